What follows belongs to an exercise in optimizing a design on an open flow for small area, a short achievable clock period and few clock cycles per item; a production flow would make more cautious choices.
Where RTL was checked, it was by simulation tests only, not by an equivalence proof against the original.
Runs are listed by start time; runs that overlapped did not see each other's results, and the first one shown may already differ from the original design.
Not every run is shown, and edits may drop behaviour that the tests do not exercise.
The RTL of run 2 was laid out without a check of its function.
No activity file was given, so power comes from the tool's default toggle rates.

==> design/flow/design.v <==
package data_mem_sized_pkg;
   localparam int WORD = 64;
   localparam logic [1:0] SZ_B = 2'b00;
   localparam logic [1:0] SZ_H = 2'b01;
   localparam logic [1:0] SZ_W = 2'b10;
   localparam logic [1:0] SZ_D = 2'b11;
endpackage
module dmem_store_lanes
(
   input  logic [1:0]      size,
   input  logic [2:0]      offset,
   input  logic [data_mem_sized_pkg::WORD-1:0] wdata,
   output logic            misaligned,
   output logic [7:0]      lane_en,
   output logic [data_mem_sized_pkg::WORD-1:0] lane_data
);
   always_comb begin
      case (size)
         data_mem_sized_pkg::SZ_B: misaligned = 1'b0;
         data_mem_sized_pkg::SZ_H: misaligned = offset[0];
         data_mem_sized_pkg::SZ_W: misaligned = |offset[1:0];
         default:                  misaligned = |offset;
      endcase
   end
   always_comb begin
      for (int k = 0; k < 8; k++) begin
         case (size)
            data_mem_sized_pkg::SZ_B: begin
               lane_data[8*k +: 8] = wdata[7:0];
               lane_en[k]          = (3'(k) == offset);
            end
            data_mem_sized_pkg::SZ_H: begin
               lane_data[8*k +: 8] = wdata[8*(k%2) +: 8];
               lane_en[k]          = (2'(k/2) == offset[2:1]);
            end
            data_mem_sized_pkg::SZ_W: begin
               lane_data[8*k +: 8] = wdata[8*(k%4) +: 8];
               lane_en[k]          = (1'(k/4) == offset[2]);
            end
            default: begin
               lane_data[8*k +: 8] = wdata[8*k +: 8];
               lane_en[k]          = 1'b1;
            end
         endcase
      end
   end
endmodule
module dmem_load_align
(
   input  logic [1:0]      size,
   input  logic            sign_ext,
   input  logic [2:0]      offset,
   input  logic [data_mem_sized_pkg::WORD-1:0] mem_word,
   output logic [data_mem_sized_pkg::WORD-1:0] load_data
);
   logic [7:0] b0, b1;
   logic [15:0] b23;
   logic       ext;
   always_comb begin
      b0  = mem_word[8*offset +: 8];
      b1  = mem_word[8*{offset[2:1], 1'b1} +: 8];
      b23 = mem_word[16*{offset[2], 1'b1} +: 16];
      case (size)
         data_mem_sized_pkg::SZ_B: ext = sign_ext & b0[7];
         data_mem_sized_pkg::SZ_H: ext = sign_ext & b1[7];
         data_mem_sized_pkg::SZ_W: ext = sign_ext & b23[15];
         default:                  ext = 1'b0;
      endcase
      load_data[7:0]   = b0;
      load_data[15:8]  = (size == data_mem_sized_pkg::SZ_B) ? {8{ext}} : b1;
      load_data[31:16] = (size[1] == 1'b0) ? {16{ext}} : b23;
      load_data[63:32] = (size == data_mem_sized_pkg::SZ_D) ? mem_word[63:32] : {32{ext}};
   end
endmodule
module data_mem_sized
#(
   parameter int WIDTH   = 64,
   parameter int DEPTH   = 32,
   parameter int LATENCY = 0
) (
   input  logic             im_clk,
   input  logic             im_rst_n,
   input  logic             req_valid,
   output logic             req_ready,
   input  logic             req_write,
   input  logic [1:0]       req_size,
   input  logic             req_signed,
   input  logic [WIDTH-1:0] req_addr,
   input  logic [WIDTH-1:0] req_wdata,
   output logic             resp_valid,
   output logic [WIDTH-1:0] resp_rdata,
   output logic             resp_fault
);
   localparam int AW = $clog2(DEPTH);
   logic             v1_q;
   logic             wr1_q;
   logic [1:0]       sz1_q;
   logic             sg1_q;
   logic [AW+2:0]    a1_q;
   logic             oor1_q;
   logic [WIDTH-1:0] wd1_q;
   logic             v2_q;
   logic             flt2_q;
   logic             ld2_q;
   logic [1:0]       sz2_q;
   logic             sg2_q;
   logic [2:0]       off2_q;
   logic [WIDTH-1:0] raw2_q;
   logic             v3_q;
   logic             flt3_q;
   logic [WIDTH-1:0] rd3_q;
   logic [WIDTH-1:0] mem_q [DEPTH];
   logic             mis1;
   logic             flt1;
   logic [7:0]       lane_en1;
   logic [WIDTH-1:0] lane_data1;
   logic [WIDTH-1:0] load_data2;
   assign req_ready  = 1'b1;
   assign resp_valid = v3_q;
   assign resp_rdata = rd3_q;
   assign resp_fault = flt3_q;
   always_ff @(posedge im_clk or negedge im_rst_n) begin
      if (!im_rst_n) begin
         v1_q <= 1'b0;
      end else begin
         v1_q <= req_valid;
      end
   end
   always_ff @(posedge im_clk) begin
      wr1_q  <= req_write;
      sz1_q  <= req_size;
      sg1_q  <= req_signed;
      a1_q   <= req_addr[AW+2:0];
      oor1_q <= |req_addr[WIDTH-1:AW+3];
      wd1_q  <= req_wdata;
   end
   dmem_store_lanes u_store (
      .size       (sz1_q),
      .offset     (a1_q[2:0]),
      .wdata      (wd1_q),
      .misaligned (mis1),
      .lane_en    (lane_en1),
      .lane_data  (lane_data1)
   );
   assign flt1 = oor1_q | mis1;
   always_ff @(posedge im_clk) begin
      for (int w = 0; w < DEPTH; w++) begin
         for (int k = 0; k < 8; k++) begin
            if (v1_q && wr1_q && !flt1 && a1_q[AW+2:3] == AW'(w) && lane_en1[k]) begin
               mem_q[w][8*k +: 8] <= lane_data1[8*k +: 8];
            end
         end
      end
   end
   always_ff @(posedge im_clk or negedge im_rst_n) begin
      if (!im_rst_n) begin
         v2_q <= 1'b0;
      end else begin
         v2_q <= v1_q;
      end
   end
   always_ff @(posedge im_clk) begin
      flt2_q <= flt1;
      ld2_q  <= !wr1_q && !flt1;
      sz2_q  <= sz1_q;
      sg2_q  <= sg1_q;
      off2_q <= a1_q[2:0];
      raw2_q <= mem_q[a1_q[AW+2:3]];
   end
   dmem_load_align u_load (
      .size      (sz2_q),
      .sign_ext  (sg2_q),
      .offset    (off2_q),
      .mem_word  (raw2_q),
      .load_data (load_data2)
   );
   always_ff @(posedge im_clk or negedge im_rst_n) begin
      if (!im_rst_n) begin
         v3_q <= 1'b0;
      end else begin
         v3_q <= v2_q;
      end
   end
   always_ff @(posedge im_clk) begin
      flt3_q <= flt2_q;
      rd3_q  <= ld2_q ? load_data2 : '0;
   end
endmodule
==> design/flow/run.sh <==
#!/bin/bash
# synth_recipe.tcl (not shown) runs the flow's synth.tcl, then flattens the netlist and writes it again
# the make line also repeats each setting of config.mk as NAME=value (left out here)
make -C /OpenROAD-flow-scripts/flow DESIGN_CONFIG=/design/flow/config.mk WORK_HOME=/design/flow/orfs CLKGATE_MAP_FILE= SYNTH_SCRIPT=/design/flow/synth_recipe.tcl finish
==> design/flow/config.mk <==
export PLATFORM = sky130hd
export DESIGN_NAME = data_mem_sized
export DESIGN_NICKNAME = data_mem_sized
export VERILOG_FILES = /design/flow/design.v
export SDC_FILE = /design/flow/constraint.sdc
export NUM_CORES = 4
export LEC_CHECK = 0
export CAP_MARGIN = 20
export CORE_MARGIN = 2
export CORE_UTILIZATION = 40
export SLEW_MARGIN = 20
==> design/flow/constraint.sdc <==
create_clock -name core_clock -period 5.5 [get_ports {im_clk}]
set_input_delay 1.1000 -clock core_clock [delete_from_list [all_inputs] [get_ports {im_clk}]]
set_output_delay 1.1000 -clock core_clock [all_outputs]
set_load 0.01 [all_outputs]
==> impl_metrics.env, run 1 <==
export IMPL_status="complete, no violations"
export IMPL_die_y_um=456
export IMPL_dp_hpwl_mm=188
export IMPL_netlist_area_um2=81700
export IMPL_pwr_density_cell_nw_per_um2=381
export IMPL_htreeDepth=4
export IMPL_critPathCapture="mem_q[1][44]"
export IMPL_die_area_um2=208000
export IMPL_fmax_mhz=247
export IMPL_critPathLaunch="sz1_q[1]"
export IMPL_initial_core_util=0.403
export IMPL_seq_area_frac_synth=0.806
export IMPL_finalWorstSetupSlack_ns=1.45
export IMPL_fin_crit_sh=0.737
export IMPL_numCtsBuffers=220
export IMPL_hold_violations=0
export IMPL_via_per_inst=6.23
export IMPL_rsz0062_at_grt="false"
export IMPL_antenna_found_initial=28
export IMPL_stdcell_area_um2=95600
export IMPL_drt_initial_drc_count=8831
export IMPL_total_power_mw=36.4
export IMPL_dp_cells=7771
export IMPL_grt_ovfl_total=0
export IMPL_end_kind="register"
export IMPL_drt_pass1_iter_count=8
export IMPL_insertion_delay_ns=0.90
export IMPL_ys_async_sr_fraction=0.00132
export IMPL_synth_area_leader_cell="edfxtp_1"
export IMPL_synth_top_area_share=0.753
export IMPL_layout_drive_gt1_share=0.127
export IMPL_synth_fa_ha_area_frac=0.00138
export IMPL_num_rows=165
export IMPL_synthCells=4955
export IMPL_crit_buf_inv=2
export IMPL_worst_endpoint_required_ns=6.01
export IMPL_cp_common_cell="nor2_1"
export IMPL_ys_seq_elements=2265
export IMPL_slowest_delay_ns=0.75
export IMPL_synth_xor_area_share=0
export IMPL_gp_congestion=0.942
export IMPL_cts_hold_buf=0
export IMPL_numPortBuffers=200
export IMPL_avgRoutedWirePerCell_um=35.6
export IMPL_r2r_cells=9
export IMPL_clock_sinks=2265
export IMPL_cts_setup_buffers=0
export IMPL_p_leak_nw=30.7
export IMPL_synth_edf_count=2048
export IMPL_nFillCells=17000
export IMPL_period_minus_slack_ns=4.05
export IMPL_layout_cells_non_filler=8198
export IMPL_syn_to_final_growth_pct=17.0
export IMPL_cp_data_arrival_time_ns=4.56
export IMPL_grt_max_degree=54
export IMPL_routed_wl_mm=292
export IMPL_vias=51100
export IMPL_hold_class="register to register"
export IMPL_vdd_drop_max_v=0.000349
export IMPL_synth_simple_gate_area_share=0.0594
export IMPL_synth_area_leaders="edfxtp_1, a22oi_1, dfxtp_1"
export IMPL_setup_tns_ns=0
export IMPL_avgSynthCellArea_um2=16.5
export IMPL_synthFlopType="edfxtp_1"
export IMPL_path_cells="inv_1 -> ha_1 -> a21oi_1 -> o21bai_1 -> a21o_1 -> nor2_1 -> o21ai_2 -> buf_4 -> nor2_1"
export IMPL_cts_tree="built"
export IMPL_track_usage=0.274
export IMPL_drcViolationCount=0
export IMPL_coreArea_um2=203000
export IMPL_crit_family="simple AND/OR/NAND/NOR gates"
export IMPL_r2r_setup_slack_ns=1.45
export IMPL_synth_comb_area_leader="compound AO/OA/AOI/OAI gates"
export IMPL_drv_slew=0
export IMPL_ys_warnings_count=4
export IMPL_whs_ns=0.348
export IMPL_synth_compound_area_frac=0.106
export IMPL_post_route_util=0.472
export IMPL_grt_pass1_vias=48500
export IMPL_critPathKind="register to register"
export IMPL_clock_root_buffer="clkbuf_16"
export IMPL_worst_pin_slew_ns=1.25
export IMPL_grt_pass1_wl_mm=398
export IMPL_syn_nets=5099
export IMPL_max_cap_violations=0
export IMPL_cts_buffer_depth=3
export IMPL_synth_cell_types=54
export IMPL_crit_slowest_cell="nor2_1"
export IMPL_clkTransAtPathRegs_ns=0.06
export IMPL_relSlewSlack=0.166
export IMPL_route_antenna_remaining_nets=0
export IMPL_io_pins=202
export IMPL_dpl_worst_slack_ns=1.59
export IMPL_cp_max_fo=17
export IMPL_startpoint_type="register"
export IMPL_reg2reg_from="sz1_q[1]"
export IMPL_place_area_um2=88100
export IMPL_finalSetupViolCount=0
export IMPL_cts_resized=0
export IMPL_worstReg2RegEnd="mem_q[1][44]"
export IMPL_cp_depth=9
export IMPL_worst_clock_skew_ns=0.0770
export IMPL_nets=5465
export IMPL_muxShareOfSynthArea=0.0110
export IMPL_dieWidth_um=456
sequential cells by signal, summed over array words and instances, names as in the netlist, 2 cells and up:
name,count
mem_q,2048
sz2_q,2
rd3_q,64
off2_q,3
a1_q,8
raw2_q,64
sz1_q,2
wd1_q,64
kinds of logic (layout without fill, tap and decap cells):
kind of cell | Yosys count | in the layout
DFF | 2265 | 2265
AOI/OAI and AO/OA | 1207 | 1207
and+or+nand+nor | 1107 | 1107
buffers and inverters | 300 | 858
muxes | 66 | 66
adders and majority gates | 9 | 9
other | 1 | 14
cells in the mapped netlist, types with 4 or more instances:
master and number:
nor4_1 61, a211oi_1 7, o21ai_0 40, nor2_2 11, nor3_1 75, dfxtp_1 214, nand4_1 89, mux4_2 16
inv_1 15, nand2b_1 7, nand3_1 23, nand2_1 431, clkbuf_1 182, a21o_1 33, a22oi_1 952, a22o_1 5
and3_1 7, a21oi_1 128, nor2_1 362, o21bai_1 4, ha_1 9, nor3b_1 4, edfxtp_1 2048, a221oi_1 8
buf_1 15, o21ai_1 7, mux2_2 28, buf_2 82, nor2b_1 18, mux2i_1 22, a222oi_1 10
layout by cell type (no fill, tap or decap), drive strengths merged, types with 5 or more instances in the layout:
master            n
edfxtp         2048
a22oi           952
nand2           431
nor2            374
clkbuf          276
buf             229
dfxtp           214
clkdlybuf4s50   200
a21oi           128
clkinv           96
nand4            89
nor3             75
nor4             61
o21ai            47
a21o             33
mux2             28
inv              24
nand3            23
mux2i            22
bufinv           22
nor2b            18
mux4             16
diode            13
clkinvlp         11
a222oi           10
ha                9
a221oi            8
nand2b            7
a211oi            7
and3              7
a22o              5
how the worst min path moves through the flow:
stage,depth (start not counted),slack (ns),startpoint,endpoint
floorplan,0,0.31,flt2_q,flt3_q
global placement,0,0.32,sg1_q,sg2_q
detailed placement,0,0.31,sg1_q,sg2_q
CTS,0,0.34,sg1_q,sg2_q
global route,0,0.35,sg1_q,sg2_q
finish,0,0.35,sg1_q,sg2_q
where the power goes:
part	switching (mW)	internal (mW)	leakage, nW	total (mW)
Clock	6.73	8.78	3.67	15.5
Sequential	0.340	19.0	19.5	19.4
Combinational	1.13	0.416	7.46	1.55
Total	8.20	28.2	30.7	36.4
final cells by class:
type / count / area, µm² / share of cell area
clock buffer: 276 / 5970 / 0.0624
inverter: 15 / 56.3 / 0.000589
clock inverter: 138 / 1520 / 0.0159
antenna: 13 / 32.5 / 0.000340
multi-input combinational: 2390 / 14900 / 0.156
timing repair buffer: 429 / 3920 / 0.0410
tap: 2672 / 3340 / 0.0350
sequential: 2265 / 65900 / 0.689
layer usage:
metal,wire (µm),vias up,GRT usage
li1,-,20400,-
met1,106000,25900,0.366
met2,130000,4058,0.412
met3,39400,698,0.0768
met4,16000,20,0.136
met5,152,-,0
Testbench counts, summed over its fixed seeds: cycles 16,024, items 16,000.
==> run 2, diff against run 1 <==
==> design/flow/design.v (replaced) <==
package data_mem_sized_pkg;
   localparam int WORD = 64;
   localparam logic [1:0] SZ_B = 2'b00;
   localparam logic [1:0] SZ_H = 2'b01;
   localparam logic [1:0] SZ_W = 2'b10;
   localparam logic [1:0] SZ_D = 2'b11;
endpackage
module dmem_store_lanes
(
   input  logic [1:0]      size,
   input  logic [2:0]      offset,
   input  logic [data_mem_sized_pkg::WORD-1:0] wdata,
   output logic            misaligned,
   output logic [7:0]      lane_en,
   output logic [data_mem_sized_pkg::WORD-1:0] lane_data
);
   always_comb begin
      case (size)
         data_mem_sized_pkg::SZ_B: misaligned = 1'b0;
         data_mem_sized_pkg::SZ_H: misaligned = offset[0];
         data_mem_sized_pkg::SZ_W: misaligned = |offset[1:0];
         default:                  misaligned = |offset;
      endcase
   end
   always_comb begin
      for (int k = 0; k < 8; k++) begin
         case (size)
            data_mem_sized_pkg::SZ_B: begin
               lane_data[8*k +: 8] = wdata[7:0];
               lane_en[k]          = (3'(k) == offset);
            end
            data_mem_sized_pkg::SZ_H: begin
               lane_data[8*k +: 8] = wdata[8*(k%2) +: 8];
               lane_en[k]          = (2'(k/2) == offset[2:1]);
            end
            data_mem_sized_pkg::SZ_W: begin
               lane_data[8*k +: 8] = wdata[8*(k%4) +: 8];
               lane_en[k]          = (1'(k/4) == offset[2]);
            end
            default: begin
               lane_data[8*k +: 8] = wdata[8*k +: 8];
               lane_en[k]          = 1'b1;
            end
         endcase
      end
   end
endmodule
module dmem_load_decode
(
   input  logic            load,
   input  logic [1:0]      size,
   input  logic            sign_ext,
   input  logic [2:0]      offset,
   output logic [7:0]      sel_b0,
   output logic [3:0]      sel_b1,
   output logic [1:0]      sel_b23,
   output logic            sel_b47,
   output logic [7:0]      sel_msb
);
   logic [2:0] top;
   always_comb begin
      case (size)
         data_mem_sized_pkg::SZ_B: top = offset;
         data_mem_sized_pkg::SZ_H: top = {offset[2:1], 1'b1};
         default:                  top = {offset[2], 2'b11};
      endcase
      for (int o = 0; o < 8; o++) begin
         sel_b0[o]  = load && (offset == 3'(o));
         sel_msb[o] = load && sign_ext && (size != data_mem_sized_pkg::SZ_D) && (top == 3'(o));
      end
      for (int i = 0; i < 4; i++) begin
         sel_b1[i] = load && (size != data_mem_sized_pkg::SZ_B) && (offset[2:1] == 2'(i));
      end
      for (int i = 0; i < 2; i++) begin
         sel_b23[i] = load && size[1] && (offset[2] == 1'(i));
      end
      sel_b47 = load && (size == data_mem_sized_pkg::SZ_D);
   end
endmodule
module dmem_load_align
(
   input  logic [7:0]      sel_b0,
   input  logic [3:0]      sel_b1,
   input  logic [1:0]      sel_b23,
   input  logic            sel_b47,
   input  logic [7:0]      sel_msb,
   input  logic [data_mem_sized_pkg::WORD-1:0] mem_word,
   output logic [data_mem_sized_pkg::WORD-1:0] load_data
);
   logic [7:0]  b0, b1;
   logic [15:0] b23;
   logic        ext;
   logic        has_b1, has_b23;
   always_comb begin
      b0  = '0;
      b1  = '0;
      b23 = '0;
      ext = 1'b0;
      for (int o = 0; o < 8; o++) begin
         b0  = b0 | ({8{sel_b0[o]}} & mem_word[8*o +: 8]);
         ext = ext | (sel_msb[o] & mem_word[8*o+7]);
      end
      for (int i = 0; i < 4; i++) begin
         b1 = b1 | ({8{sel_b1[i]}} & mem_word[16*i+8 +: 8]);
      end
      for (int i = 0; i < 2; i++) begin
         b23 = b23 | ({16{sel_b23[i]}} & mem_word[32*i+16 +: 16]);
      end
      has_b1  = |sel_b1;
      has_b23 = |sel_b23;
      load_data[7:0]   = b0;
      load_data[15:8]  = has_b1  ? b1  : {8{ext}};
      load_data[31:16] = has_b23 ? b23 : {16{ext}};
      load_data[63:32] = sel_b47 ? mem_word[63:32] : {32{ext}};
   end
endmodule
module data_mem_sized
#(
   parameter int WIDTH   = 64,
   parameter int DEPTH   = 32,
   parameter int LATENCY = 0
) (
   input  logic             im_clk,
   input  logic             im_rst_n,
   input  logic             req_valid,
   output logic             req_ready,
   input  logic             req_write,
   input  logic [1:0]       req_size,
   input  logic             req_signed,
   input  logic [WIDTH-1:0] req_addr,
   input  logic [WIDTH-1:0] req_wdata,
   output logic             resp_valid,
   output logic [WIDTH-1:0] resp_rdata,
   output logic             resp_fault
);
   localparam int AW = $clog2(DEPTH);
   logic             v1_q;
   logic             flt1_q;
   logic [DEPTH-1:0] sel1_q;
   logic [7:0]       lane1_q;
   logic [WIDTH-1:0] wd1_q;
   logic [7:0]       sb0_q;
   logic [3:0]       sb1_q;
   logic [1:0]       sb23_q;
   logic             sb47_q;
   logic [7:0]       smsb_q;
   logic             v2_q;
   logic             flt2_q;
   logic [WIDTH-1:0] rd2_q;
   logic [WIDTH-1:0] mem_q [DEPTH];
   logic             mis0;
   logic             flt0;
   logic [DEPTH-1:0] dec0;
   logic [7:0]       lane_en0;
   logic [WIDTH-1:0] lane_data0;
   logic [7:0]       sb0_0;
   logic [3:0]       sb1_0;
   logic [1:0]       sb23_0;
   logic             sb47_0;
   logic [7:0]       smsb_0;
   logic [WIDTH-1:0] raw1;
   logic [WIDTH-1:0] load_data1;
   assign req_ready  = 1'b1;
   assign resp_valid = v2_q;
   assign resp_rdata = rd2_q;
   assign resp_fault = flt2_q;
   dmem_store_lanes u_store (
      .size       (req_size),
      .offset     (req_addr[2:0]),
      .wdata      (req_wdata),
      .misaligned (mis0),
      .lane_en    (lane_en0),
      .lane_data  (lane_data0)
   );
   assign flt0 = (|req_addr[WIDTH-1:AW+3]) | mis0;
   dmem_load_decode u_ldec (
      .load     (!req_write && !flt0),
      .size     (req_size),
      .sign_ext (req_signed),
      .offset   (req_addr[2:0]),
      .sel_b0   (sb0_0),
      .sel_b1   (sb1_0),
      .sel_b23  (sb23_0),
      .sel_b47  (sb47_0),
      .sel_msb  (smsb_0)
   );
   always_comb begin
      for (int w = 0; w < DEPTH; w++) begin
         dec0[w] = (req_addr[AW+2:3] == AW'(w));
      end
   end
   always_ff @(posedge im_clk or negedge im_rst_n) begin
      if (!im_rst_n) begin
         v1_q    <= 1'b0;
         lane1_q <= '0;
      end else begin
         v1_q    <= req_valid;
         lane1_q <= (req_valid && req_write && !flt0) ? lane_en0 : 8'd0;
      end
   end
   always_ff @(posedge im_clk) begin
      flt1_q <= flt0;
      sel1_q <= dec0;
      wd1_q  <= lane_data0;
      sb0_q  <= sb0_0;
      sb1_q  <= sb1_0;
      sb23_q <= sb23_0;
      sb47_q <= sb47_0;
      smsb_q <= smsb_0;
   end
   always_ff @(posedge im_clk) begin
      for (int w = 0; w < DEPTH; w++) begin
         for (int k = 0; k < 8; k++) begin
            if (sel1_q[w] && lane1_q[k]) begin
               mem_q[w][8*k +: 8] <= wd1_q[8*k +: 8];
            end
         end
      end
   end
   always_comb begin
      raw1 = '0;
      for (int w = 0; w < DEPTH; w++) begin
         raw1 = raw1 | ({WIDTH{sel1_q[w]}} & mem_q[w]);
      end
   end
   dmem_load_align u_load (
      .sel_b0    (sb0_q),
      .sel_b1    (sb1_q),
      .sel_b23   (sb23_q),
      .sel_b47   (sb47_q),
      .sel_msb   (smsb_q),
      .mem_word  (raw1),
      .load_data (load_data1)
   );
   always_ff @(posedge im_clk or negedge im_rst_n) begin
      if (!im_rst_n) begin
         v2_q <= 1'b0;
      end else begin
         v2_q <= v1_q;
      end
   end
   always_ff @(posedge im_clk) begin
      flt2_q <= flt1_q;
      rd2_q  <= load_data1;
   end
endmodule
--- a/design/flow/config.mk
+++ b/design/flow/config.mk
@@ -8,4 +8,5 @@
 export CAP_MARGIN = 20
 export CORE_MARGIN = 2
 export CORE_UTILIZATION = 40
+export SETUP_SLACK_MARGIN = 2.9
 export SLEW_MARGIN = 20
==> run 2 against run 1 <==
  * Synthesized area shrank 1.1%
  * Flip-flop and latch count shrank 22
  * First-iteration DRC count grew 0.74%
  * Critical endpoint is now rd2_q[58]
  * Highest routed layer unchanged
==> impl_metrics.env, run 2 <==
export IMPL_dieWidth_um=453
export IMPL_clkTransAtPathRegs_ns=0.07
export IMPL_grt_max_degree=50
export IMPL_antenna_found_initial=22
export IMPL_hold_class="register to register"
export IMPL_synth_top_area_share=0.761
export IMPL_period_minus_slack_ns=3.08
export IMPL_hold_violations=0
export IMPL_hold_end="flt2_q"
export IMPL_synthCells=4588
export IMPL_route_antenna_remaining_nets=0
export IMPL_end_kind="register"
export IMPL_synth_most_common_cell="edfxtp_1"
export IMPL_ys_async_sr_fraction=0.00446
export IMPL_dp_cells=7281
export IMPL_syn_nets=4728
export IMPL_avgRoutedWirePerCell_um=39.4
export IMPL_setup_tns_ns=0
export IMPL_status="complete, no violations"
export IMPL_final_cell_mix="edfxtp_1, a22oi_1, and2_1"
export IMPL_grt_pass1_vias=47900
export IMPL_drv_slew=0
export IMPL_gp_congestion=0.979
export IMPL_via_per_inst=6.42
export IMPL_startpoint_type="register"
export IMPL_insertion_delay_ns=0.87
export IMPL_rsz0062_at_grt="true"
export IMPL_clock_root_buffer="clkbuf_16"
export IMPL_clock_sinks=2243
export IMPL_layout_cells_non_filler=7922
export IMPL_routed_wl_mm=312
export IMPL_synth_area_leader_cell="edfxtp_1"
export IMPL_syn_to_final_growth_pct=20.8
export IMPL_reg2reg_from="sel1_q[18]"
export IMPL_synth_edf_count=2048
export IMPL_relSlewSlack=0.115
export IMPL_num_rows=164
export IMPL_grt_ovfl_total=0
export IMPL_cp_data_arrival_time_ns=3.80
export IMPL_synth_area_leaders="edfxtp_1, a22oi_1, dfxtp_1"
export IMPL_max_cap_violations=0
export IMPL_pwr_density_cell_nw_per_um2=361
export IMPL_p_leak_nw=31.3
export IMPL_ys_warnings_count=5
export IMPL_vdd_drop_max_v=0.000344
export IMPL_largest_register="mem_q"
export IMPL_crit_family="compound AO/OA/AOI/OAI gates"
export IMPL_finalSetupViolCount=0
export IMPL_path_cells="buf_4 -> a22oi_2 -> nand4_1 -> or4_4 -> a2111oi_4 -> buf_4 -> a21oi_4 -> buf_6 -> buf_16 -> a21o_1"
export IMPL_critPathKind="register to register"
export IMPL_worst_clock_skew_ns=0.0467
export IMPL_initial_core_util=0.403
export IMPL_hold_path_depth=0
export IMPL_avgSynthCellArea_um2=17.6
export IMPL_hp_start="flt1_q"
export IMPL_worstReg2RegEnd="rd2_q[58]"
export IMPL_reg_top3="mem_q x2048, rd2_q x64, wd1_q x64"
export IMPL_coreArea_um2=200000
export IMPL_worst_endpoint_required_ns=6.22
export IMPL_crit_buf_inv=4
export IMPL_synthTopCellsByCount="edfxtp_1, a22oi_1, and2_1"
export IMPL_numCtsBuffers=216
export IMPL_dp_hpwl_mm=189
export IMPL_fin_crit_sh=0.560
export IMPL_crit_slowest_cell="or4_4"
export IMPL_numPortBuffers=200
export IMPL_slowest_delay_ns=0.59
export IMPL_cp_common_cell="buf_4"
export IMPL_drt_initial_drc_count=8896
export IMPL_largest_reg_flops=2048
export IMPL_synth_cell_types=42
export IMPL_grt_pass1_wl_mm=417
export IMPL_r2r_cells=10
export IMPL_ys_seq_elements=2243
export IMPL_netlist_area_um2=80800
export IMPL_worst_pin_slew_ns=1.33
export IMPL_die_area_um2=206000
export IMPL_cp_max_fo=17
export IMPL_nets=5207
export IMPL_htreeDepth=4
export IMPL_seq_area_frac_synth=0.810
export IMPL_fmax_mhz=325
export IMPL_r2r_setup_slack_ns=2.42
export IMPL_track_usage=0.298
export IMPL_io_pins=202
export IMPL_drt_pass1_iter_count=6
export IMPL_mostFrequentLayoutCell="edfxtp_1"
export IMPL_layout_drive_gt1_share=0.200
export IMPL_total_power_mw=35.2
export IMPL_cts_tree="built"
export IMPL_drcViolationCount=0
export IMPL_die_y_um=453
export IMPL_vias=50900
export IMPL_synthFlopType="edfxtp_1"
export IMPL_cts_buffer_depth=3
-- run 2: logic make-up after synthesis --
kind of cell,after synthesis,share of synthesized area
flops,2243,0.810
compound gates,1190,0.114
simple gates,782,0.0552
buf+inv,343,0.0161
mux,24,0.00335
fa+ha+maj,5,0.000774
other cells,1,0.0000464
-- run 2: per-layer routing --
| layer | vias up | GRT usage | part of all wire |
|---|---|---|---|
| li1 | 19900 | - | - |
| met1 | 26200 | 0.382 | 0.35 |
| met2 | 3987 | 0.447 | 0.45 |
| met3 | 772 | 0.0758 | 0.13 |
| met4 | 14 | 0.201 | 0.078 |
| met5 | - | 0 | 0.00032 |
-- run 2: final cells by class --
cell class,count,area (µm²)
Antenna cell,8,20.0
Clock buffer,288,5880
Clock inverter,121,1030
Fill cell,16600,103000
Inverter,15,56.3
Multi-Input combinational cell,2002,15300
Sequential cell,2243,65700
Tap cell,2656,3320
Timing Repair Buffer,589,6190
-- run 2: how the worst max path moves through the flow --
stage,start,slack [ns],to,cells past startpoint
CTS,mem_q[20][39],2.54,rd2_q[58],10
finish,sel1_q[18],2.42,rd2_q[58],10
detailed placement,req_size[0],1.50,smsb_q[1],10
global route,sel1_q[30],2.44,rd2_q[56],13
global placement,req_size[0],1.53,smsb_q[5],10
floorplan,req_size[1],2.91,smsb_q[1],10
-- run 2: stage by stage --
step           setup WS [ns]  hold WS, ns  cell area (µm²)   util
2_1_floorplan           2.91        0.310            80800      -
3_3_place_gp            1.53        0.317            86400  0.431
3_5_place_dp            1.50        0.322            86400  0.431
4_1_cts                 2.54        0.330            96700  0.483
5_1_grt                 2.44        0.335            97600  0.487
6_report                2.42        0.328            97600  0.487
-- run 2: what timing repair did --
action                     in CTS  in global routing
hold buffers                    0                  0
setup buffers                 187                 32
pin swaps                      74                 61
gates resized for setup       480                 91
gates cloned                    5                  0
setup endpoints to repair     166                105
-- run 2: power by group --
part,switching [mW],internal [mW],total (mW)
registers,0.351,18.8,19.2
clock network,6.55,8.09,14.6
logic,0.975,0.468,1.44
==> run 3, diff against run 2 <==
==> design/flow/design.v (replaced) <==
package data_mem_sized_pkg;
   localparam int WORD = 64;
   localparam logic [1:0] SZ_B = 2'b00;
   localparam logic [1:0] SZ_H = 2'b01;
   localparam logic [1:0] SZ_W = 2'b10;
   localparam logic [1:0] SZ_D = 2'b11;
endpackage
module dmem_store_lanes
(
   input  logic [1:0]      size,
   input  logic [2:0]      offset,
   input  logic [data_mem_sized_pkg::WORD-1:0] wdata,
   output logic            misaligned,
   output logic [7:0]      lane_en,
   output logic [data_mem_sized_pkg::WORD-1:0] lane_data
);
   always_comb begin
      case (size)
         data_mem_sized_pkg::SZ_B: misaligned = 1'b0;
         data_mem_sized_pkg::SZ_H: misaligned = offset[0];
         data_mem_sized_pkg::SZ_W: misaligned = |offset[1:0];
         default:                  misaligned = |offset;
      endcase
   end
   always_comb begin
      for (int k = 0; k < 8; k++) begin
         case (size)
            data_mem_sized_pkg::SZ_B: begin
               lane_data[8*k +: 8] = wdata[7:0];
               lane_en[k]          = (3'(k) == offset);
            end
            data_mem_sized_pkg::SZ_H: begin
               lane_data[8*k +: 8] = wdata[8*(k%2) +: 8];
               lane_en[k]          = (2'(k/2) == offset[2:1]);
            end
            data_mem_sized_pkg::SZ_W: begin
               lane_data[8*k +: 8] = wdata[8*(k%4) +: 8];
               lane_en[k]          = (1'(k/4) == offset[2]);
            end
            default: begin
               lane_data[8*k +: 8] = wdata[8*k +: 8];
               lane_en[k]          = 1'b1;
            end
         endcase
      end
   end
endmodule
module dmem_load_align
(
   input  logic [1:0]      size,
   input  logic            sign_ext,
   input  logic [2:0]      offset,
   input  logic [data_mem_sized_pkg::WORD-1:0] mem_word,
   output logic [data_mem_sized_pkg::WORD-1:0] load_data
);
   logic [7:0] b0, b1;
   logic [15:0] b23;
   logic       ext;
   always_comb begin
      b0  = mem_word[8*offset +: 8];
      b1  = mem_word[8*{offset[2:1], 1'b1} +: 8];
      b23 = mem_word[16*{offset[2], 1'b1} +: 16];
      case (size)
         data_mem_sized_pkg::SZ_B: ext = sign_ext & b0[7];
         data_mem_sized_pkg::SZ_H: ext = sign_ext & b1[7];
         data_mem_sized_pkg::SZ_W: ext = sign_ext & b23[15];
         default:                  ext = 1'b0;
      endcase
      load_data[7:0]   = b0;
      load_data[15:8]  = (size == data_mem_sized_pkg::SZ_B) ? {8{ext}} : b1;
      load_data[31:16] = (size[1] == 1'b0) ? {16{ext}} : b23;
      load_data[63:32] = (size == data_mem_sized_pkg::SZ_D) ? mem_word[63:32] : {32{ext}};
   end
endmodule
module data_mem_sized
#(
   parameter int WIDTH   = 64,
   parameter int DEPTH   = 32,
   parameter int LATENCY = 0
) (
   input  logic             im_clk,
   input  logic             im_rst_n,
   input  logic             req_valid,
   output logic             req_ready,
   input  logic             req_write,
   input  logic [1:0]       req_size,
   input  logic             req_signed,
   input  logic [WIDTH-1:0] req_addr,
   input  logic [WIDTH-1:0] req_wdata,
   output logic             resp_valid,
   output logic [WIDTH-1:0] resp_rdata,
   output logic             resp_fault
);
   localparam int AW = $clog2(DEPTH);
   logic             v1_q;
   logic             flt1_q;
   logic             ld1_q;
   logic [1:0]       sz1_q;
   logic             sg1_q;
   logic [2:0]       off1_q;
   logic [DEPTH-1:0] sel1_q;
   logic [7:0]       lane1_q;
   logic [WIDTH-1:0] wd1_q;
   logic             v2_q;
   logic             flt2_q;
   logic             ld2_q;
   logic [1:0]       sz2_q;
   logic             sg2_q;
   logic [2:0]       off2_q;
   logic [WIDTH-1:0] raw2_q;
   logic             v3_q;
   logic             flt3_q;
   logic [WIDTH-1:0] rd3_q;
   logic [WIDTH-1:0] mem_q [DEPTH];
   logic             mis0;
   logic             flt0;
   logic [DEPTH-1:0] dec0;
   logic [7:0]       lane_en0;
   logic [WIDTH-1:0] lane_data0;
   logic [WIDTH-1:0] raw1;
   logic [WIDTH-1:0] load_data2;
   assign req_ready  = 1'b1;
   assign resp_valid = v3_q;
   assign resp_rdata = rd3_q;
   assign resp_fault = flt3_q;
   dmem_store_lanes u_store (
      .size       (req_size),
      .offset     (req_addr[2:0]),
      .wdata      (req_wdata),
      .misaligned (mis0),
      .lane_en    (lane_en0),
      .lane_data  (lane_data0)
   );
   assign flt0 = (|req_addr[WIDTH-1:AW+3]) | mis0;
   always_comb begin
      for (int w = 0; w < DEPTH; w++) begin
         dec0[w] = (req_addr[AW+2:3] == AW'(w));
      end
   end
   always_ff @(posedge im_clk or negedge im_rst_n) begin
      if (!im_rst_n) begin
         v1_q    <= 1'b0;
         lane1_q <= '0;
      end else begin
         v1_q    <= req_valid;
         lane1_q <= (req_valid && req_write && !flt0) ? lane_en0 : 8'd0;
      end
   end
   always_ff @(posedge im_clk) begin
      flt1_q  <= flt0;
      ld1_q   <= !req_write && !flt0;
      sz1_q   <= req_size;
      sg1_q   <= req_signed;
      off1_q  <= req_addr[2:0];
      sel1_q  <= dec0;
      wd1_q   <= lane_data0;
   end
   always_ff @(posedge im_clk) begin
      for (int w = 0; w < DEPTH; w++) begin
         for (int k = 0; k < 8; k++) begin
            if (sel1_q[w] && lane1_q[k]) begin
               mem_q[w][8*k +: 8] <= wd1_q[8*k +: 8];
            end
         end
      end
   end
   always_comb begin
      raw1 = '0;
      for (int w = 0; w < DEPTH; w++) begin
         raw1 = raw1 | ({WIDTH{sel1_q[w]}} & mem_q[w]);
      end
   end
   always_ff @(posedge im_clk or negedge im_rst_n) begin
      if (!im_rst_n) begin
         v2_q <= 1'b0;
      end else begin
         v2_q <= v1_q;
      end
   end
   always_ff @(posedge im_clk) begin
      flt2_q <= flt1_q;
      ld2_q  <= ld1_q;
      sz2_q  <= sz1_q;
      sg2_q  <= sg1_q;
      off2_q <= off1_q;
      raw2_q <= raw1;
   end
   dmem_load_align u_load (
      .size      (sz2_q),
      .sign_ext  (sg2_q),
      .offset    (off2_q),
      .mem_word  (raw2_q),
      .load_data (load_data2)
   );
   always_ff @(posedge im_clk or negedge im_rst_n) begin
      if (!im_rst_n) begin
         v3_q <= 1'b0;
      end else begin
         v3_q <= v2_q;
      end
   end
   always_ff @(posedge im_clk) begin
      flt3_q <= flt2_q;
      rd3_q  <= ld2_q ? load_data2 : '0;
   end
endmodule
--- a/design/flow/config.mk
+++ b/design/flow/config.mk
@@ -7,6 +7,6 @@
 export LEC_CHECK = 0
 export CAP_MARGIN = 20
 export CORE_MARGIN = 2
-export CORE_UTILIZATION = 40
+export CORE_UTILIZATION = 65
 export SETUP_SLACK_MARGIN = 2.9
 export SLEW_MARGIN = 20
==> run 3 against run 2 <==
  * Still clean on timing, DRC and antenna
  * Routed wire length down 18%
  * First-iteration DRC count down 6.0%
  * Die area down 37%
  * Flip-flop and latch count up 57
  * Non-clock buffer count down 313
  * Largest cell class unchanged
  * Largest power group unchanged
==> impl_metrics.env, run 3 <==
export IMPL_die_area_um2=129000
export IMPL_p_leak_nw=29.1
export IMPL_grt_ovfl_total=0
export IMPL_route_antenna_remaining_nets=0
export IMPL_synthCells=4656
export IMPL_die_y_um=360
export IMPL_num_rows=130
export IMPL_netlist_area_um2=82200
export IMPL_clock_sinks=2300
export IMPL_cp_max_fo=45
export IMPL_worstReg2RegEnd="mem_q[14][40]"
export IMPL_stdcell_area_um2=93100
export IMPL_synth_area_leaders="edfxtp_1, a22oi_1, dfxtp_1"
export IMPL_rsz0062_at_grt="true"
export IMPL_antenna_found_initial=32
export IMPL_drt_pass1_iter_count=8
export IMPL_syn_nets=4800
export IMPL_reg2reg_from="sel1_q[14]"
export IMPL_insertion_delay_ns=0.86
export IMPL_routed_wl_mm=256
export IMPL_fin_crit_sh=0.476
export IMPL_mostFrequentLayoutCell="edfxtp_1"
export IMPL_ys_seq_elements=2300
export IMPL_grt_pass1_wl_mm=354
export IMPL_r2r_cells=2
export IMPL_worst_clock_skew_ns=0.0323
export IMPL_r2r_setup_slack_ns=2.88
export IMPL_synth_cell_types=47
export IMPL_finalSetupViolCount=0
export IMPL_synth_edf_count=2048
export IMPL_clkTransAtPathRegs_ns=0.06
export IMPL_place_area_um2=85600
export IMPL_final_cell_mix="edfxtp_1, a22oi_1, nand4_1"
export IMPL_avgSynthCellArea_um2=17.6
export IMPL_hold_path_depth=0
export IMPL_via_per_inst=7.26
export IMPL_cp_data_arrival_time_ns=3.09
export IMPL_ys_async_sr_fraction=0.00478
export IMPL_numCtsBuffers=216
export IMPL_dieWidth_um=360
export IMPL_layout_drive_gt1_share=0.106
export IMPL_gp_congestion=0.920
export IMPL_synth_area_leader_cell="edfxtp_1"
export IMPL_numPortBuffers=200
export IMPL_dp_hpwl_mm=156
export IMPL_worst_pin_slew_ns=1.19
export IMPL_track_usage=0.395
export IMPL_pwr_density_cell_nw_per_um2=390
export IMPL_initial_core_util=0.654
export IMPL_syn_to_final_growth_pct=13.3
export IMPL_synth_most_common_cell="edfxtp_1"
export IMPL_vias=48400
export IMPL_status="complete, no violations"
export IMPL_cts_hold_buf=0
export IMPL_setup_tns_ns=0
export IMPL_nets=4966
export IMPL_drt_initial_drc_count=8366
export IMPL_critPathCapture="mem_q[14][40]"
export IMPL_period_minus_slack_ns=2.62
export IMPL_coreArea_um2=126000
export IMPL_total_power_mw=36.3
export IMPL_end_kind="register"
export IMPL_seq_area_frac_synth=0.811
export IMPL_clock_root_buffer="clkbuf_16"
export IMPL_relSlewSlack=0.204
export IMPL_largest_reg_flops=2048
export IMPL_post_route_util=0.741
export IMPL_grt_max_degree=64
export IMPL_hold_class="register to register"
export IMPL_drcViolationCount=0
export IMPL_synth_top_area_share=0.749
export IMPL_avgRoutedWirePerCell_um=38.3
export IMPL_nFillCells=7487
export IMPL_io_pins=202
export IMPL_grt_pass1_vias=46000
export IMPL_ys_warnings_count=4
export IMPL_cts_tree="built"
export IMPL_synthFlopType="edfxtp_1"
export IMPL_worst_endpoint_required_ns=5.97
export IMPL_vdd_drop_max_v=0.000378
export IMPL_htreeDepth=4
export IMPL_startpoint_type="register"
export IMPL_critPathKind="register to register"
export IMPL_fmax_mhz=382
export IMPL_critPathLaunch="sel1_q[14]"
export IMPL_cts_buffer_depth=3
export IMPL_synthTopCellsByCount="edfxtp_1, a22oi_1, nand4_1"
export IMPL_hold_violations=0
export IMPL_largest_register="mem_q"
export IMPL_max_cap_violations=0
export IMPL_drv_slew=0
## run 3: cell count changes after synthesis, moves of 33 or more
cell	change
a22o_1	-115
buf_1	-80
nand3_1	-112
a221oi_1	-118
a22oi_1	+196
a21o_1	-33
dfxtp_1	+56
nand4_1	+102
mux2i_1	+38
buf_2	+49
## run 3: what timing repair did
action,CTS,global route
pin swaps,1,1
endpoints found under the hold margin,0,0
gates cloned,1,0
gates resized for setup,85,7
setup buffers,2,1
setup endpoints to repair,172,31
## run 3: worst min-delay path by stage
stage,end,startpoint,slack (ns)
after floorplan,flt2_q,flt1_q,0.31
after global placement,flt3_q,flt2_q,0.31
after global routing,sz2_q[0],sz1_q[0],0.34
after CTS,flt3_q,flt2_q,0.33
final,flt3_q,flt2_q,0.33
after detailed placement,flt3_q,flt2_q,0.32
## run 3: per-layer routing
metal / routed length (µm) / track usage
met2: 117000 / 0.596
met5: 264 / 0
met4: 10600 / 0.153
met1: 92000 / 0.551
met3: 36300 / 0.118
## run 3: stage by stage
stage	hold WS, ns	std cells	setup WS (ns)
floorplan	0.310	4656	3.02
global placement	0.312	6247	1.86
detailed placement	0.316	6248	1.81
CTS	0.330	6662	2.84
global route	0.339	6666	2.90
finish	0.329	6670	2.88
## run 3: report_power, final
part / total (mW) / internal, mW / switching, mW / leakage, nW
Clock: 15.3 / 8.92 / 6.42 / 3.60
Sequential: 19.9 / 19.3 / 0.631 / 19.9
Combinational: 1.01 / 0.370 / 0.643 / 5.63
## run 3: layout make-up
cell class / instances / area [µm²] / area share
Sequential cell: 2300 / 66800 / 0.717
Multi-Input combinational cell: 2012 / 14200 / 0.152
Clock buffer: 309 / 6250 / 0.0671
Timing Repair Buffer: 276 / 2690 / 0.0289
Tap cell: 1650 / 2060 / 0.0222
Clock inverter: 102 / 1090 / 0.0117
Inverter: 16 / 60.1 / 0.000645
Antenna cell: 5 / 12.5 / 0.000134
## run 3: cells by family (layout without fill, tap and decap cells)
family | count (synthesis) | in the layout | synth area share
DFF | 2300 | 2300 | 0.811
AOI/OAI and AO/OA | 1140 | 1140 | 0.102
and+or+nand+nor | 783 | 784 | 0.0561
buffers and inverters | 345 | 703 | 0.0174
muxes | 78 | 78 | 0.0121
adders and majority gates | 9 | 9 | 0.00137
other | 1 | 6 | 0.0000456
## run 3: critical path, cell delays in order, from the launching register on
cell     delay [ns]
dfxtp_4        0.97
buf_4          0.57
and2_1         0.60
Testbench counts for the RTL of run 3, summed over its fixed seeds: cycles 16,024, items 16,000.
==> run 4, diff against run 3 <==
--- a/design/flow/config.mk
+++ b/design/flow/config.mk
@@ -7,6 +7,6 @@
 export LEC_CHECK = 0
 export CAP_MARGIN = 20
 export CORE_MARGIN = 2
-export CORE_UTILIZATION = 65
+export CORE_UTILIZATION = 40
 export SETUP_SLACK_MARGIN = 2.9
 export SLEW_MARGIN = 20
==> run 4 against run 3 <==
  * Still clean
  * Core utilization decreased by 28 points
  * Sequential power about the same
  * Final area grew 1.4%
  * Synthesized cell count did not move
  * Setup slack lost 0.032 ns
  * Sequential share of layout area is 1.0 points lower
  * Worst hold slack got worse by 0.029 ns
  * Fmax is 1.2% lower
  * Via count is 0.72% lower
  * Critical path depth decreased by 1
  * Non-clock buffer count grew 25
  * Critical endpoint is now resp_valid
  * Highest routed layer unchanged
==> impl_metrics.env, run 4 <==
export IMPL_met3_usage=0.0548
export IMPL_numCtsBuffers=221
export IMPL_worst_endpoint_required_ns=4.40
export IMPL_insertion_delay_ns=0.88
export IMPL_routed_wl_mm=266
export IMPL_dp_hpwl_mm=160
export IMPL_layout_cells_non_filler=7745
export IMPL_synth_area_leaders="edfxtp_1, a22oi_1, dfxtp_1"
export IMPL_synth_comb_area_leader="compound AO/OA/AOI/OAI gates"
export IMPL_seq_area_frac_synth=0.811
export IMPL_final_cell_mix="edfxtp_1, a22oi_1, nand4_1"
export IMPL_p_seq_frac=0.550
export IMPL_synth_top_area_share=0.749
export IMPL_synth_cell_types=47
export IMPL_grt_ovfl_total=0
export IMPL_status="complete, no violations"
export IMPL_r2r_cells=4
export IMPL_p_leak_nw=29.1
export IMPL_cp_depth=1
export IMPL_setup_tns_ns=0
export IMPL_track_usage=0.246
export IMPL_io_pins=202
export IMPL_drt_initial_drc_count=7278
export IMPL_netlist_area_um2=82200
export IMPL_layout_drive_gt1_share=0.107
export IMPL_drv_slew=0
export IMPL_multiInputGateArea_um2=14200
export IMPL_hold_violations=0
export IMPL_worst_pin_slew_ns=1.18
export IMPL_cp_max_fo=1
export IMPL_p_comb_frac=0.035
export IMPL_muxShareOfSynthArea=0.0121
export IMPL_startpoint_type="register"
export IMPL_numPortBuffers=200
export IMPL_busiest_layer="met2"
export IMPL_hold_class="register to register"
export IMPL_cp_data_arrival_time_ns=1.55
export IMPL_cts_buffer_depth=3
export IMPL_mostFrequentLayoutCell="edfxtp_1"
export IMPL_stdcell_area_um2=94400
export IMPL_num_rows=166
export IMPL_total_power_mw=35.9
export IMPL_vdd_drop_max_v=0.000304
export IMPL_vias=48100
export IMPL_drt_pass1_iter_count=5
export IMPL_synth_simple_gate_area_share=0.0561
export IMPL_synth_area_leader_cell="edfxtp_1"
export IMPL_clkTransAtPathRegs_ns=0.06
export IMPL_avgSynthCellArea_um2=17.6
export IMPL_pwr_share_clk=0.415
export IMPL_critPathKind="register to output port"
export IMPL_clock_sinks=2300
export IMPL_largest_register="mem_q"
export IMPL_fmax_mhz=377
export IMPL_synth_xor_area_share=0
export IMPL_fin_crit_sh=0.482
export IMPL_gp_congestion=0.874
export IMPL_pwr_density_cell_nw_per_um2=380
export IMPL_nFillCells=17200
export IMPL_worst_clock_skew_ns=0.0654
export IMPL_path_cells="buf_2"
export IMPL_ys_seq_elements=2300
export IMPL_dp_cells=7309
export IMPL_initial_core_util=0.402
export IMPL_ys_warnings_count=4
export IMPL_finalSetupViolCount=0
export IMPL_synth_fa_ha_area_frac=0.00137
export IMPL_die_y_um=457
export IMPL_grt_pass1_wl_mm=364
export IMPL_grt_pass1_vias=46100
export IMPL_avgRoutedWirePerCell_um=34.3
export IMPL_syn_to_final_growth_pct=14.9
export IMPL_dieWidth_um=457
export IMPL_place_area_um2=87100
export IMPL_synthCells=4656
export IMPL_synth_edf_count=2048
export IMPL_slowest_delay_ns=0.35
export IMPL_drcViolationCount=0
export IMPL_dpl_worst_slack_ns=1.75
export IMPL_syn_nets=4800
export IMPL_via_per_inst=6.20
export IMPL_grt_max_degree=56
export IMPL_finalWorstSetupSlack_ns=2.85
export IMPL_max_cap_violations=0
export IMPL_crit_family="buffers and inverters"
export IMPL_cts_tree="built"
export IMPL_ys_async_sr_fraction=0.00478
export IMPL_synth_compound_area_frac=0.102
export IMPL_rsz0062_at_grt="true"
export IMPL_route_antenna_remaining_nets=0
export IMPL_antenna_found_initial=21
export IMPL_crit_buf_inv=1
export IMPL_synthTopCellsByCount="edfxtp_1, a22oi_1, nand4_1"
export IMPL_synth_most_common_cell="edfxtp_1"
export IMPL_use_met1=0.339
export IMPL_crit_slowest_cell="buf_2"
export IMPL_hold_path_depth=0
export IMPL_swShare=0.221
export IMPL_coreArea_um2=204000
export IMPL_synthFlopType="edfxtp_1"
export IMPL_grtUsageMet2=0.390
export IMPL_period_minus_slack_ns=2.65
export IMPL_r2r_setup_slack_ns=2.88
export IMPL_internal_power_mw=27.9
export IMPL_power_switching_mw=7.94
export IMPL_end_kind="output port"
export IMPL_clock_root_buffer="clkbuf_16"
export IMPL_largest_reg_flops=2048
export IMPL_relSlewSlack=0.210
export IMPL_die_area_um2=209000
export IMPL_ff_latch_area_um2=66800
export IMPL_htreeDepth=4
export IMPL_nets=4997
==> run 4: power by group through the flow <==
stage / Sequential [mW] / Combinational (mW) / Clock (mW)
finish: 19.7 / 1.25 / 14.9
detailed placement: 20.1 / 1.20 / 0
floorplan: 19.9 / 0.468 / 0
CTS: 19.7 / 1.21 / 14.9
global route: 19.7 / 1.30 / 15.6
global placement: 20.1 / 1.18 / 0
==> run 4: worst paths after layout <==
path / from / endpoint
setup / recovery: v3_q / resp_valid
hold / removal: flt2_q / flt3_q
setup reg to reg: sel1_q[21] / raw2_q[51]
hold reg to reg: flt2_q / flt3_q
max in group asynchronous: im_rst_n / lane1_q[5]
min in group asynchronous: im_rst_n / v3_q
==> run 4: through the flow <==
stage          utilization  hold WS, ns
2_1_floorplan            -        0.310
6_report             0.462        0.299
4_1_cts              0.461        0.304
5_1_grt              0.462        0.326
3_3_place_gp         0.426        0.316
3_5_place_dp         0.426        0.314
==> run 4: logic make-up after synthesis <==
family / after synthesis
buffers and inverters: 345
AO/OA/AOI/OAI: 1140
multiplexers: 78
flip-flops: 2300
adder cells (fa/ha/maj): 9
other: 1
AND/OR/NAND/NOR: 783
==> run 4: layout make-up <==
| cell class | count | share of cell area |
|---|---|---|
| Multi-Input combinational cell | 2013 | 0.150 |
| Sequential cell | 2300 | 0.707 |
| Inverter | 16 | 0.000636 |
| Clock inverter | 138 | 0.0128 |
| Timing Repair Buffer | 301 | 0.0309 |
| Clock buffer | 281 | 0.0627 |
| Tap cell | 2688 | 0.0356 |
| Antenna cell | 8 | 0.000212 |
==> run 4: timing repair <==
item,in CTS,in global routing
hold buffers,0,0
setup buffers,2,4
setup endpoints to repair,199,76
gates cloned,1,1
resized for setup,96,12
pin swaps,1,1
==> run 4: worst register-to-register path, cell delays in order (launching register included) <==
cell and delay (ns):
dfxtp_4 0.65, buf_4 0.50, a22oi_1 0.31, nand4_1 0.26, or4_1 0.72
==> run 4: routing by layer <==
layer	part of all wire	wire length, µm
met5	0.00035	93
met2	0.47	124000
met4	0.035	9270
met1	0.39	103000
met3	0.11	29900
==> run 5, diff against run 4 <==
--- a/design/flow/config.mk
+++ b/design/flow/config.mk
@@ -8,5 +8,7 @@
 export CAP_MARGIN = 20
 export CORE_MARGIN = 2
 export CORE_UTILIZATION = 40
+export CTS_CLUSTER_DIAMETER = 100
+export CTS_CLUSTER_SIZE = 30
 export SETUP_SLACK_MARGIN = 2.9
 export SLEW_MARGIN = 20
==> run 5 against run 4 <==
  * Final area down 4.8%
  * Still clean
  * Clock power down 44%
  * Largest power group unchanged
  * Global-route usage down 0.33 points
==> impl_metrics.env, run 5 <==
export IMPL_status="complete, no violations"
export IMPL_grt_ovfl_total=0
export IMPL_syn_to_final_growth_pct=9.40
export IMPL_die_y_um=457
export IMPL_drcViolationCount=0
export IMPL_ys_warnings_count=4
export IMPL_slowest_delay_ns=0.67
export IMPL_worst_pin_slew_ns=1.12
export IMPL_nets=4864
export IMPL_htreeDepth=3
export IMPL_ys_seq_elements=2300
export IMPL_whs_ns=0.335
export IMPL_route_antenna_remaining_nets=0
export IMPL_finalSetupViolCount=0
export IMPL_drt_pass1_iter_count=6
export IMPL_reg2reg_from="sel1_q[10]"
export IMPL_crit_family="simple AND/OR/NAND/NOR gates"
export IMPL_synth_area_leader_cell="edfxtp_1"
export IMPL_hold_class="register to register"
export IMPL_clkTransAtPathRegs_ns=0.11
export IMPL_largest_reg_flops=2048
export IMPL_clock_root_buffer="clkbuf_16"
export IMPL_finalWorstSetupSlack_ns=2.83
export IMPL_cts_buffer_depth=3
export IMPL_synth_most_common_cell="edfxtp_1"
export IMPL_gp_congestion=0.874
export IMPL_pwr_density_cell_nw_per_um2=326
export IMPL_track_usage=0.243
export IMPL_largest_register="mem_q"
export IMPL_die_area_um2=209000
export IMPL_synthCells=4656
export IMPL_synth_top_area_share=0.749
export IMPL_hold_end="off2_q[2]"
export IMPL_insertion_delay_ns=0.76
export IMPL_period_minus_slack_ns=2.67
export IMPL_vias=47100
export IMPL_num_rows=166
export IMPL_hold_violations=0
export IMPL_synth_cell_types=47
export IMPL_r2r_setup_slack_ns=2.83
export IMPL_cts_tree="built"
export IMPL_mostFrequentLayoutCell="edfxtp_1"
export IMPL_end_kind="register"
export IMPL_r2r_cells=4
export IMPL_cp_depth=4
export IMPL_final_cell_mix="edfxtp_1, a22oi_1, nand4_1"
export IMPL_hp_start="off1_q[2]"
export IMPL_synthFlopType="edfxtp_1"
export IMPL_avgSynthCellArea_um2=17.6
export IMPL_synth_area_leaders="edfxtp_1, a22oi_1, dfxtp_1"
export IMPL_rsz0062_at_grt="false"
export IMPL_critPathKind="register to register"
export IMPL_vdd_drop_max_v=0.000247
export IMPL_avgRoutedWirePerCell_um=35.2
export IMPL_relSlewSlack=0.249
export IMPL_worst_endpoint_required_ns=6.10
export IMPL_max_cap_violations=0
export IMPL_critPathLaunch="sel1_q[10]"
export IMPL_grt_pass1_vias=44600
export IMPL_netlist_area_um2=82200
export IMPL_ys_async_sr_fraction=0.00478
export IMPL_synth_edf_count=2048
export IMPL_startpoint_type="register"
export IMPL_drt_initial_drc_count=7865
export IMPL_numCtsBuffers=87
export IMPL_synthTopCellsByCount="edfxtp_1, a22oi_1, nand4_1"
export IMPL_crit_slowest_cell="or4_1"
export IMPL_crit_buf_inv=1
export IMPL_grt_pass1_wl_mm=358
export IMPL_place_area_um2=87100
export IMPL_hold_path_depth=0
export IMPL_drv_slew=0
export IMPL_dieWidth_um=457
export IMPL_seq_area_frac_synth=0.811
export IMPL_syn_nets=4800
export IMPL_layout_drive_gt1_share=0.0663
export IMPL_setup_tns_ns=0
export IMPL_numPortBuffers=200
export IMPL_cp_data_arrival_time_ns=3.27
export IMPL_post_route_util=0.440
export IMPL_cp_max_fo=41
export IMPL_worstReg2RegEnd="raw2_q[62]"
export IMPL_stdcell_area_um2=89900
export IMPL_dp_hpwl_mm=160
export IMPL_grt_max_degree=56
export IMPL_path_cells="buf_4 -> a22oi_1 -> nand4_1 -> or4_1"
export IMPL_fin_crit_sh=0.486
export IMPL_p_leak_nw=26.9
export IMPL_fmax_mhz=374
export IMPL_initial_core_util=0.402
export IMPL_worst_clock_skew_ns=0.0624
export IMPL_routed_wl_mm=263
export IMPL_clock_sinks=2300
export IMPL_dpl_worst_slack_ns=1.75
export IMPL_via_per_inst=6.31
export IMPL_coreArea_um2=204000
export IMPL_io_pins=202
export IMPL_antenna_found_initial=31
run 5: cell counts after synthesis:
Identical to the previous run, type by type.
run 5: logic make-up after synthesis:
group,after synthesis,share of synthesized area
other,1,0.0000456
adder cells (fa/ha/maj),9,0.00137
AND/OR/NAND/NOR,783,0.0561
flip-flops,2300,0.811
AO/OA/AOI/OAI,1140,0.102
buffers and inverters,345,0.0174
multiplexers,78,0.0121
run 5: area by class of cell:
cell class / instances / area, µm²
fill: 17600 / 115000
clock buffer: 145 / 2510
clock inverter: 4 / 71.3
multi-input combinational: 2013 / 14200
antenna: 6 / 15.0
timing repair buffer: 302 / 2930
sequential: 2300 / 66800
inverter: 16 / 60.1
tap: 2688 / 3360
run 5: report_power, final:
| group | switching (mW) | internal [mW] |
|---|---|---|
| clock | 5.15 | 3.20 |
| sequential | 0.426 | 19.3 |
| combinational | 0.862 | 0.396 |
| total | 6.44 | 22.9 |
run 5: worst max path at each step:
stage / slack [ns] / end
after global placement: 1.80 / flt1_q
final: 2.83 / raw2_q[62]
after floorplan: 3.02 / flt1_q
after detailed placement: 1.75 / lane1_q[4]
after CTS: 2.76 / resp_valid
after global routing: 2.91 / mem_q[7][45]
run 5: per-stage QoR:
| stage | total power, mW | cells |
|---|---|---|
| final | 29.3 | 7474 |
| after global routing | 29.9 | 7469 |
| after CTS | 29.3 | 7462 |
| after detailed placement | 21.3 | 7309 |
| after global placement | 21.3 | 7308 |
| after floorplan | 20.4 | 4656 |
run 5: worst register-to-register path: stages (launching register included):
cell     delay [ns]
dfxtp_4        0.57
buf_4          0.48
a22oi_1        0.48
nand4_1        0.32
or4_1          0.67
run 5: metal layers:
metal / global-route usage / share of wire / vias to the layer above
met4: 0.0775 / 0.038 / 24
met2: 0.383 / 0.46 / 2932
li1: - / - / 19000
met3: 0.0470 / 0.11 / 432
met1: 0.340 / 0.39 / 24700
met5: 0 / 0.00075 / -
run 5: what timing repair did:
item                                    4_1_cts  5_1_grt
resized for setup                            80        6
gates cloned                                  1        1
pin swaps                                     1        1
hold buffers                                  0        0
setup buffers                                 3        4
endpoints found under the setup margin      229       62
==> run 6, diff against run 5 <==
--- a/design/flow/config.mk
+++ b/design/flow/config.mk
@@ -8,7 +8,7 @@
 export CAP_MARGIN = 20
 export CORE_MARGIN = 2
 export CORE_UTILIZATION = 40
-export CTS_CLUSTER_DIAMETER = 100
+export CTS_CLUSTER_DIAMETER = 60
 export CTS_CLUSTER_SIZE = 30
-export SETUP_SLACK_MARGIN = 2.9
+export SETUP_SLACK_MARGIN = 3.2
 export SLEW_MARGIN = 20
==> run 6 against run 5 <==
  * Critical path type is now register to output port
  * Non-clock buffer count is 31 higher
  * Power is 12% higher
  * Fmax is 10% higher
  * Still clean
  * Clock power is about 40% higher
  * Setup slack better by 0.25 ns
  * Final area is 3.2% higher
  * Global-route usage is 1.6 points higher
  * Routed wire length is 5.5% higher
  * First-iteration DRC count is 3.5% lower
  * Register-to-register slack better by 0.31 ns
  * Worst hold slack worse by 0.034 ns
==> impl_metrics.env, run 6 <==
export IMPL_antenna_found_initial=27
export IMPL_final_cell_mix="edfxtp_1, a22oi_1, nand4_1"
export IMPL_clock_sinks=2300
export IMPL_coreArea_um2=204000
export IMPL_syn_nets=4800
export IMPL_period_minus_slack_ns=2.42
export IMPL_routed_wl_mm=278
export IMPL_rsz0062_at_grt="true"
export IMPL_die_area_um2=209000
export IMPL_grt_max_degree=50
export IMPL_synth_area_leader_cell="edfxtp_1"
export IMPL_track_usage=0.259
export IMPL_hold_violations=0
export IMPL_fmax_mhz=413
export IMPL_clock_root_buffer="clkbuf_16"
export IMPL_synthTopCellsByCount="edfxtp_1, a22oi_1, nand4_1"
export IMPL_drv_slew=0
export IMPL_crit_slowest_cell="dfrtp_1"
export IMPL_mostFrequentLayoutCell="edfxtp_1"
export IMPL_pwr_density_cell_nw_per_um2=353
export IMPL_synth_most_common_cell="edfxtp_1"
export IMPL_worst_clock_skew_ns=0.0435
export IMPL_setup_tns_ns=0
export IMPL_synth_cell_types=47
export IMPL_gp_congestion=0.887
export IMPL_critPathKind="register to output port"
export IMPL_grt_pass1_wl_mm=378
export IMPL_cts_tree="built"
export IMPL_num_rows=166
export IMPL_cts_hold_buf=0
export IMPL_p_leak_nw=28.2
export IMPL_syn_to_final_growth_pct=12.9
export IMPL_startpoint_type="register"
export IMPL_numPortBuffers=200
export IMPL_netlist_area_um2=82200
export IMPL_drcViolationCount=0
export IMPL_layout_drive_gt1_share=0.128
export IMPL_synthCells=4656
export IMPL_synth_area_leaders="edfxtp_1, a22oi_1, dfxtp_1"
export IMPL_seq_area_frac_synth=0.811
export IMPL_io_pins=202
export IMPL_clkTransAtPathRegs_ns=0.08
export IMPL_cp_max_fo=1
export IMPL_ys_seq_elements=2300
export IMPL_synth_edf_count=2048
export IMPL_fin_crit_sh=0.440
export IMPL_worst_pin_slew_ns=1.14
export IMPL_crit_buf_inv=1
export IMPL_synthFlopType="edfxtp_1"
export IMPL_worst_endpoint_required_ns=4.40
export IMPL_die_y_um=457
export IMPL_drt_initial_drc_count=7589
export IMPL_finalSetupViolCount=0
export IMPL_path_cells="buf_6"
export IMPL_ys_async_sr_fraction=0.00478
export IMPL_max_cap_violations=0
export IMPL_avgRoutedWirePerCell_um=36.5
export IMPL_avgSynthCellArea_um2=17.6
export IMPL_cts_buffer_depth=3
export IMPL_grt_pass1_vias=45700
export IMPL_dieWidth_um=457
export IMPL_insertion_delay_ns=0.84
export IMPL_vdd_drop_max_v=0.000276
export IMPL_numCtsBuffers=133
export IMPL_vias=48300
export IMPL_relSlewSlack=0.239
export IMPL_htreeDepth=4
export IMPL_largest_reg_flops=2048
export IMPL_slowest_delay_ns=0.38
export IMPL_crit_family="flip-flops"
export IMPL_cp_data_arrival_time_ns=1.32
export IMPL_drt_pass1_iter_count=6
export IMPL_dp_hpwl_mm=163
export IMPL_nets=4941
export IMPL_route_antenna_remaining_nets=0
export IMPL_whs_ns=0.302
export IMPL_synth_top_area_share=0.749
export IMPL_ys_warnings_count=4
export IMPL_status="complete, no violations"
export IMPL_via_per_inst=6.35
export IMPL_end_kind="output port"
export IMPL_largest_register="mem_q"
export IMPL_hold_class="register to register"
export IMPL_grt_ovfl_total=0
export IMPL_initial_core_util=0.402
==> run 6: cell types whose count changed in the layout (fill, tap and decap cells not counted), moves of 32 or more <==
cell and delta:
buf_2 +32, clkbuf_1 -46, clkbuf_16 +47, buf_6 +49, dfxtp_1 -34, dfxtp_2 +33, dlygate4sd2_1 -64
==> run 6: what timing repair did <==
item / in CTS / in global routing
gates cloned: 2 / 0
resized for setup: 366 / 55
setup endpoints to repair: 879 / 125
pin swaps: 4 / 1
setup buffers: 30 / 3
==> run 6: kinds of logic after synthesis <==
kind of cell    Yosys count  share of synthesized area
mux                      78                     0.0121
flops                  2300                      0.811
compound gates         1140                      0.102
fa+ha+maj                 9                    0.00137
other cells               1                  0.0000456
simple gates            783                     0.0561
buf+inv                 345                     0.0174
==> run 6: worst paths after layout <==
path | depth (start not counted) | to | slack [ns] | start
worst max-delay path | 1 | resp_valid | 3.08 | v3_q
worst min-delay path | 0 | flt2_q | 0.30 | flt1_q
worst max register to register | 2 | mem_q[25][49] | 3.14 | sel1_q[25]
worst min register to register | 0 | flt2_q | 0.30 | flt1_q
max in group asynchronous | 1 | lane1_q[3] | 4.54 | im_rst_n
min in group asynchronous | 1 | lane1_q[0] | 0.59 | im_rst_n
==> run 6: cell type report <==
type,count,area [µm²]
timing repair buffer,333,3410
clock buffer,146,3510
sequential,2300,66800
tap,2688,3360
antenna,11,27.5
clock inverter,100,1310
multi-input combinational,2013,14300
inverter,16,60.1
fill,17400,112000
==> run 6: where the power goes <==
group	internal, mW	switching [mW]
combinational	0.427	0.939
clock	5.34	6.37
sequential	19.3	0.405
==> run 6: worst register-to-register path, cell delays in order (launching register included) <==
cell     delay [ns]
dfxtp_4        0.63
buf_4          0.64
and2_1         0.71
==> run 6: metal layers <==
layer / up-vias / track usage / routed length [µm]
met2: 3307 / 0.404 / 128000
met3: 537 / 0.0534 / 31000
met4: 6 / 0.110 / 13600
met1: 25100 / 0.353 / 105000
li1: 19300 / - / -
met5: - / 0 / 83
==> run 6: per-stage QoR <==
stage / area [µm²] / setup slack [ns] / total power [mW] / util / std cells
detailed placement: 87100 / 1.54 / 21.3 / 0.426 / 7315
finish: 92800 / 3.08 / 32.8 / 0.454 / 7607
CTS: 92500 / 3.03 / 32.8 / 0.453 / 7593
global placement: 87100 / 1.61 / 21.3 / 0.426 / 7314
global route: 92800 / 3.04 / 33.4 / 0.454 / 7600
floorplan: 82200 / 3.11 / 20.4 / - / 4656
==> run 7, diff against run 6 <==
--- a/design/flow/config.mk
+++ b/design/flow/config.mk
@@ -7,8 +7,8 @@
 export LEC_CHECK = 0
 export CAP_MARGIN = 20
 export CORE_MARGIN = 2
-export CORE_UTILIZATION = 40
+export CORE_UTILIZATION = 60
 export CTS_CLUSTER_DIAMETER = 60
 export CTS_CLUSTER_SIZE = 30
-export SETUP_SLACK_MARGIN = 3.2
+export SETUP_SLACK_MARGIN = 2.9
 export SLEW_MARGIN = 20
==> run 7 against run 6 <==
  * Clock skew down 0.012 ns
  * Count of clock-buffer cells in the layout increased by 20
  * Largest cell class unchanged
  * Flip-flop and latch count unchanged
  * Via count is 0.76% lower
  * Combinational power decreased by 18%
  * First-iteration DRC count rose by 4.7%
  * Clock power rose by 3%
  * Synthesized area stayed put
  * Die area is 33% lower
  * Core utilization grew 22 points
==> impl_metrics.env, run 7 <==
export IMPL_status="complete, no violations"
export IMPL_io_pins=202
export IMPL_dieWidth_um=374
export IMPL_rsz0062_at_grt="false"
export IMPL_insertion_delay_ns=0.81
export IMPL_p_seq_frac=0.600
export IMPL_syn_nets=4800
export IMPL_synth_area_leaders="edfxtp_1, a22oi_1, dfxtp_1"
export IMPL_layout_drive_gt1_share=0.0973
export IMPL_period_minus_slack_ns=2.61
export IMPL_synth_top_area_share=0.749
export IMPL_grt_ovfl_total=0
export IMPL_r2r_cells=2
export IMPL_nets=4911
export IMPL_via_per_inst=7.17
export IMPL_gp_congestion=0.883
export IMPL_synthTopCellsByCount="edfxtp_1, a22oi_1, nand4_1"
export IMPL_numPortBuffers=200
export IMPL_fin_crit_sh=0.475
export IMPL_synth_most_common_cell="edfxtp_1"
export IMPL_drt_initial_drc_count=7948
export IMPL_r2r_setup_slack_ns=2.89
export IMPL_dp_hpwl_mm=162
export IMPL_drt_pass1_iter_count=6
export IMPL_clock_sinks=2300
export IMPL_cts_hold_buf=0
export IMPL_cts_buffer_depth=3
export IMPL_cts_tree="built"
export IMPL_whs_ns=0.339
export IMPL_critPathKind="register to register"
export IMPL_layout_cells_non_filler=6683
export IMPL_swShare=0.230
export IMPL_power_switching_mw=7.60
export IMPL_route_antenna_remaining_nets=0
export IMPL_ys_warnings_count=4
export IMPL_track_usage=0.371
export IMPL_stdcell_area_um2=91200
export IMPL_worst_clock_skew_ns=0.0318
export IMPL_coreArea_um2=136000
export IMPL_setup_tns_ns=0
export IMPL_relSlewSlack=0.209
export IMPL_die_area_um2=140000
export IMPL_vdd_drop_max_v=0.000343
export IMPL_clock_root_buffer="clkbuf_16"
export IMPL_pwr_share_clk=0.366
export IMPL_hold_class="register to register"
export IMPL_worst_pin_slew_ns=1.19
export IMPL_seq_area_frac_synth=0.811
export IMPL_hp_start="ld1_q"
export IMPL_hold_violations=0
export IMPL_drcViolationCount=0
export IMPL_syn_to_final_growth_pct=11.0
export IMPL_avgRoutedWirePerCell_um=39.1
export IMPL_dp_cells=6398
export IMPL_grt_pass1_vias=44400
export IMPL_largest_reg_flops=2048
export IMPL_hold_end="ld2_q"
export IMPL_synth_area_leader_cell="edfxtp_1"
export IMPL_reg2reg_from="sel1_q[15]"
export IMPL_place_area_um2=85900
export IMPL_p_leak_nw=28.2
export IMPL_worstReg2RegEnd="mem_q[15][46]"
export IMPL_hold_path_depth=0
export IMPL_ys_async_sr_fraction=0.00478
export IMPL_ys_seq_elements=2300
export IMPL_initial_core_util=0.606
export IMPL_avgSynthCellArea_um2=17.6
export IMPL_antenna_found_initial=44
export IMPL_end_kind="register"
export IMPL_synth_edf_count=2048
export IMPL_numCtsBuffers=143
export IMPL_nFillCells=9259
export IMPL_fmax_mhz=383
export IMPL_netlist_area_um2=82200
export IMPL_synth_cell_types=47
export IMPL_p_comb_frac=0.034
export IMPL_die_y_um=374
export IMPL_num_rows=135
export IMPL_cp_data_arrival_time_ns=3.04
export IMPL_grt_max_degree=58
export IMPL_internal_power_mw=25.5
export IMPL_mostFrequentLayoutCell="edfxtp_1"
export IMPL_grt_pass1_wl_mm=358
export IMPL_vias=47900
export IMPL_synthFlopType="edfxtp_1"
export IMPL_drv_slew=0
export IMPL_routed_wl_mm=261
export IMPL_clkTransAtPathRegs_ns=0.08
export IMPL_final_cell_mix="edfxtp_1, a22oi_1, nand4_1"
export IMPL_htreeDepth=4
export IMPL_cp_max_fo=33
export IMPL_finalSetupViolCount=0
export IMPL_worst_endpoint_required_ns=5.93
export IMPL_startpoint_type="register"
export IMPL_pwr_density_cell_nw_per_um2=363
export IMPL_largest_register="mem_q"
export IMPL_max_cap_violations=0
export IMPL_synthCells=4656
run 7: cell counts after synthesis:
Identical to the previous run, type by type.
run 7: worst max-delay path by stage:
stage / slack [ns] / depth (start not counted) / end / from
after detailed placement: 1.81 / 7 / lane1_q[6] / req_size[1]
after global placement: 1.86 / 7 / flt1_q / req_size[1]
after global routing: 2.90 / 1 / resp_rdata[31] / rd3_q[31]
after floorplan: 3.02 / 7 / flt1_q / req_size[0]
final: 2.89 / 2 / mem_q[15][46] / sel1_q[15]
after CTS: 2.83 / 1 / resp_rdata[63] / rd3_q[63]
run 7: power by group through the flow:
stage               logic (mW)  registers (mW)  clock network (mW)
floorplan                0.468            19.9                   0
global placement          1.07            20.2                   0
detailed placement        1.09            20.2                   0
CTS                       1.10            19.8                12.1
global route              1.17            19.8                12.7
finish                    1.13            19.8                12.1
run 7: timing repair:
action                                  4_1_cts  5_1_grt
gates cloned                                  0        1
endpoints found under the hold margin         0        0
pin swaps                                     0        2
gates resized for setup                      78        6
setup buffers                                 2        1
endpoints found under the setup margin      196       54
run 7: final cells by class:
cell class | count | area [µm²] | area share
Multi-Input combinational cell | 2012 | 14200 | 0.155
Tap cell | 1781 | 2230 | 0.0244
Antenna cell | 12 | 30.0 | 0.000329
Clock buffer | 166 | 3980 | 0.0437
Inverter | 16 | 60.1 | 0.000659
Timing Repair Buffer | 294 | 2770 | 0.0304
Sequential cell | 2300 | 66800 | 0.732
Clock inverter | 102 | 1170 | 0.0129
run 7: cells by family after synthesis:
family,synth area share
AOI/OAI and AO/OA,0.102
buffers and inverters,0.0174
other,0.0000456
and+or+nand+nor,0.0561
adders and majority gates,0.00137
muxes,0.0121
DFF,0.811
run 7: critical path: stages, from the launching register on:
cell and delay (ns):
dfxtp_4 0.89, buf_4 0.61, and2_1 0.67
run 7: stage by stage:
step                setup WS, ns  power, mW   util
finish                      2.89       33.1  0.672
CTS                         2.83       33.0  0.671
global route                2.90       33.8  0.672
global placement            1.86       21.3  0.633
detailed placement          1.81       21.3  0.633
floorplan                   3.02       20.4      -
run 7: routing by layer:
| layer | up-vias | wire [µm] | track usage |
|---|---|---|---|
| li1 | 19300 | - | - |
| met5 | - | 241 | 0 |
| met4 | 40 | 10600 | 0.132 |
| met2 | 3296 | 116000 | 0.546 |
| met1 | 24800 | 101000 | 0.548 |
| met3 | 523 | 33000 | 0.0883 |
==> run 8, diff against run 7 <==
--- a/design/flow/design.v
+++ b/design/flow/design.v
@@ -98,8 +98,8 @@
    logic [1:0]       sz1_q;
    logic             sg1_q;
    logic [2:0]       off1_q;
-   logic [DEPTH-1:0] sel1_q;
-   logic [7:0]       lane1_q;
+   logic [DEPTH-1:0] sel1_n_q;     
+   logic [7:0]       lane1_n_q;    
    logic [WIDTH-1:0] wd1_q;
    logic             v2_q;
    logic             flt2_q;
@@ -139,11 +139,11 @@
    end
    always_ff @(posedge im_clk or negedge im_rst_n) begin
       if (!im_rst_n) begin
-         v1_q    <= 1'b0;
-         lane1_q <= '0;
+         v1_q      <= 1'b0;
+         lane1_n_q <= '1;
       end else begin
-         v1_q    <= req_valid;
-         lane1_q <= (req_valid && req_write && !flt0) ? lane_en0 : 8'd0;
+         v1_q      <= req_valid;
+         lane1_n_q <= (req_valid && req_write && !flt0) ? ~lane_en0 : 8'hFF;
       end
    end
    always_ff @(posedge im_clk) begin
@@ -152,22 +152,22 @@
       sz1_q   <= req_size;
       sg1_q   <= req_signed;
       off1_q  <= req_addr[2:0];
-      sel1_q  <= dec0;
+      sel1_n_q <= ~dec0;
       wd1_q   <= lane_data0;
    end
    always_ff @(posedge im_clk) begin
       for (int w = 0; w < DEPTH; w++) begin
          for (int k = 0; k < 8; k++) begin
-            if (sel1_q[w] && lane1_q[k]) begin
+            if (!sel1_n_q[w] && !lane1_n_q[k]) begin
                mem_q[w][8*k +: 8] <= wd1_q[8*k +: 8];
             end
          end
       end
    end
    always_comb begin
-      raw1 = '0;
+      raw1 = '1;
       for (int w = 0; w < DEPTH; w++) begin
-         raw1 = raw1 | ({WIDTH{sel1_q[w]}} & mem_q[w]);
+         raw1 = raw1 & ({WIDTH{sel1_n_q[w]}} | mem_q[w]);
       end
    end
    always_ff @(posedge im_clk or negedge im_rst_n) begin
--- a/design/flow/config.mk
+++ b/design/flow/config.mk
@@ -7,8 +7,8 @@
 export LEC_CHECK = 0
 export CAP_MARGIN = 20
 export CORE_MARGIN = 2
-export CORE_UTILIZATION = 60
+export CORE_UTILIZATION = 40
 export CTS_CLUSTER_DIAMETER = 60
 export CTS_CLUSTER_SIZE = 30
-export SETUP_SLACK_MARGIN = 2.9
+export SETUP_SLACK_MARGIN = 3.2
 export SLEW_MARGIN = 20
==> run 8 against run 7 <==
  * Synthesized area is 1.4% lower
  * Register-to-register slack improved by 0.20 ns
  * Clock power is 3% lower
  * Power fell by 1.2%
  * Highest routed layer unchanged
  * Cell count increased by 20%
==> impl_metrics.env, run 8 <==
export IMPL_status="complete, no violations"
export IMPL_startpoint_type="register"
export IMPL_htreeDepth=4
export IMPL_synthFlopType="edfxtp_1"
export IMPL_via_per_inst=6.27
export IMPL_synth_area_leader_cell="edfxtp_1"
export IMPL_largest_reg_flops=2048
export IMPL_power_switching_mw=7.64
export IMPL_synthCells=5012
export IMPL_clock_sinks=2300
export IMPL_gp_congestion=0.912
export IMPL_clock_root_buffer="clkbuf_16"
export IMPL_io_pins=202
export IMPL_post_route_util=0.457
export IMPL_grt_pass1_vias=46300
export IMPL_track_usage=0.267
export IMPL_coreArea_um2=202000
export IMPL_dpl_worst_slack_ns=1.81
export IMPL_ff_latch_area_um2=66800
export IMPL_die_y_um=454
export IMPL_hold_violations=0
export IMPL_multiInputGateArea_um2=13300
export IMPL_max_cap_violations=0
export IMPL_p_leak_nw=27.9
export IMPL_worst_pin_slew_ns=1.23
export IMPL_worst_endpoint_required_ns=6.16
export IMPL_die_area_um2=206000
export IMPL_vias=50100
export IMPL_synth_edf_count=2048
export IMPL_nets=5337
export IMPL_rsz0062_at_grt="true"
export IMPL_nFillCells=17200
export IMPL_synthTopCellsByCount="edfxtp_1, o22ai_1, nor2_1"
export IMPL_netlist_area_um2=81000
export IMPL_routed_wl_mm=282
export IMPL_grt_pass1_wl_mm=381
export IMPL_worst_clock_skew_ns=0.0407
export IMPL_critPathKind="register to register"
export IMPL_cp_max_fo=32
export IMPL_total_power_mw=32.7
export IMPL_grt_max_degree=53
export IMPL_syn_nets=5156
export IMPL_seq_area_frac_synth=0.822
export IMPL_avgSynthCellArea_um2=16.2
export IMPL_synth_area_leaders="edfxtp_1, o22ai_1, dfxtp_1"
export IMPL_pwr_share_clk=0.359
export IMPL_ys_seq_elements=2300
export IMPL_p_seq_frac=0.604
export IMPL_synth_cell_types=46
export IMPL_period_minus_slack_ns=2.42
export IMPL_slowest_delay_ns=0.62
export IMPL_num_rows=165
export IMPL_cts_tree="built"
export IMPL_insertion_delay_ns=0.81
export IMPL_path_cells="buf_6 -> o22ai_1 -> nor2_1 -> nand4_1 -> nor2_2"
export IMPL_drt_pass1_iter_count=8
export IMPL_numPortBuffers=200
export IMPL_fin_crit_sh=0.439
export IMPL_final_cell_mix="edfxtp_1, o22ai_1, nor2_1"
export IMPL_mostFrequentLayoutCell="edfxtp_1"
export IMPL_syn_to_final_growth_pct=13.7
export IMPL_drcViolationCount=0
export IMPL_fmax_mhz=414
export IMPL_setup_tns_ns=0
export IMPL_hold_class="register to register"
export IMPL_relSlewSlack=0.177
export IMPL_cts_buffer_depth=3
export IMPL_swShare=0.234
export IMPL_ys_async_sr_fraction=0.00478
export IMPL_cp_data_arrival_time_ns=3.07
export IMPL_initial_core_util=0.402
export IMPL_numCtsBuffers=137
export IMPL_dp_hpwl_mm=169
export IMPL_avgRoutedWirePerCell_um=35.4
export IMPL_pwr_density_cell_nw_per_um2=355
export IMPL_p_comb_frac=0.037
export IMPL_layout_drive_gt1_share=0.129
export IMPL_end_kind="register"
export IMPL_crit_slowest_cell="dfxtp_4"
export IMPL_grt_ovfl_total=0
export IMPL_finalSetupViolCount=0
export IMPL_synth_most_common_cell="edfxtp_1"
export IMPL_drv_slew=0
export IMPL_ys_warnings_count=4
export IMPL_dieWidth_um=454
export IMPL_synth_top_area_share=0.759
export IMPL_route_antenna_remaining_nets=0
export IMPL_internal_power_mw=25.0
export IMPL_drt_initial_drc_count=8632
export IMPL_antenna_found_initial=31
export IMPL_largest_register="mem_q"
export IMPL_clkTransAtPathRegs_ns=0.09
export IMPL_finalWorstSetupSlack_ns=3.08
export IMPL_vdd_drop_max_v=0.000231
[run 8: logic make-up (layout without fill, tap and decap cells)]
family	Yosys count	after routing	synth area share
flip-flops	2300	2300	0.822
AND/OR/NAND/NOR	1144	1145	0.0593
AO/OA/AOI/OAI	1140	1143	0.0879
buffers and inverters	340	631	0.0171
multiplexers	78	78	0.0124
adder cells (fa/ha/maj)	9	9	0.00139
other	1	9	0.0000463
[run 8: worst paths after layout]
kind	startpoint	to	slack, ns	cells past startpoint
max	sel1_n_q[2]	raw2_q[35]	3.08	5
min	flt2_q	flt3_q	0.33	0
max reg2reg	sel1_n_q[2]	raw2_q[35]	3.08	5
min reg2reg	flt2_q	flt3_q	0.33	0
max in group asynchronous	im_rst_n	lane1_n_q[0]	4.49	1
min in group asynchronous	im_rst_n	v3_q	0.64	1
[run 8: per-stage QoR]
stage          std cells  cell area [µm²]  hold slack, ns
3_3_place_gp        7670            86100           0.312
4_1_cts             7967            91700           0.335
5_1_grt             7980            92100           0.341
2_1_floorplan       5012            81100           0.310
3_5_place_dp        7677            86200           0.313
6_report            7987            92100           0.334
[run 8: layer usage]
metal | up-vias | track usage | wire, µm
met4 | 8 | 0.137 | 16800
li1 | 20100 | - | -
met5 | - | 0 | 54
met2 | 3732 | 0.410 | 128000
met1 | 25700 | 0.364 | 104000
met3 | 545 | 0.0493 | 33700
[run 8: area by class of cell]
type,count,area share
Inverter,14,0.000570
Antenna cell,8,0.000217
Multi-Input combinational cell,2376,0.144
Tap cell,2672,0.0363
Timing Repair Buffer,364,0.0408
Clock inverter,100,0.0129
Sequential cell,2300,0.726
Clock buffer,153,0.0395
[run 8: timing repair]
action                                  CTS  global route
hold buffers                              0             0
hold endpoints to repair                  0             0
cloned                                    4             0
setup buffers                            33             8
endpoints found under the setup margin  482           155
resized for setup                       372            48
pin swaps                                 3             1
[run 8: power groups by stage]
stage / Clock, mW / Sequential [mW] / Combinational (mW)
detailed placement: 0 / 20.1 / 1.07
floorplan: 0 / 19.9 / 0.436
global route: 12.3 / 19.7 / 1.23
finish: 11.7 / 19.7 / 1.21
CTS: 11.7 / 19.7 / 1.16
global placement: 0 / 20.1 / 1.06
[run 8: critical path: cells and delay by family (launching register included)]
family / cells / cell delay, ns
AND/OR/NAND/NOR: 3 / 1.00
flip-flops: 1 / 0.62
buffers and inverters: 1 / 0.41
AO/OA/AOI/OAI: 1 / 0.17
Testbench counts for the RTL of run 8, summed over its fixed seeds: cycles 16,024, items 16,000.
==> run 9, diff against run 8 <==
==> design/flow/flow/run.sh (new file) <==
#!/bin/bash
# The standard layout, with the port buffers made of plain buffers rather than
# delay cells, and gate sizing not held to the original cell footprints.
set -euo pipefail
bash standard.sh 'BUFFER_PORTS_ARGS=-buffer_cell sky130_fd_sc_hd__buf_2' MATCH_CELL_FOOTPRINT=0 finish > standard.log 2>&1
==> design/flow/standard.sh (new file) <==
#!/bin/bash
# synth_recipe.tcl (not shown) runs the flow's synth.tcl, then flattens the netlist and writes it again
# the make line also repeats each setting of config.mk as NAME=value (left out here)
make -C /OpenROAD-flow-scripts/flow DESIGN_CONFIG=/design/flow/config.mk WORK_HOME=/design/flow/orfs CLKGATE_MAP_FILE= SYNTH_SCRIPT=/design/flow/synth_recipe.tcl "${@:-finish}"
--- a/design/flow/config.mk
+++ b/design/flow/config.mk
@@ -10,5 +10,5 @@
 export CORE_UTILIZATION = 40
 export CTS_CLUSTER_DIAMETER = 60
 export CTS_CLUSTER_SIZE = 30
-export SETUP_SLACK_MARGIN = 3.2
+export SETUP_SLACK_MARGIN = 3.4
 export SLEW_MARGIN = 20
removed: design/flow/run.sh
==> run 9 against run 8 <==
  * Still clean on timing, DRC and antenna
  * Core utilization shrank 0.29 points
  * Sequential power is essentially flat
  * First-iteration DRC count shrank 0.74%
  * Die area is the same
  * Cell count is essentially flat
  * Non-clock buffer count grew 4
  * Clock power shrank 3%
  * Largest cell class unchanged
  * Highest routed layer unchanged
==> impl_metrics.env, run 9 <==
export IMPL_critPathKind="register to output port"
export IMPL_synth_simple_gate_area_share=0.0593
export IMPL_nets=5337
export IMPL_drt_pass1_iter_count=6
export IMPL_initial_core_util=0.402
export IMPL_synth_most_common_cell="edfxtp_1"
export IMPL_coreArea_um2=202000
export IMPL_clkTransAtPathRegs_ns=0.08
export IMPL_grt_ovfl_total=0
export IMPL_path_cells="buf_2"
export IMPL_muxShareOfSynthArea=0.0124
export IMPL_syn_to_final_growth_pct=12.9
export IMPL_cp_data_arrival_time_ns=1.30
export IMPL_die_area_um2=206000
export IMPL_synth_top_area_share=0.759
export IMPL_rsz0062_at_grt="true"
export IMPL_largest_register="mem_q"
export IMPL_ys_warnings_count=4
export IMPL_track_usage=0.262
export IMPL_num_rows=165
export IMPL_dp_hpwl_mm=163
export IMPL_io_pins=202
export IMPL_netlist_area_um2=81000
export IMPL_synth_compound_area_frac=0.0879
export IMPL_layout_drive_gt1_share=0.157
export IMPL_grt_max_degree=56
export IMPL_crit_buf_inv=1
export IMPL_final_cell_mix="edfxtp_1, o22ai_1, nor2_1"
export IMPL_hold_class="input port to asynchronous set/reset pin"
export IMPL_cts_buffer_depth=3
export IMPL_synth_edf_count=2048
export IMPL_numPortBuffers=200
export IMPL_route_antenna_remaining_nets=0
export IMPL_pwr_density_cell_nw_per_um2=352
export IMPL_insertion_delay_ns=0.83
export IMPL_largest_reg_flops=2048
export IMPL_r2r_setup_slack_ns=3.34
export IMPL_avgSynthCellArea_um2=16.2
export IMPL_numCtsBuffers=133
export IMPL_reg2reg_from="sel1_n_q[1]"
export IMPL_die_y_um=454
export IMPL_vdd_drop_max_v=0.000393
export IMPL_gp_congestion=0.885
export IMPL_seq_area_frac_synth=0.822
export IMPL_cts_hold_buf=0
export IMPL_via_per_inst=6.25
export IMPL_ys_async_sr_fraction=0.00478
export IMPL_synth_area_leaders="edfxtp_1, o22ai_1, dfxtp_1"
export IMPL_drv_slew=0
export IMPL_period_minus_slack_ns=2.40
export IMPL_worst_pin_slew_ns=1.22
export IMPL_vias=50000
export IMPL_grt_pass1_vias=46100
export IMPL_ys_seq_elements=2300
export IMPL_worst_endpoint_required_ns=4.40
export IMPL_total_power_mw=32.2
export IMPL_clock_root_buffer="clkbuf_16"
export IMPL_hold_violations=0
export IMPL_stdcell_area_um2=91500
export IMPL_cp_max_fo=1
export IMPL_finalSetupViolCount=0
export IMPL_synth_cell_types=46
export IMPL_drcViolationCount=0
export IMPL_worst_clock_skew_ns=0.0394
export IMPL_crit_family="flip-flops"
export IMPL_fin_crit_sh=0.435
export IMPL_synthFlopType="edfxtp_1"
export IMPL_setup_tns_ns=0
export IMPL_relSlewSlack=0.183
export IMPL_grt_pass1_wl_mm=375
export IMPL_synth_fa_ha_area_frac=0.00139
export IMPL_synth_comb_area_leader="compound AO/OA/AOI/OAI gates"
export IMPL_critPathLaunch="v3_q"
export IMPL_dieWidth_um=454
export IMPL_status="complete, no violations"
export IMPL_startpoint_type="register"
export IMPL_nFillCells=17200
export IMPL_avgRoutedWirePerCell_um=34.8
export IMPL_end_kind="output port"
export IMPL_crit_slowest_cell="dfrtp_1"
export IMPL_fmax_mhz=418
export IMPL_cts_tree="built"
export IMPL_antenna_found_initial=32
export IMPL_slowest_delay_ns=0.36
export IMPL_mostFrequentLayoutCell="edfxtp_1"
export IMPL_synthCells=5012
export IMPL_place_area_um2=85100
export IMPL_synth_area_leader_cell="edfxtp_1"
export IMPL_routed_wl_mm=278
export IMPL_synthTopCellsByCount="edfxtp_1, o22ai_1, nor2_1"
export IMPL_syn_nets=5156
export IMPL_clock_sinks=2300
export IMPL_htreeDepth=4
export IMPL_max_cap_violations=0
export IMPL_synth_xor_area_share=0
export IMPL_p_leak_nw=27.8
export IMPL_drt_initial_drc_count=8568
run 9: final cells by class:
| class | instances | area [µm²] | area share |
|---|---|---|---|
| clock inverters | 87 | 968 | 0.0106 |
| clock buffers | 153 | 3530 | 0.0385 |
| multi-input cells | 2376 | 13400 | 0.147 |
| inverters | 14 | 57.6 | 0.000629 |
| diodes | 21 | 52.6 | 0.000574 |
| flip-flops and latches | 2300 | 66800 | 0.730 |
| well taps | 2672 | 3340 | 0.0365 |
| repair buffers | 368 | 3300 | 0.0361 |
run 9: power by group:
group          switching [mW]  total, mW  internal (mW)
combinational           0.911       1.25          0.339
sequential              0.432       19.7           19.3
clock                    6.05       11.3           5.21
total                    7.39       32.2           24.8
run 9: final timing paths:
| path | to | cells after the start |
|---|---|---|
| worst max-delay path | resp_valid | 1 |
| worst min-delay path | v2_q | 1 |
| worst max register to register | raw2_q[59] | 5 |
| worst min register to register | sg2_q | 0 |
| max in group asynchronous | lane1_n_q[1] | 1 |
| min in group core_clock | sg2_q | 0 |
run 9: metal layers:
layer / global-route usage / part of all wire
met5: 0 / 0.00058
met1: 0.370 / 0.37
met3: 0.0610 / 0.13
met4: 0.0983 / 0.043
met2: 0.397 / 0.45
run 9: what timing repair did:
item                                    4_1_cts  5_1_grt
endpoints found under the setup margin     1240      243
pin swaps                                     3        5
resized for setup                           167       49
cloned                                        4        0
setup buffers                                46       19
run 9: cells by family after synthesis:
logic type               Yosys count
flip-flops                      2300
multiplexers                      78
other                              1
AND/OR/NAND/NOR                 1144
AO/OA/AOI/OAI                   1140
adder cells (fa/ha/maj)            9
buffers and inverters            340
run 9: through the flow:
step                cells  worst slack (ns)  utilization  hold WS [ns]
detailed placement   7658              2.53        0.422         0.320
finish               7991              3.10        0.454         0.184
CTS                  7948              3.05        0.451         0.135
global route         7985              3.06        0.454         0.181
floorplan            5012              3.31            -         0.310
global placement     7654              2.56        0.422         0.311
==> run 10, diff against run 9 <==
--- a/design/flow/config.mk
+++ b/design/flow/config.mk
@@ -7,8 +7,8 @@
 export LEC_CHECK = 0
 export CAP_MARGIN = 20
 export CORE_MARGIN = 2
-export CORE_UTILIZATION = 40
-export CTS_CLUSTER_DIAMETER = 60
+export CORE_UTILIZATION = 50
+export CTS_CLUSTER_DIAMETER = 80
 export CTS_CLUSTER_SIZE = 30
 export SETUP_SLACK_MARGIN = 3.4
 export SLEW_MARGIN = 20
==> run 10 against run 9 <==
  * Setup slack improved by 0.0013 ns
  * Via count fell by 0.64%
  * Clock skew rose by 0.012 ns
  * Synthesized area did not move
  * Global-route usage rose by 6.8 points
  * Register-to-register slack got worse by 0.03 ns
  * Synthesized cell count did not move
  * Flip-flop and latch count did not move
  * Fmax barely moved
  * Cell count fell by 7.1%
==> impl_metrics.env, run 10 <==
export IMPL_cts_tree="built"
export IMPL_period_minus_slack_ns=2.39
export IMPL_routed_wl_mm=277
export IMPL_setup_tns_ns=0
export IMPL_gp_congestion=0.920
export IMPL_route_antenna_remaining_nets=0
export IMPL_drv_slew=0
export IMPL_crit_buf_inv=1
export IMPL_cts_hold_buf=0
export IMPL_post_route_util=0.559
export IMPL_worst_pin_slew_ns=1.21
export IMPL_status="complete, no violations"
export IMPL_synth_top_area_share=0.759
export IMPL_fin_crit_sh=0.435
export IMPL_grt_max_degree=57
export IMPL_grt_pass1_wl_mm=374
export IMPL_rsz0062_at_grt="true"
export IMPL_crit_slowest_cell="dfrtp_1"
export IMPL_synthCells=5012
export IMPL_initial_core_util=0.504
export IMPL_ys_seq_elements=2300
export IMPL_largest_register="mem_q"
export IMPL_r2r_cells=5
export IMPL_synth_simple_gate_area_share=0.0593
export IMPL_nFillCells=12600
export IMPL_path_cells="buf_2"
export IMPL_internal_power_mw=23.5
export IMPL_avgSynthCellArea_um2=16.2
export IMPL_largest_reg_flops=2048
export IMPL_clock_root_buffer="clkbuf_16"
export IMPL_mostFrequentLayoutCell="edfxtp_1"
export IMPL_pwr_share_clk=0.316
export IMPL_nets=5311
export IMPL_drt_initial_drc_count=8797
export IMPL_ys_warnings_count=4
export IMPL_syn_nets=5156
export IMPL_cp_depth=1
export IMPL_synth_edf_count=2048
export IMPL_p_comb_frac=0.038
export IMPL_synth_xor_area_share=0
export IMPL_synth_cell_types=46
export IMPL_finalSetupViolCount=0
export IMPL_drt_pass1_iter_count=7
export IMPL_relSlewSlack=0.194
export IMPL_total_power_mw=30.6
export IMPL_startpoint_type="register"
export IMPL_vdd_drop_max_v=0.000273
export IMPL_dp_cells=7140
export IMPL_synth_comb_area_leader="compound AO/OA/AOI/OAI gates"
export IMPL_end_kind="output port"
export IMPL_final_cell_mix="edfxtp_1, o22ai_1, nor2_1"
export IMPL_die_area_um2=165000
export IMPL_synth_area_leaders="edfxtp_1, o22ai_1, dfxtp_1"
export IMPL_io_pins=202
export IMPL_avgRoutedWirePerCell_um=37.3
export IMPL_die_y_um=407
export IMPL_cts_buffer_depth=3
export IMPL_htreeDepth=3
export IMPL_netlist_area_um2=81000
export IMPL_drcViolationCount=0
export IMPL_layout_cells_non_filler=7427
export IMPL_dp_hpwl_mm=164
export IMPL_hold_class="input port to asynchronous set/reset pin"
export IMPL_num_rows=147
export IMPL_synth_compound_area_frac=0.0879
export IMPL_grt_pass1_vias=45500
export IMPL_worstReg2RegEnd="raw2_q[16]"
export IMPL_via_per_inst=6.69
export IMPL_dieWidth_um=407
export IMPL_vias=49700
export IMPL_muxShareOfSynthArea=0.0124
export IMPL_cp_data_arrival_time_ns=1.29
export IMPL_synthTopCellsByCount="edfxtp_1, o22ai_1, nor2_1"
export IMPL_hold_violations=0
export IMPL_synth_area_leader_cell="edfxtp_1"
export IMPL_p_leak_nw=27.4
export IMPL_layout_drive_gt1_share=0.149
export IMPL_syn_to_final_growth_pct=11.0
export IMPL_insertion_delay_ns=0.80
export IMPL_synth_fa_ha_area_frac=0.00139
export IMPL_numPortBuffers=200
export IMPL_p_seq_frac=0.645
export IMPL_numCtsBuffers=102
export IMPL_pwr_density_cell_nw_per_um2=340
export IMPL_power_switching_mw=7.13
export IMPL_ys_async_sr_fraction=0.00478
export IMPL_max_cap_violations=0
export IMPL_worst_endpoint_required_ns=4.40
export IMPL_grt_ovfl_total=0
export IMPL_clock_sinks=2300
export IMPL_seq_area_frac_synth=0.822
export IMPL_swShare=0.233
export IMPL_worst_clock_skew_ns=0.0518
export IMPL_synth_most_common_cell="edfxtp_1"
export IMPL_critPathKind="register to output port"
export IMPL_synthFlopType="edfxtp_1"
export IMPL_reg2reg_from="sel1_n_q[16]"
export IMPL_r2r_setup_slack_ns=3.31
export IMPL_crit_family="flip-flops"
export IMPL_slowest_delay_ns=0.39
export IMPL_antenna_found_initial=19
export IMPL_track_usage=0.330
export IMPL_cp_max_fo=1
export IMPL_clkTransAtPathRegs_ns=0.11
export IMPL_coreArea_um2=161000
export IMPL_fmax_mhz=418
run 10: changes by cell type in the layout (fill, tap and decap cells not counted), sizes merged:
cell	delta
buf	+5
bufinv	-7
clkbuf	-22
clkinv	-19
clkinvlp	-7
diode	-8
inv	+6
run 10: worst max path at each step:
stage	start	endpoint	slack, ns
detailed placement	req_size[1]	wd1_q[23]	2.38
global placement	req_size[1]	wd1_q[26]	2.39
finish	v3_q	resp_valid	3.11
floorplan	req_size[1]	wd1_q[53]	3.31
CTS	v3_q	resp_valid	3.06
global route	v3_q	resp_valid	3.06
run 10: per-stage QoR:
stage	setup slack, ns	area, µm²	hold WS, ns
after floorplan	3.31	81200	0.310
after global placement	2.39	84400	0.316
after detailed placement	2.38	84400	0.312
after CTS	3.06	89400	0.148
after global routing	3.06	89900	0.171
final	3.11	89900	0.171
run 10: cells by family after synthesis:
kind of cell               count (synthesis)
other                                      1
muxes                                     78
adders and majority gates                  9
DFF                                     2300
AOI/OAI and AO/OA                       1140
buffers and inverters                    340
and+or+nand+nor                         1144
run 10: area by class of cell:
class | count | area, µm² | share of cell area
timing repair buffer | 373 | 3380 | 0.0376
sequential | 2300 | 66900 | 0.744
multi-input combinational | 2376 | 13400 | 0.149
inverter | 14 | 57.6 | 0.000640
clock inverter | 60 | 718 | 0.00799
antenna | 13 | 32.5 | 0.000362
clock buffer | 131 | 2760 | 0.0306
tap | 2160 | 2700 | 0.0301
run 10: timing repair:
item / 4_1_cts / 5_1_grt
gates resized for setup: 168 / 65
setup buffers: 55 / 24
pin swaps: 3 / 5
cloned: 4 / 0
setup endpoints to repair: 1154 / 244
run 10: power groups by stage:
stage          clock, mW  sequential, mW  combinational, mW
2_1_floorplan          0            19.9              0.442
3_3_place_gp           0            20.2              0.987
3_5_place_dp           0            20.2              0.997
4_1_cts             9.66            19.7               1.10
5_1_grt             10.2            19.8               1.21
6_report            9.68            19.8               1.17
run 10: routing by layer:
layer  global-route usage  routed length (µm)  share of wire  up-vias
met2                0.490              123000           0.44     3703
met4                0.127               11900          0.043        8
met1                0.468              102000           0.37    25500
met5                    0                  67        0.00024        -
li1                     -                   -              -    20000
met3               0.0891               39600           0.14      479
==> run 11, diff against run 10 <==
--- a/design/flow/config.mk
+++ b/design/flow/config.mk
@@ -7,8 +7,8 @@
 export LEC_CHECK = 0
 export CAP_MARGIN = 20
 export CORE_MARGIN = 2
-export CORE_UTILIZATION = 50
-export CTS_CLUSTER_DIAMETER = 80
+export CORE_UTILIZATION = 60
+export CTS_CLUSTER_DIAMETER = 100
 export CTS_CLUSTER_SIZE = 30
 export SETUP_SLACK_MARGIN = 3.4
 export SLEW_MARGIN = 20
==> run 11 against run 10 <==
  * Synthesized area unchanged
  * Sequential share of layout area increased by 1.2 points
  * Non-clock buffer count increased by 17
  * Worst hold slack improved by 0.034 ns
  * Combinational power increased by 4%
  * Die area decreased by 17%
  * Count of clock-buffer cells in the layout increased by 27
  * Critical path depth unchanged
  * Via count increased by 0.50%
  * First-iteration DRC count decreased by 5.6%
  * Final area decreased by 1.7%
  * Power decreased by 4.4%
  * Largest cell class unchanged
==> impl_metrics.env, run 11 <==
export IMPL_period_minus_slack_ns=2.38
export IMPL_ys_warnings_count=4
export IMPL_nets=5310
export IMPL_grt_pass1_wl_mm=374
export IMPL_synth_comb_area_leader="compound AO/OA/AOI/OAI gates"
export IMPL_synthCells=5012
export IMPL_largest_reg_flops=2048
export IMPL_vdd_drop_max_v=0.000261
export IMPL_synth_top_area_share=0.759
export IMPL_avgRoutedWirePerCell_um=39.6
export IMPL_max_cap_violations=0
export IMPL_numCtsBuffers=86
export IMPL_syn_to_final_growth_pct=9.13
export IMPL_synthFlopType="edfxtp_1"
export IMPL_synth_most_common_cell="edfxtp_1"
export IMPL_initial_core_util=0.606
export IMPL_synth_area_leader_cell="edfxtp_1"
export IMPL_r2r_cells=5
export IMPL_rsz0062_at_grt="true"
export IMPL_gp_congestion=0.900
export IMPL_num_rows=134
export IMPL_largest_register="mem_q"
export IMPL_stdcell_area_um2=88400
export IMPL_grt_max_degree=63
export IMPL_startpoint_type="register"
export IMPL_cp_depth=1
export IMPL_cp_max_fo=1
export IMPL_fmax_mhz=421
export IMPL_synth_compound_area_frac=0.0879
export IMPL_clkTransAtPathRegs_ns=0.10
export IMPL_crit_slowest_cell="dfrtp_1"
export IMPL_syn_nets=5156
export IMPL_total_power_mw=29.3
export IMPL_synth_area_leaders="edfxtp_1, o22ai_1, dfxtp_1"
export IMPL_synth_simple_gate_area_share=0.0593
export IMPL_place_area_um2=84100
export IMPL_relSlewSlack=0.202
export IMPL_slowest_delay_ns=0.40
export IMPL_numPortBuffers=200
export IMPL_pwr_density_cell_nw_per_um2=331
export IMPL_synth_cell_types=46
export IMPL_setup_tns_ns=0
export IMPL_layout_drive_gt1_share=0.130
export IMPL_die_area_um2=138000
export IMPL_mostFrequentLayoutCell="edfxtp_1"
export IMPL_drcViolationCount=0
export IMPL_clock_root_buffer="clkbuf_16"
export IMPL_routed_wl_mm=279
export IMPL_muxShareOfSynthArea=0.0124
export IMPL_synthTopCellsByCount="edfxtp_1, o22ai_1, nor2_1"
export IMPL_antenna_found_initial=33
export IMPL_path_cells="buf_6"
export IMPL_synth_xor_area_share=0
export IMPL_hold_class="input port to asynchronous set/reset pin"
export IMPL_track_usage=0.400
export IMPL_drv_slew=0
export IMPL_htreeDepth=3
export IMPL_dp_hpwl_mm=165
export IMPL_finalSetupViolCount=0
export IMPL_netlist_area_um2=81000
export IMPL_via_per_inst=7.10
export IMPL_grt_ovfl_total=0
export IMPL_grt_pass1_vias=45800
export IMPL_p_leak_nw=27.0
export IMPL_cp_data_arrival_time_ns=1.28
export IMPL_crit_buf_inv=1
export IMPL_route_antenna_remaining_nets=0
export IMPL_fin_crit_sh=0.432
export IMPL_hold_violations=0
export IMPL_crit_family="flip-flops"
export IMPL_avgSynthCellArea_um2=16.2
export IMPL_final_cell_mix="edfxtp_1, o22ai_1, nor2_1"
export IMPL_worst_clock_skew_ns=0.0250
export IMPL_io_pins=202
export IMPL_ys_async_sr_fraction=0.00478
export IMPL_cts_buffer_depth=3
export IMPL_drt_pass1_iter_count=6
export IMPL_worst_pin_slew_ns=1.20
export IMPL_whs_ns=0.204
export IMPL_finalWorstSetupSlack_ns=3.12
export IMPL_status="complete, no violations"
export IMPL_seq_area_frac_synth=0.822
export IMPL_die_y_um=372
export IMPL_worst_endpoint_required_ns=4.40
export IMPL_drt_initial_drc_count=8301
export IMPL_synth_fa_ha_area_frac=0.00139
export IMPL_vias=49900
export IMPL_cts_tree="built"
export IMPL_critPathKind="register to output port"
export IMPL_clock_sinks=2300
export IMPL_end_kind="output port"
export IMPL_insertion_delay_ns=0.75
export IMPL_synth_edf_count=2048
export IMPL_dpl_worst_slack_ns=2.44
export IMPL_ys_seq_elements=2300
export IMPL_coreArea_um2=134000
export IMPL_dieWidth_um=372
## run 11: cell count changes in the layout (fill, tap and decap cells not counted), moves of 14 or more
| cell | change |
|---|---|
| clkbuf_1 | +45 |
| dfxtp_1 | +23 |
| nor2_1 | +19 |
| nor2_2 | -19 |
| buf_4 | +16 |
| dfxtp_2 | -16 |
| inv_8 | -15 |
| clkbuf_16 | -14 |
## run 11: worst paths after layout
kind,from,slack [ns],to
max,v3_q,3.12,resp_valid
min,im_rst_n,0.20,v2_q
max reg2reg,sel1_n_q[0],3.30,raw2_q[3]
min reg2reg,flt1_q,0.35,flt2_q
max in group asynchronous,im_rst_n,5.02,lane1_n_q[0]
min in group core_clock,flt1_q,0.35,flt2_q
## run 11: kinds of logic after synthesis
logic type / Yosys count
flops: 2300
simple gates: 1144
compound gates: 1140
buf+inv: 340
mux: 78
fa+ha+maj: 9
other cells: 1
## run 11: area by class of cell
type | count | area [µm²]
antenna | 21 | 52.6
clock buffer | 158 | 2510
clock inverter | 4 | 45.0
fill | 9377 | 45400
inverter | 14 | 57.6
multi-input combinational | 2374 | 13300
sequential | 2300 | 66800
tap | 1768 | 2210
timing repair buffer | 390 | 3430
## run 11: stage by stage
step | util | instances
CTS | 0.657 | 6990
floorplan | - | 5012
finish | 0.661 | 7029
global route | 0.661 | 7017
global placement | 0.628 | 6768
detailed placement | 0.629 | 6773
## run 11: power by group
part	internal (mW)	total, mW	leakage, nW	switching (mW)
clock	3.16	8.32	1.21	5.16
combinational	0.334	1.22	5.91	0.883
sequential	19.3	19.7	19.8	0.446
total	22.8	29.3	27.0	6.48
## run 11: per-layer routing
layer	wire length (µm)	part of all wire	track usage
met3	37900	0.14	0.0984
met1	100000	0.36	0.561
met5	129	0.00046	0
met4	14600	0.052	0.173
met2	126000	0.45	0.605
## run 11: repair_timing
action / in CTS / in global routing
endpoints found under the hold margin: 0 / 0
setup buffers: 53 / 16
hold buffers: 0 / 0
pin swaps: 2 / 3
gates resized for setup: 109 / 45
cloned: 2 / 0
setup endpoints to repair: 968 / 391
==> run 12, diff against run 11 <==
--- a/design/flow/config.mk
+++ b/design/flow/config.mk
@@ -7,7 +7,7 @@
 export LEC_CHECK = 0
 export CAP_MARGIN = 20
 export CORE_MARGIN = 2
-export CORE_UTILIZATION = 60
+export CORE_UTILIZATION = 70
 export CTS_CLUSTER_DIAMETER = 100
 export CTS_CLUSTER_SIZE = 30
 export SETUP_SLACK_MARGIN = 3.4
==> run 12 against run 11 <==
  * Global-route usage up 3.9 points
  * Sequential power is essentially flat
  * Synthesized area unchanged
  * Via count is 0.35% higher
  * Count of clock-buffer cells in the layout decreased by 2
  * Register-to-register slack improved by 0.04 ns
  * Combinational power decreased by about 20%
  * Worst hold slack improved by 0.041 ns
  * Synthesized cell count stayed put
  * Largest cell class unchanged
==> impl_metrics.env, run 12 <==
export IMPL_startpoint_type="register"
export IMPL_num_rows=124
export IMPL_hold_violations=0
export IMPL_io_pins=202
export IMPL_routed_wl_mm=262
export IMPL_syn_to_final_growth_pct=8.31
export IMPL_numCtsBuffers=86
export IMPL_relSlewSlack=0.185
export IMPL_pwr_density_cell_nw_per_um2=332
export IMPL_synthTopCellsByCount="edfxtp_1, o22ai_1, nor2_1"
export IMPL_antenna_found_initial=31
export IMPL_setup_tns_ns=0
export IMPL_ys_async_sr_fraction=0.00478
export IMPL_cp_max_fo=1
export IMPL_synth_cell_types=46
export IMPL_finalWorstSetupSlack_ns=3.13
export IMPL_place_area_um2=83500
export IMPL_synthCells=5012
export IMPL_nets=5261
export IMPL_synth_area_leader_cell="edfxtp_1"
export IMPL_total_power_mw=29.1
export IMPL_ys_warnings_count=4
export IMPL_synthFlopType="edfxtp_1"
export IMPL_drt_initial_drc_count=9285
export IMPL_final_cell_mix="edfxtp_1, o22ai_1, nor2_1"
export IMPL_dp_hpwl_mm=157
export IMPL_finalSetupViolCount=0
export IMPL_die_area_um2=119000
export IMPL_synth_comb_area_leader="compound AO/OA/AOI/OAI gates"
export IMPL_hold_class="input port to asynchronous set/reset pin"
export IMPL_largest_reg_flops=2048
export IMPL_grt_pass1_vias=45900
export IMPL_end_kind="output port"
export IMPL_fmax_mhz=423
export IMPL_crit_buf_inv=1
export IMPL_htreeDepth=3
export IMPL_grtUsageMet2=0.641
export IMPL_coreArea_um2=115000
export IMPL_met3_usage=0.131
export IMPL_vdd_drop_max_v=0.000352
export IMPL_crit_family="flip-flops"
export IMPL_insertion_delay_ns=0.74
export IMPL_gp_congestion=0.961
export IMPL_synth_top_area_share=0.759
export IMPL_netlist_area_um2=81000
export IMPL_numPortBuffers=200
export IMPL_clock_sinks=2300
export IMPL_syn_nets=5156
export IMPL_drt_pass1_iter_count=8
export IMPL_clock_root_buffer="clkbuf_16"
export IMPL_vias=50100
export IMPL_cp_depth=1
export IMPL_p_leak_nw=26.7
export IMPL_max_cap_violations=0
export IMPL_worst_pin_slew_ns=1.22
export IMPL_synth_area_leaders="edfxtp_1, o22ai_1, dfxtp_1"
export IMPL_dieWidth_um=344
export IMPL_synth_simple_gate_area_share=0.0593
export IMPL_cp_data_arrival_time_ns=1.27
export IMPL_worst_endpoint_required_ns=4.40
export IMPL_grt_max_degree=72
export IMPL_largest_register="mem_q"
export IMPL_cts_tree="built"
export IMPL_use_met1=0.609
export IMPL_seq_area_frac_synth=0.822
export IMPL_period_minus_slack_ns=2.37
export IMPL_clkTransAtPathRegs_ns=0.11
export IMPL_mostFrequentLayoutCell="edfxtp_1"
export IMPL_avgRoutedWirePerCell_um=39.0
export IMPL_avgSynthCellArea_um2=16.2
export IMPL_critPathKind="register to output port"
export IMPL_drv_slew=0
export IMPL_ys_seq_elements=2300
export IMPL_track_usage=0.439
export IMPL_route_antenna_remaining_nets=0
export IMPL_synth_edf_count=2048
export IMPL_nFillCells=6591
export IMPL_dp_cells=6477
export IMPL_rsz0062_at_grt="true"
export IMPL_via_per_inst=7.44
export IMPL_drcViolationCount=0
export IMPL_slowest_delay_ns=0.39
export IMPL_synth_xor_area_share=0
export IMPL_r2r_cells=5
export IMPL_worst_clock_skew_ns=0.0279
export IMPL_stdcell_area_um2=87800
export IMPL_muxShareOfSynthArea=0.0124
export IMPL_crit_slowest_cell="dfrtp_1"
export IMPL_synth_fa_ha_area_frac=0.00139
export IMPL_synth_most_common_cell="edfxtp_1"
export IMPL_layout_cells_non_filler=6728
export IMPL_grt_ovfl_total=0
export IMPL_grt_pass1_wl_mm=352
export IMPL_fin_crit_sh=0.430
export IMPL_cts_buffer_depth=3
export IMPL_dpl_worst_slack_ns=2.50
export IMPL_path_cells="buf_2"
export IMPL_status="complete, no violations"
export IMPL_layout_drive_gt1_share=0.130
export IMPL_initial_core_util=0.707
export IMPL_synth_compound_area_frac=0.0879
export IMPL_die_y_um=344
export IMPL_busiest_layer="met2"
## run 12: path summary, 6_finish.rpt
kind | slack [ns] | from | end
worst max-delay path | 3.13 | v3_q | resp_valid
worst min-delay path | 0.25 | im_rst_n | v1_q
worst max register to register | 3.34 | sel1_n_q[5] | raw2_q[2]
worst min register to register | 0.34 | off1_q[1] | off2_q[1]
max in group asynchronous | 4.95 | im_rst_n | lane1_n_q[3]
min in group core_clock | 0.34 | off1_q[1] | off2_q[1]
## run 12: kinds of logic after synthesis
logic type / after synthesis
other: 1
adder cells (fa/ha/maj): 9
multiplexers: 78
buffers and inverters: 340
flip-flops: 2300
AO/OA/AOI/OAI: 1140
AND/OR/NAND/NOR: 1144
## run 12: layout make-up
type                    count  area (µm²)  area share
clock buffers             156        2480      0.0282
flip-flops and latches   2300       66900       0.762
repair buffers            339        2980      0.0339
well taps                1512        1890      0.0216
diodes                     26        65.1    0.000741
inverters                  14        57.6    0.000656
clock inverters             5        46.3    0.000527
multi-input cells        2376       13400       0.153
## run 12: what timing repair did
item	in CTS	in global routing
hold endpoints to repair	0	0
setup buffers	27	32
gates cloned	4	0
endpoints found under the setup margin	767	258
gates resized for setup	124	59
hold buffers	0	0
pin swaps	5	4
## run 12: where the power goes
part / switching [mW] / internal [mW]
clock: 5.07 / 3.13
combinational: 0.666 / 0.313
sequential: 0.639 / 19.3
## run 12: worst reg2reg max path, stage by stage, from the launching register on
cell and delay [ns]:
dfxtp_4 0.68, buf_6 0.46, o22ai_1 0.20, nor2_1 0.18, nand4_1 0.34, nor2_1 0.23
## run 12: routing by layer
metal  part of all wire  up-vias
met5            0.00043        -
li1                   -    19900
met3               0.17      756
met1               0.33    24700
met4              0.065       18
met2               0.44     4685
## run 12: metrics by stage
stage	hold slack, ns	utilization
global placement	0.315	0.728
global route	0.252	0.765
CTS	0.229	0.759
floorplan	0.310	-
detailed placement	0.313	0.728
finish	0.245	0.765
==> run 13, diff against run 12 <==
--- a/design/flow/config.mk
+++ b/design/flow/config.mk
@@ -7,8 +7,8 @@
 export LEC_CHECK = 0
 export CAP_MARGIN = 20
 export CORE_MARGIN = 2
-export CORE_UTILIZATION = 70
+export CORE_UTILIZATION = 60
 export CTS_CLUSTER_DIAMETER = 100
 export CTS_CLUSTER_SIZE = 30
-export SETUP_SLACK_MARGIN = 3.4
+export SETUP_SLACK_MARGIN = 3.15
 export SLEW_MARGIN = 20
==> run 13 against run 12 <==
  * Still clean
  * Critical path depth up 4
  * Sequential power about the same
  * Cell count up 3.5%
  * Sequential share of layout area up 0.30 points
  * First-iteration DRC count down 11%
  * Critical endpoint is now raw2_q[55]
==> impl_metrics.env, run 13 <==
export IMPL_fmax_mhz=419
export IMPL_stdcell_area_um2=87300
export IMPL_syn_to_final_growth_pct=7.74
export IMPL_worst_clock_skew_ns=0.0204
export IMPL_antenna_found_initial=13
export IMPL_startpoint_type="register"
export IMPL_drt_initial_drc_count=8274
export IMPL_largest_reg_flops=2048
export IMPL_cts_buffer_depth=3
export IMPL_dieWidth_um=372
export IMPL_gp_congestion=0.874
export IMPL_crit_slowest_cell="dfxtp_4"
export IMPL_routed_wl_mm=267
export IMPL_largest_register="mem_q"
export IMPL_clock_root_buffer="clkbuf_16"
export IMPL_critPathLaunch="sel1_n_q[26]"
export IMPL_path_cells="buf_6 -> o22ai_1 -> nor2_1 -> nand4_1 -> nor2_1"
export IMPL_numPortBuffers=200
export IMPL_synth_most_common_cell="edfxtp_1"
export IMPL_die_y_um=372
export IMPL_place_area_um2=84200
export IMPL_die_area_um2=138000
export IMPL_via_per_inst=7.08
export IMPL_synth_top_area_share=0.759
export IMPL_cp_common_cell="nor2_1"
export IMPL_initial_core_util=0.606
export IMPL_nets=5270
export IMPL_grt_pass1_wl_mm=358
export IMPL_syn_nets=5156
export IMPL_drcViolationCount=0
export IMPL_hold_violations=0
export IMPL_end_kind="register"
export IMPL_coreArea_um2=134000
export IMPL_ff_latch_area_um2=66800
export IMPL_whs_ns=0.231
export IMPL_critPathKind="register to register"
export IMPL_crit_family="simple AND/OR/NAND/NOR gates"
export IMPL_hold_class="input port to asynchronous set/reset pin"
export IMPL_ys_seq_elements=2300
export IMPL_clock_sinks=2300
export IMPL_dp_hpwl_mm=163
export IMPL_cp_data_arrival_time_ns=3.04
export IMPL_ys_warnings_count=4
export IMPL_nFillCells=9454
export IMPL_drv_slew=0
export IMPL_grt_pass1_vias=44900
export IMPL_drt_pass1_iter_count=6
export IMPL_ys_async_sr_fraction=0.00478
export IMPL_pwr_density_cell_nw_per_um2=333
export IMPL_io_pins=202
export IMPL_synth_area_leader_cell="edfxtp_1"
export IMPL_synth_area_leaders="edfxtp_1, o22ai_1, dfxtp_1"
export IMPL_numCtsBuffers=86
export IMPL_finalSetupViolCount=0
export IMPL_relSlewSlack=0.189
export IMPL_synthCells=5012
export IMPL_seq_area_frac_synth=0.822
export IMPL_post_route_util=0.653
export IMPL_grt_ovfl_total=0
export IMPL_synthFlopType="edfxtp_1"
export IMPL_p_leak_nw=26.6
export IMPL_status="complete, no violations"
export IMPL_cts_hold_buf=0
export IMPL_max_cap_violations=0
export IMPL_htreeDepth=3
export IMPL_synth_cell_types=46
export IMPL_synth_edf_count=2048
export IMPL_layout_drive_gt1_share=0.111
export IMPL_rsz0062_at_grt="true"
export IMPL_track_usage=0.380
export IMPL_total_power_mw=29.1
export IMPL_grt_max_degree=56
export IMPL_mostFrequentLayoutCell="edfxtp_1"
export IMPL_route_antenna_remaining_nets=0
export IMPL_num_rows=134
export IMPL_worst_pin_slew_ns=1.21
export IMPL_netlist_area_um2=81000
export IMPL_fin_crit_sh=0.434
export IMPL_crit_buf_inv=1
export IMPL_avgSynthCellArea_um2=16.2
export IMPL_reg2reg_from="sel1_n_q[26]"
export IMPL_worst_endpoint_required_ns=6.15
export IMPL_clkTransAtPathRegs_ns=0.11
export IMPL_avgRoutedWirePerCell_um=38.3
export IMPL_vias=49300
export IMPL_insertion_delay_ns=0.74
export IMPL_cts_tree="built"
export IMPL_multiInputGateArea_um2=13100
export IMPL_synthTopCellsByCount="edfxtp_1, o22ai_1, nor2_1"
export IMPL_final_cell_mix="edfxtp_1, o22ai_1, nor2_1"
export IMPL_slowest_delay_ns=0.65
export IMPL_cp_max_fo=27
export IMPL_setup_tns_ns=0
export IMPL_vdd_drop_max_v=0.000270
export IMPL_period_minus_slack_ns=2.39
## run 13: cell counts after synthesis
Identical to the previous run, type by type.
## run 13: report_power, final
| part | internal (mW) | switching (mW) |
|---|---|---|
| clock network | 3.10 | 5.08 |
| logic | 0.311 | 0.850 |
| registers | 19.3 | 0.483 |
| total | 22.7 | 6.42 |
## run 13: area by class of cell
| cell class | count | share of cell area |
|---|---|---|
| tap | 1768 | 0.0253 |
| antenna | 7 | 0.000201 |
| clock inverter | 1 | 0.000129 |
| timing repair buffer | 351 | 0.0303 |
| inverter | 14 | 0.000602 |
| clock buffer | 152 | 0.0282 |
| multi-input combinational | 2373 | 0.151 |
| sequential | 2300 | 0.765 |
## run 13: final timing paths
path,to,slack (ns),cells after the start
min reg2reg,off2_q[0],0.33,0
max,raw2_q[55],3.11,5
max in group asynchronous,lane1_n_q[7],4.98,1
min in group core_clock,off2_q[0],0.33,0
max reg2reg,raw2_q[55],3.11,5
min,v1_q,0.23,1
## run 13: kinds of logic (layout without fill, tap and decap cells)
group,Yosys count,in the layout,share of synthesized area
adder cells (fa/ha/maj),9,9,0.00139
multiplexers,78,78,0.0124
AO/OA/AOI/OAI,1140,1140,0.0879
buffers and inverters,340,518,0.0171
AND/OR/NAND/NOR,1144,1145,0.0593
other,1,8,0.0000463
flip-flops,2300,2300,0.822
## run 13: repair_timing
item,in CTS,in global routing
gates resized for setup,22,8
setup buffers,9,14
pin swaps,2,1
endpoints found under the hold margin,0,0
setup endpoints to repair,168,75
cloned,1,0
## run 13: through the flow
step | instances | setup WS (ns)
2_1_floorplan | 5012 | 3.17
5_1_grt | 6959 | 3.09
6_report | 6966 | 3.11
3_5_place_dp | 6777 | 2.12
4_1_cts | 6940 | 3.10
3_3_place_gp | 6772 | 2.16
## run 13: per-layer routing
metal / track usage / part of all wire / up-vias
met4: 0.138 / 0.043 / 12
met1: 0.552 / 0.37 / 25300
li1: - / - / 19800
met5: 0 / 0.00032 / -
met2: 0.575 / 0.45 / 3690
met3: 0.0843 / 0.13 / 459
==> run 14, diff against run 13 <==
--- a/design/flow/config.mk
+++ b/design/flow/config.mk
@@ -7,8 +7,8 @@
 export LEC_CHECK = 0
 export CAP_MARGIN = 20
 export CORE_MARGIN = 2
-export CORE_UTILIZATION = 60
+export CORE_UTILIZATION = 70
 export CTS_CLUSTER_DIAMETER = 100
 export CTS_CLUSTER_SIZE = 30
-export SETUP_SLACK_MARGIN = 3.15
+export SETUP_SLACK_MARGIN = 3.6
 export SLEW_MARGIN = 20
==> run 14 against run 13 <==
  * Sequential share of layout area is 1.8 points lower
  * Synthesized area stayed put
  * Clock power about the same
  * Flip-flop and latch count unchanged
  * Critical path type is now register to output port
==> impl_metrics.env, run 14 <==
export IMPL_status="complete, no violations"
export IMPL_nFillCells=6261
export IMPL_p_leak_nw=27.5
export IMPL_drt_pass1_iter_count=9
export IMPL_cts_hold_buf=0
export IMPL_r2r_cells=5
export IMPL_die_area_um2=119000
export IMPL_syn_nets=5156
export IMPL_synth_area_leader_cell="edfxtp_1"
export IMPL_vias=51500
export IMPL_synthCells=5012
export IMPL_track_usage=0.471
export IMPL_seq_area_frac_synth=0.822
export IMPL_drcViolationCount=0
export IMPL_startpoint_type="register"
export IMPL_ys_async_sr_fraction=0.00478
export IMPL_hold_violations=0
export IMPL_critPathKind="register to output port"
export IMPL_rsz0062_at_grt="true"
export IMPL_routed_wl_mm=280
export IMPL_crit_buf_inv=1
export IMPL_finalSetupViolCount=0
export IMPL_reg2reg_from="sel1_n_q[6]"
export IMPL_avgRoutedWirePerCell_um=41.0
export IMPL_crit_family="flip-flops"
export IMPL_clock_sinks=2300
export IMPL_num_rows=124
export IMPL_synth_cell_types=46
export IMPL_grt_pass1_wl_mm=375
export IMPL_io_pins=202
export IMPL_largest_register="mem_q"
export IMPL_numPortBuffers=200
export IMPL_cts_buffer_depth=3
export IMPL_fin_crit_sh=0.422
export IMPL_route_antenna_remaining_nets=0
export IMPL_cts_tree="built"
export IMPL_relSlewSlack=0.192
export IMPL_cp_data_arrival_time_ns=1.22
export IMPL_largest_reg_flops=2048
export IMPL_synthFlopType="edfxtp_1"
export IMPL_layout_drive_gt1_share=0.167
export IMPL_drt_initial_drc_count=10800
export IMPL_synth_area_leaders="edfxtp_1, o22ai_1, dfxtp_1"
export IMPL_die_y_um=344
export IMPL_nets=5377
export IMPL_path_cells="buf_2"
export IMPL_setup_tns_ns=0
export IMPL_synthTopCellsByCount="edfxtp_1, o22ai_1, nor2_1"
export IMPL_slowest_delay_ns=0.38
export IMPL_insertion_delay_ns=0.74
export IMPL_worst_clock_skew_ns=0.0410
export IMPL_final_cell_mix="edfxtp_1, o22ai_1, nor2_1"
export IMPL_fmax_mhz=431
export IMPL_r2r_setup_slack_ns=3.50
export IMPL_mostFrequentLayoutCell="edfxtp_1"
export IMPL_worst_pin_slew_ns=1.21
export IMPL_period_minus_slack_ns=2.32
export IMPL_pwr_density_cell_nw_per_um2=326
export IMPL_clkTransAtPathRegs_ns=0.12
export IMPL_vdd_drop_max_v=0.000371
export IMPL_coreArea_um2=115000
export IMPL_grt_ovfl_total=0
export IMPL_drv_slew=0
export IMPL_synth_edf_count=2048
export IMPL_cp_max_fo=1
export IMPL_numCtsBuffers=86
export IMPL_worstReg2RegEnd="raw2_q[26]"
export IMPL_grt_pass1_vias=47400
export IMPL_hold_class="input port to asynchronous set/reset pin"
export IMPL_dp_hpwl_mm=152
export IMPL_ys_seq_elements=2300
export IMPL_max_cap_violations=0
export IMPL_synth_most_common_cell="edfxtp_1"
export IMPL_crit_slowest_cell="dfrtp_1"
export IMPL_gp_congestion=0.952
export IMPL_total_power_mw=29.2
export IMPL_worst_endpoint_required_ns=4.40
export IMPL_htreeDepth=3
export IMPL_grt_max_degree=46
export IMPL_netlist_area_um2=81000
export IMPL_via_per_inst=7.55
export IMPL_ys_warnings_count=4
export IMPL_dieWidth_um=344
export IMPL_end_kind="output port"
export IMPL_clock_root_buffer="clkbuf_16"
export IMPL_initial_core_util=0.707
export IMPL_avgSynthCellArea_um2=16.2
export IMPL_antenna_found_initial=17
export IMPL_synth_top_area_share=0.759
export IMPL_syn_to_final_growth_pct=10.5
[run 14: cell counts after synthesis]
Identical to the previous run, type by type.
[run 14: layout make-up]
class                   count  area, µm²  share of cell area
inverters                  14       67.6            0.000755
clock buffers             156       2480              0.0277
diodes                     12       30.0            0.000335
clock inverters             1       11.3            0.000126
repair buffers            455       4450              0.0497
multi-input cells        2376      13800               0.154
well taps                1512       1890              0.0211
flip-flops and latches   2300      66900               0.747
[run 14: routing by layer]
metal | part of all wire | up-vias | GRT usage | wire length, µm
met5 | 0.00067 | - | 0 | 188
met4 | 0.083 | 6 | 0.319 | 23300
met1 | 0.31 | 25100 | 0.627 | 86300
li1 | - | 20100 | - | -
met2 | 0.43 | 5298 | 0.660 | 120000
met3 | 0.18 | 1009 | 0.170 | 50400
[run 14: worst max-delay path by stage]
stage                       to        start  depth (start not counted)
floorplan            wd1_q[53]  req_size[1]                          8
global placement         ld1_q  req_size[1]                          7
CTS                 resp_valid         v3_q                          1
detailed placement   rd3_q[52]    off2_q[2]                          4
finish              resp_valid         v3_q                          1
global route        resp_valid         v3_q                          1
[run 14: repair_timing]
action,in CTS,in global routing
gates resized for setup,243,92
setup buffers,136,33
setup endpoints to repair,2021,655
pin swaps,7,3
cloned,4,0
[run 14: cells by family (layout without fill, tap and decap cells)]
kind of cell	after synthesis	in the layout	share of synthesized area
mux	78	78	0.0124
simple gates	1144	1145	0.0593
flops	2300	2300	0.822
fa+ha+maj	9	9	0.00139
other cells	1	13	0.0000463
buf+inv	340	626	0.0171
compound gates	1140	1143	0.0879
[run 14: report_power, final]
group	switching (mW)	leakage [nW]	internal, mW
Clock	5.07	1.18	3.12
Sequential	0.475	19.9	19.3
Combinational	0.869	6.43	0.364
[run 14: per-stage QoR]
step | cell area (µm²) | util | hold WS, ns | cells | worst slack [ns]
after floorplan | 81200 | - | 0.310 | 5012 | 3.31
after global routing | 89500 | 0.781 | 0.241 | 6816 | 3.16
after CTS | 88800 | 0.775 | 0.212 | 6780 | 3.15
after detailed placement | 83500 | 0.729 | 0.315 | 6483 | 2.51
final | 89500 | 0.781 | 0.231 | 6826 | 3.18
after global placement | 83500 | 0.728 | 0.312 | 6480 | 2.66

## what the ideal ports hide
No port has a modelled driver above. Below, the same layouts with a new extraction and two added sets of constraints. Step 1 sets driving cells, clkbuf_16 on the clock port and buf_2 on the other inputs (assumed; they add their load-dependent delay and slew). Step 2 times the ports against the registers' clock, not the clock port: input delays grow and output delays shrink by t, the midpoint of the rising clock arrivals with the driver on. a / b / c = no drivers / after step 1 / after step 2; a / b = the first two.
run	t (ns)	setup WS [ns]	worst register clock-pin slew, ns
run 1	0.952	1.446 / 1.446 / 1.446	0.07 / 0.07
run 2	0.929	2.419 / 2.419 / 1.908	0.07 / 0.07
run 3	0.929	2.882 / 2.849 / 2.139	0.07 / 0.07
run 4	0.933	2.850 / 2.759 / 2.296	0.07 / 0.07
run 5	0.815	2.826 / 2.826 / 2.295	0.12 / 0.12
run 6	0.905	3.078 / 2.989 / 2.417	0.11 / 0.11
run 7	0.877	2.886 / 2.876 / 2.111	0.10 / 0.10
run 8	0.893	3.083 / 3.000 / 2.464	0.11 / 0.11
run 9	0.909	3.105 / 3.008 / 2.628	0.11 / 0.11
run 10	0.858	3.106 / 3.020 / 2.655	0.12 / 0.12
run 11	0.828	3.124 / 3.042 / 2.723	0.12 / 0.12
run 12	0.807	3.134 / 3.054 / 2.699	0.12 / 0.12
run 13	0.818	3.115 / 3.057 / 2.495	0.12 / 0.12
run 14	0.805	3.178 / 3.092 / 2.930	0.12 / 0.12
After both steps setup and hold are still met in every run listed. The setup slack of run 7, which loses most, moves by -0.010 ns with the drivers and by -0.775 ns with both steps.
